Context: an optimization exercise on an open-source flow, tuned for small area. The choices shown serve that exercise and are no tape-out recipe. Where RTL was checked, it was by simulation tests only, not by an equivalence proof against the original. Runs are listed by start time; runs that overlapped did not see each other's results, and the first one shown may already differ from the original design. The series may have gaps, and a smaller design here may also do less where the tests do not look. The RTL of runs 2 and 3 was laid out without a check of its function. Power figures rest on the tool's default switching activity, not on a simulated workload.

==> design.v <==
`timescale 1ns / 1ps
package lstg_pkg;
  localparam logic [63:0] BASE_RESET = 64'h0000_0000_B490_0000;
  localparam logic [15:0] LFSR_SEED  = 16'hACE1;
endpackage
`timescale 1ns / 1ps
`timescale 1ns / 1ps
`timescale 1ns / 1ps
`timescale 1ns / 1ps
module load_store_traffic_generator (
  input  logic        clk,
  input  logic        rst_n,
  input  logic        in_tvalid,
  output logic        in_tready,
  input  logic [7:0]  in_tdata,
  output logic        out_tvalid,
  input  logic        out_tready,
  output logic [71:0] out_tdata,
  input  logic        cfg_valid,
  output logic        cfg_ready,
  input  logic [2:0]  cfg_index,
  input  logic [63:0] cfg_data
);
  localparam logic [1:0] PH_IDLE = 2'd0, PH_RUN = 2'd1, PH_WAIT = 2'd2, PH_DONE = 2'd3;
  localparam logic [3:0] S_IDLE  = 4'd0;
  localparam logic [3:0] S_START = 4'd1;
  localparam logic [3:0] S_R1    = 4'd2;    
  localparam logic [3:0] S_R2    = 4'd3;    
  localparam logic [3:0] S_I1    = 4'd4;    
  localparam logic [3:0] S_I2    = 4'd5;    
  localparam logic [3:0] S_I3    = 4'd6;    
  localparam logic [3:0] S_I4    = 4'd7;    
  localparam logic [3:0] S_A0    = 4'd12;
  localparam logic [3:0] S_A1    = 4'd13;
  localparam logic [3:0] S_A3    = 4'd15;
  logic [63:0] base_r;
  logic [2:0]  mode_r;
  logic [12:0] n_r;         
  logic        loads_r;
  logic [12:0] line_r;
  logic [12:0] n_wr;
  assign cfg_ready = 1'b1;
  always_comb begin
    if (cfg_data[12:0] == 13'd0)                 n_wr = 13'd1;
    else if (cfg_data[12] && |cfg_data[11:0])    n_wr = 13'd4096;
    else                                         n_wr = cfg_data[12:0];
  end
  always_ff @(posedge clk) begin
    if (!rst_n) begin
      base_r  <= lstg_pkg::BASE_RESET;
      mode_r  <= 3'd2;
      n_r     <= 13'd16;
      loads_r <= 1'b1;
      line_r  <= 13'd64;
    end else if (cfg_valid) begin
      case (cfg_index)
        3'd0: base_r  <= cfg_data;
        3'd1: mode_r  <= cfg_data[2:0];
        3'd2: n_r     <= n_wr;
        3'd3: loads_r <= cfg_data[0];
        3'd4: line_r  <= cfg_data[12:0];
        default: ;
      endcase
    end
  end
  logic m_next, m_seq, m_rand, m_wtr;
  assign m_next = (mode_r == 3'd1);
  assign m_seq  = (mode_r == 3'd2);
  assign m_rand = (mode_r == 3'd3);
  assign m_wtr  = (mode_r == 3'd4);
  logic [3:0]  ph;
  logic [3:0]  st, st_nxt;
  logic [1:0]  phase, phase_nxt;
  logic        held, held_nxt;
  logic        f, f_nxt;          
  logic        out_valid;
  logic        r_req, r_bad, r_rd, r_rd_nxt;
  logic        accept, acc_req, acc_bad;
  logic [15:0] iss, rcv, wrc;     
  logic [15:0] lfsr;
  logic [63:0] addr_n;            
  logic [12:0] h;                 
  logic        c, lt, nd, ca;
  logic [1:0] cmd;
  logic       port_acc, resp_wr;
  assign cmd      = in_tdata[1:0];
  assign port_acc = in_tdata[2];
  assign resp_wr  = in_tdata[3];
  logic lap_end, in_al;
  assign lap_end = (ph == 4'd15);
  assign in_al   = (st[3:2] == 2'b11);
  logic n_bit, tot_bit;
  logic [15:0] n_ext;
  assign n_ext   = {3'b000, n_r};
  assign n_bit   = n_ext[ph];
  assign tot_bit = m_wtr ? nd : n_bit;    
  logic a, b, cin, s, cx, cy, cmp_s, use_tot;
  always_comb begin
    case (st)
      S_R1, S_I3: a = wrc[0];
      S_R2:       a = rcv[0];
      default:    a = iss[0];
    endcase
  end
  assign b     = (st == S_A0) ? ~n_bit : 1'b0;    
  assign cin   = (ph == 4'd0) ? 1'b1 : c;
  assign s     = a ^ b ^ cin;
  assign cmp_s   = (st == S_R1) || (st == S_R2) || (st == S_I4);
  assign use_tot = (st == S_R2) || (st == S_I1);
  assign cx    = cmp_s ? s : a;
  assign cy    = use_tot ? tot_bit : n_bit;
  logic x, p, bb, sum;
  logic [13:0] t;
  always_comb begin
    x = 1'b0;
    if (st == S_A0) begin
      if (m_next)      x = (ph == 4'd0);
      else if (m_seq)  x = iss[0];
      else if (m_wtr)  x = r_rd ? s : iss[0];
      else if (m_rand) x = lfsr[0] && (ph < 4'd13);
    end
  end
  assign t   = {1'b0, h} + (x ? {1'b0, line_r} : 14'd0);
  assign p   = t[0];
  assign bb  = base_r[{st[1:0], ph}];
  assign sum = bb ^ p ^ ca;
  always_comb begin
    st_nxt    = st;
    phase_nxt = phase;
    held_nxt  = held;
    f_nxt     = f;
    r_rd_nxt  = r_rd;
    accept    = 1'b0;
    acc_req   = 1'b0;
    acc_bad   = 1'b0;
    if (lap_end) begin
      case (st)
        S_IDLE: begin
          if (in_tvalid && !out_valid) begin
            case (cmd)
              2'd0: begin
                if (phase == PH_IDLE || phase == PH_DONE) st_nxt = S_START;
                else accept = 1'b1;
              end
              2'd1: begin
                if (phase == PH_RUN) st_nxt = S_I1;
                else accept = 1'b1;
              end
              2'd2: begin
                if (phase == PH_IDLE) begin
                  accept  = 1'b1;
                  acc_bad = 1'b1;
                end else if (phase == PH_DONE) begin
                  accept = 1'b1;
                end else begin
                  st_nxt = resp_wr ? S_R1 : S_R2;
                end
              end
              default: accept = 1'b1;
            endcase
          end
        end
        S_START: begin
          phase_nxt = PH_RUN;
          held_nxt  = 1'b0;
          accept    = 1'b1;
          st_nxt    = S_IDLE;
        end
        S_R1: begin
          f_nxt  = !lt;
          st_nxt = S_R2;
        end
        S_R2: begin
          if (!lt) begin
            phase_nxt = PH_DONE;
            held_nxt  = 1'b0;
          end else if (phase == PH_WAIT && resp_wr && f) begin
            phase_nxt = PH_RUN;
          end
          accept = 1'b1;
          st_nxt = S_IDLE;
        end
        S_I1: begin
          if (lt) begin
            st_nxt = S_I2;
          end else begin
            accept = 1'b1;
            st_nxt = S_IDLE;
          end
        end
        S_I2: begin
          r_rd_nxt = m_wtr ? !lt : loads_r;
          st_nxt   = held ? S_I3 : S_A0;
        end
        S_I3: begin
          f_nxt = lt;
          if (port_acc) begin
            st_nxt = S_I4;
          end else begin
            held_nxt = 1'b1;
            accept   = 1'b1;
            acc_req  = 1'b1;
            st_nxt   = S_IDLE;
          end
        end
        S_I4: begin
          if (m_wtr && !r_rd && !lt && f) phase_nxt = PH_WAIT;
          held_nxt = 1'b0;
          accept   = 1'b1;
          acc_req  = 1'b1;
          st_nxt   = S_IDLE;
        end
        S_A3:    st_nxt = S_I3;
        default: st_nxt = in_al ? st + 4'd1 : S_IDLE;
      endcase
    end
  end
  assign in_tready = accept;
  logic clr, we_iss, we_rcv, we_wrc;
  assign clr    = (st == S_START);
  assign we_iss = (st == S_I4);
  assign we_rcv = (st == S_R2);
  assign we_wrc = (st == S_R1);
  logic lfsr_en, fb;
  assign lfsr_en = m_rand && ((st == S_A0) || (st == S_A1 && ph == 4'd0));
  assign fb      = lfsr[0] ^ lfsr[2] ^ lfsr[3] ^ lfsr[5];
  always_ff @(posedge clk) begin
    iss <= {clr ? 1'b0 : (we_iss ? s : iss[0]), iss[15:1]};
    rcv <= {clr ? 1'b0 : (we_rcv ? s : rcv[0]), rcv[15:1]};
    wrc <= {clr ? 1'b0 : (we_wrc ? s : wrc[0]), wrc[15:1]};
    c   <= (a & b) | (a & cin) | (b & cin);
    lt  <= (cx != cy) ? cy : ((ph == 4'd0) ? 1'b0 : lt);
    nd  <= n_bit;
    h   <= in_al ? t[13:1] : 13'd0;
    ca  <= in_al & ((bb & p) | (bb & ca) | (p & ca));
    if (in_al) addr_n <= {~sum, addr_n[63:1]};
    r_rd <= r_rd_nxt;
    f    <= f_nxt;
    if (accept) begin
      r_req <= acc_req;
      r_bad <= acc_bad;
    end
  end
  always_ff @(posedge clk) begin
    if (!rst_n) begin
      ph        <= 4'd0;
      st        <= S_IDLE;
      phase     <= PH_IDLE;
      held      <= 1'b0;
      out_valid <= 1'b0;
      lfsr      <= lstg_pkg::LFSR_SEED;
    end else begin
      ph        <= ph + 4'd1;
      st        <= st_nxt;
      phase     <= phase_nxt;
      held      <= held_nxt;
      out_valid <= accept ? 1'b1 : (out_tready ? 1'b0 : out_valid);
      if (lfsr_en) lfsr <= {(st == S_A0 && ph == 4'd0) ? fb : lfsr[0], lfsr[15:1]};
    end
  end
  logic fin;
  assign fin        = (phase == PH_DONE);
  assign out_tvalid = out_valid;
  assign out_tdata  = {r_bad, fin, fin, fin, 2'b00, r_rd & r_req, ~addr_n & {64{r_req}}, r_req};
endmodule
==> run.sh <==
#!/bin/bash
# synth_recipe.tcl (not shown) runs the flow's synth.tcl, then flattens the netlist and writes it again
# the make line also repeats each setting of config.mk as NAME=value (left out here)
make -C /OpenROAD-flow-scripts/flow DESIGN_CONFIG=/design/flow/config.mk WORK_HOME=/design/flow/orfs CLKGATE_MAP_FILE= SYNTH_SCRIPT=/design/flow/synth_recipe.tcl finish
==> config.mk <==
export PLATFORM = sky130hd
export DESIGN_NAME = load_store_traffic_generator
export DESIGN_NICKNAME = load_store_traffic_generator
export VERILOG_FILES = /design/flow/design.v
export SDC_FILE = /design/flow/constraint.sdc
export NUM_CORES = 4
export LEC_CHECK = 0
export CAP_MARGIN = 20
export CORE_MARGIN = 2
export CORE_UTILIZATION = 40
export PLACE_DENSITY = 0.6
export SLEW_MARGIN = 20
==> constraint.sdc <==
create_clock -name core_clock -period 10.0 [get_ports {clk}]
set_input_delay 2.0000 -clock core_clock [delete_from_list [all_inputs] [get_ports {clk}]]
set_output_delay 2.0000 -clock core_clock [all_outputs]
set_load 0.01 [all_outputs]
==> results_dict.tcl, run 1 <==
set metrics [dict create \
    status "complete, no violations" \
    crit_top_cell "clkdlybuf4s50_1" \
    n_fill_cell 2302 \
    gp_congestion 0.8019 \
    crit_path_top_delay_cell "clkdlybuf4s50_1" \
    place_area_um2 12000 \
    critPathTopFamily "buffers and inverters" \
    max_slew_margin_pct 30.60 \
    synthTopCellsByArea "dfxtp_1 (36%), edfxtp_1 (20%), nand2_1 (6.9%), nor2b_1 (5.2%), a21oi_1 (4.0%)" \
    crit_path_max_incr_delay_ns 0.62 \
    synth-compound-area-share_pct 10.71 \
    cts.sink_count 255 \
    synth-seq-cells 255 \
    antenna_found_initial 0 \
    initial_core_util_pct 41.01 \
    yosys_most_used_dff "dfxtp_1" \
    yosys-mux-area-fraction_pct 6.734 \
    nNetsFinal 1232 \
    crit_path_end_kind "output pin" \
    grt_pass1_wl_mm 35.76 \
    synth_area_per_cell_um2 10.32 \
    clk_pin_slew_worst_paths_ns 0.06 \
    dp_hpwl_mm 14.58 \
    num_vias 7244 \
    hold_viol 0 \
    path_max_fanout 4 \
    row_count 58 \
    critPathKind "in2out" \
    hold_buffers 0 \
    drive_gt1_share_pct 6.894 \
    hp-class "reg2reg" \
    synth_comb_area_leader "simple AND/OR/NAND/NOR gates" \
    worstPathCellList "clkdlybuf4s50_1 -> nor2b_1 -> and2_1 -> or3_1 -> a31oi_1 -> clkdlybuf4s50_1" \
    cts_tree "done" \
    rsz0062_at_grt "false" \
    synth_adder_area_share_pct 3.349 \
    critPathArrivalTime_ns 4.17 \
    fin_crit_sh_pct 61.70 \
    numPortBuffers 147 \
    ys_seq_area_share_pct 55.80 \
    r2r_cells 19 \
    synthDistinctLibCells 65 \
    grt_pass1_vias 7062 \
    synth_largest_area_cell "dfxtp_1" \
    synth_edf_count 69 \
    final.setup.tns_ns 0 \
    firstDrtPassIters 4 \
    hold_ws_ns 0.3225 \
    synth_area_um2 10390 \
    max-vdd-ir-drop_uv 104.5 \
    layout_min_cycle_time_ns 6.170 \
    postCtsSetupRepairBufs 0 \
    setup_viol 0 \
    die_area_um2 27270 \
    async_reset_ff_share_pct 0 \
    maxCapViolCount 0 \
    numCtsBuffers 27 \
    antenna_cells 0 \
    slew_violations 0 \
    clock_path_buffers 3 \
    pre_cts_ws_ns 3.813 \
    gr-total-overflow 0 \
    clkLatencyLatePin_ns 0.52 \
    path_depth 6 \
    yosys_warnings 1 \
    synth_cells 1006 \
    drt-vias-per-instance 4.908 \
    synth_top_area_share_pct 35.85 \
    htree_levels 1 \
    final_cell_area_um2 12910 \
    fin_skew_ns 0.01246 \
    die_x_um 165.1 \
    hold_depth 0 \
    core_area_um2 25330 \
    fmax_ghz 0.1621 \
    io_pins 155 \
    required_ns 8.00 \
    p_per_area_nw_per_um2 168.5 \
    grt_use_total_pct 16.11 \
    path_buf_inv 2 \
    yosys.area_share.xor_xnor_pct 1.096 \
    drt_iter0_markers 440 \
    cts_resized 0 \
    syn_to_final_growth_pct 24.30 \
    wire_per_inst_um 14.82 \
    die_h_um 165.1 \
    setup_ws_ns 3.830 \
    cts-root-buf "clkbuf_16" \
    synth_simple_gate_area_share_pct 18.54 \
    worstMarginPinSlew_ns 1.040 \
    drt-total-wl_mm 21.87 \
    drtAntennaViolNets 0 \
    worstSetupStartpointType "input port" \
    drc_errors 0 \
    grt_max_degree 78 \
    p_leak_nw 4.732 \
]
==> per-layer routing <==
layer | GRT usage, % | vias to the layer above | wire [µm] | share of wire [%]
met5 | 0 | - | 0 | 0
met4 | 4.743 | 0 | 538 | 2.5
met3 | 2.373 | 32 | 1002 | 4.6
met2 | 26.46 | 175 | 9985 | 46
met1 | 22.11 | 3349 | 10340 | 47
li1 | - | 3688 | - | -
==> final cells by class <==
| class | count | area (µm²) | area share (%) |
|---|---|---|---|
| clock inverter | 17 | 147.6 | 1.144 |
| sequential | 255 | 5796 | 44.89 |
| tap | 330 | 412.9 | 3.198 |
| clock buffer | 32 | 757.0 | 5.864 |
| timing repair buffer | 152 | 1509 | 11.69 |
| multi-input combinational | 672 | 4220 | 32.69 |
| inverter | 18 | 67.56 | 0.5234 |
==> state kept, by name, summed over array words and instances, names as in the netlist, 3 cells and up <==
register / count
addr_n: 64
base_r: 64
h: 13
iss: 16
lfsr: 16
line_r: 13
mode_r: 3
n_r: 13
ph: 4
rcv: 16
st: 4
wrc: 16
==> worst register-to-register path, stage by stage (launching register included) <==
cell	delay (ns)
dfxtp_1	1.00
mux4_2	0.39
o22ai_1	0.11
a31oi_2	0.23
nor2_1	0.10
fa_1	0.63
nand2_1	0.07
o21ai_0	0.08
nand2_1	0.09
a21oi_2	0.42
and2_1	0.19
ha_1	0.16
inv_1	0.06
fa_1	0.39
nor2b_1	0.21
o31a_1	0.20
o31a_1	0.23
o21a_1	0.15
nor3_1	0.05
nor3_1	0.16
==> cell usage in the layout (no fill, tap or decap), types with 23 or more instances in the layout <==
cell / count
nand2_1: 190
dfxtp_1: 186
clkdlybuf4s50_1: 147
nor2b_1: 86
a21oi_1: 83
edfxtp_1: 69
nor2_1: 47
clkbuf_16: 29
mux2i_1: 26
ha_1: 23
==> Yosys cell counts (all sizes together) (16+ instances only) <==
library cell	count
nor2	48
and2	20
o21ai	18
clkbuf	33
nand2	192
a21oi	84
nand3	18
mux2i	26
a22oi	17
dfxtp	186
buf	29
inv	18
mux4	18
edfxtp	69
a21boi	16
nor2b	86
ha	23
==> logic make-up (layout without fill, tap and decap cells) <==
group | Yosys count | count (layout)
flops | 255 | 255
simple gates | 406 | 406
mux | 45 | 45
buf+inv | 80 | 219
compound gates | 179 | 179
xor+xnor | 13 | 13
fa+ha+maj | 26 | 26
other cells | 2 | 3
==> final timing paths <==
check | start | to | slack, ns
setup / recovery | in_tdata[0] | in_tready | 3.83
hold / removal | iss[5] | iss[4] | 0.32
setup reg to reg | ph[1] | h[7] | 5.00
hold reg to reg | iss[5] | iss[4] | 0.32
==> stage by stage <==
step | utilization (%) | total power [mW] | cells
floorplan | - | 1.149 | 1007
global placement | 47.38 | 1.197 | 1427
detailed placement | 47.40 | 1.198 | 1427
CTS | 50.97 | 2.202 | 1476
global route | 50.97 | 2.251 | 1476
finish | 50.97 | 2.176 | 1476
==> report_power, final <==
group	leakage [nW]	internal (mW)	total, mW	switching [mW]
Sequential	2.12	1.07	1.08	0.0117
Clock	0.459	0.594	1.00	0.408
Combinational	2.15	0.0518	0.0970	0.0451
==> run 2, diff against run 1 <==
--- a/design.v
+++ b/design.v
@@ -47,20 +47,21 @@
   end
+  logic [63:0] base_n;
+  logic [2:0]  mode_n;
+  logic [12:0] n_n;
+  logic        loads_n;
+  logic [12:0] line_n;
+  logic        rst_p;
+  assign rst_p = !rst_n;
   always_ff @(posedge clk) begin
-    if (!rst_n) begin
-      base_r  <= lstg_pkg::BASE_RESET;
-      mode_r  <= 3'd2;
-      n_r     <= 13'd16;
-      loads_r <= 1'b1;
-      line_r  <= 13'd64;
-    end else if (cfg_valid) begin
-      case (cfg_index)
-        3'd0: base_r  <= cfg_data;
-        3'd1: mode_r  <= cfg_data[2:0];
-        3'd2: n_r     <= n_wr;
-        3'd3: loads_r <= cfg_data[0];
-        3'd4: line_r  <= cfg_data[12:0];
-        default: ;
-      endcase
-    end
-  end
+    if (rst_p || (cfg_valid && cfg_index == 3'd0)) base_n  <= rst_n ? ~cfg_data       : ~lstg_pkg::BASE_RESET;
+    if (rst_p || (cfg_valid && cfg_index == 3'd1)) mode_n  <= rst_n ? ~cfg_data[2:0]  : ~3'd2;
+    if (rst_p || (cfg_valid && cfg_index == 3'd2)) n_n     <= rst_n ? ~n_wr           : ~13'd16;
+    if (rst_p || (cfg_valid && cfg_index == 3'd3)) loads_n <= rst_n ? ~cfg_data[0]    : 1'b0;
+    if (rst_p || (cfg_valid && cfg_index == 3'd4)) line_n  <= rst_n ? ~cfg_data[12:0] : ~13'd64;
+  end
+  assign base_r  = ~base_n;
+  assign mode_r  = ~mode_n;
+  assign n_r     = ~n_n;
+  assign loads_r = ~loads_n;
+  assign line_r  = ~line_n;
   logic m_next, m_seq, m_rand, m_wtr;
@@ -76,3 +77,3 @@
   logic        out_valid;
-  logic        r_req, r_bad, r_rd, r_rd_nxt;
+  logic        r_req, r_req_n, r_bad, r_rd, r_rd_nxt;
   logic        accept, acc_req, acc_bad;
@@ -239,3 +240,3 @@
     if (accept) begin
-      r_req <= acc_req;
+      r_req_n <= !acc_req;
       r_bad <= acc_bad;
@@ -261,5 +262,6 @@
   logic fin;
+  assign r_req      = !r_req_n;
   assign fin        = (phase == PH_DONE);
   assign out_tvalid = out_valid;
-  assign out_tdata  = {r_bad, fin, fin, fin, 2'b00, r_rd & r_req, ~addr_n & {64{r_req}}, r_req};
+  assign out_tdata  = {r_bad, fin, fin, fin, 2'b00, r_rd & r_req, ~(addr_n | {64{r_req_n}}), r_req};
 endmodule
==> flow/run.sh (new file) <==
#!/bin/bash
# Standard layout, with the port buffers made of the smallest buffer cell.
set -euo pipefail
export BUFFER_PORTS_ARGS="-buffer_cell sky130_fd_sc_hd__buf_1"
bash standard.sh > standard_flow.log 2>&1
==> standard.sh (new file) <==
#!/bin/bash
# synth_recipe.tcl (not shown) runs the flow's synth.tcl, then flattens the netlist and writes it again
# the make line also repeats each setting of config.mk as NAME=value (left out here)
make -C /OpenROAD-flow-scripts/flow DESIGN_CONFIG=/design/flow/config.mk WORK_HOME=/design/flow/orfs CLKGATE_MAP_FILE= SYNTH_SCRIPT=/design/flow/synth_recipe.tcl "${@:-finish}"
--- a/config.mk
+++ b/config.mk
@@ -9,4 +9,5 @@
 export CORE_MARGIN = 2
-export CORE_UTILIZATION = 40
-export PLACE_DENSITY = 0.6
+export CORE_UTILIZATION = 70
+export CTS_BUF_LIST = sky130_fd_sc_hd__clkbuf_4
+export PLACE_DENSITY = 0.8
 export SLEW_MARGIN = 20
removed: run.sh
==> results_dict.tcl, run 2 <==
set metrics [dict create \
    status "complete, no violations" \
    wire_per_inst_um 16.16 \
    grt_pass1_wl_mm 32.54 \
    synthTopCellsByArea "edfxtp_1 (48%), dfxtp_1 (18%), nor2_1 (4.2%), mux4_2 (4.0%), nand2_1 (3.6%)" \
    n_fill_cell 830 \
    grt_pass1_vias 6872 \
    crit_start "in_tdata[1]" \
    regToRegSetupSlack_ns 4.95 \
    max-vdd-ir-drop_uv 136.1 \
    setup_viol 0 \
    core_area_um2 14420 \
    drt-total-wl_mm 19.65 \
    nNetsFinal 1087 \
    worstSetupStartpointType "input port" \
    timing.rr.start "ph[2]" \
    cts_tree "done" \
    die_area_um2 15610 \
    die_x_um 124.9 \
    synth_area_um2 10240 \
    p_per_area_nw_per_um2 180.9 \
    synth_top_area_share_pct 47.81 \
    dp_hpwl_mm 13.37 \
    finalPower_mw 2.115 \
    required_ns 8.00 \
    dr.max_layer_used "met4" \
    cts_resized 0 \
    drt-vias-per-instance 5.632 \
    synthDistinctLibCells 63 \
    clk_pin_slew_worst_paths_ns 0.07 \
    hold_viol 0 \
    hold_buffers 0 \
    drt_iter0_markers 601 \
    numCtsBuffers 61 \
    htree_levels 2 \
    firstDrtPassIters 5 \
    layout_commonest_cell "edfxtp_1" \
    rsz0062_at_grt "false" \
    synth_cells 807 \
    final_cell_area_um2 11690 \
    synth_edf_count 163 \
    yosys-top-cells-count "edfxtp_1 (163), nor2_1 (114), nand2_1 (99)" \
    max_slew_margin_pct 39.01 \
    crit_end "in_tready" \
    yosys_warnings 1 \
    drtAntennaViolNets 0 \
    num_vias 6848 \
    clkLatencyLatePin_ns 0.69 \
    antenna_found_initial 0 \
    numPortBuffers 147 \
    cts.sink_count 255 \
    place_area_um2 10880 \
    fin_skew_ns 0.02968 \
    fmax_ghz 0.1759 \
    drt-met1-wl_mm 8.000 \
    cts-root-buf "clkbuf_4" \
    final.setup.tns_ns 0 \
    mostFrequentLayoutCells "edfxtp_1 (163), buf_1 (146), nor2_1 (114), nand2_1 (99), dfxtp_1 (92)" \
    yosys_most_used_dff "edfxtp_1" \
    path_max_fanout 7 \
    slew_violations 0 \
    p_leak_nw 4.406 \
    synth_area_per_cell_um2 12.69 \
    r2r_cells 18 \
    die_h_um 124.9 \
    grt_use_total_pct 25.72 \
    hp-class "reg2reg" \
    layout_min_cycle_time_ns 5.684 \
    maxCapViolCount 0 \
    dr_wl_met3_mm 1.370 \
    gr-total-overflow 0 \
    async_reset_ff_share_pct 0 \
    row_count 44 \
    reg_top3 "addr_n: 64 flops, base_n: 64 flops" \
    crit_path_end_kind "output pin" \
    synth_largest_area_cell "edfxtp_1" \
    worstMarginPinSlew_ns 0.9148 \
    initial_core_util_pct 70.98 \
    gp_congestion 0.9058 \
    critPathArrivalTime_ns 3.68 \
    critPathKind "in2out" \
    ys_seq_area_share_pct 65.79 \
    drive_gt1_share_pct 12.71 \
    wl_met2_mm 9.865 \
    clock_path_buffers 3 \
    yosysMostFrequentCell "edfxtp_1" \
    synth-seq-cells 255 \
    fin_crit_sh_pct 56.84 \
    postCtsSetupRepairBufs 0 \
    drc_errors 0 \
    grt_max_degree 78 \
    io_pins 155 \
    r2r-end "h[9]" \
    syn_to_final_growth_pct 14.21 \
]
run 2: worst min-delay path by stage:
stage,start,end,slack [ns],cells after the start
after floorplan,iss[1],iss[0],0.31,0
after global routing,rcv[5],rcv[4],0.33,0
after CTS,iss[15],iss[14],0.32,0
after detailed placement,iss[1],iss[0],0.31,0
final,iss[15],iss[14],0.32,0
after global placement,rcv[2],rcv[1],0.31,0
run 2: cells by family (layout without fill, tap and decap cells):
logic type / after synthesis / count (layout) / share of synthesized area (%)
other: 2 / 4 / 0.07335
adder cells (fa/ha/maj): 26 / 26 / 3.397
AO/OA/AOI/OAI: 105 / 105 / 6.807
flip-flops: 255 / 255 / 65.79
AND/OR/NAND/NOR: 293 / 293 / 12.75
XOR/XNOR: 10 / 10 / 0.8554
buffers and inverters: 68 / 291 / 3.092
multiplexers: 48 / 48 / 7.235
run 2: power by group:
group | internal [mW] | total, mW | switching, mW
registers | 1.16 | 1.17 | 0.0171
clock network | 0.439 | 0.834 | 0.394
logic | 0.0500 | 0.108 | 0.0576
run 2: cell type report:
cell class	instances	area (µm²)	area share [%]
Sequential cell	255	6736	57.61
Clock buffer	90	675.6	5.778
Multi-Input combinational cell	485	3217	27.51
Timing Repair Buffer	156	631.9	5.403
Inverter	22	82.58	0.7062
Antenna cell	1	2.502	0.02140
Clock inverter	23	117.6	1.006
Tap cell	184	230.2	1.969
run 2: metrics by stage:
step	utilization [%]	instances	setup slack, ns	hold WS [ns]
final	81.07	1216	4.316	0.3194
after global routing	81.05	1215	4.211	0.3340
after global placement	75.31	1100	4.341	0.3106
after floorplan	-	808	2.525	0.3096
after detailed placement	75.42	1101	4.340	0.3121
after CTS	80.92	1214	4.338	0.3238
run 2: worst max-delay path: stages:
cell and delay, ns:
buf_1 0.22, xor2_1 0.18, nor2_1 0.05, or4_1 0.51, a31oi_1 0.51, buf_1 0.21
run 2: layer usage:
| metal | global-route usage [%] | up-vias |
|---|---|---|
| met4 | 11.63 | 0 |
| met2 | 42.59 | 301 |
| li1 | - | 3267 |
| met3 | 5.734 | 38 |
| met1 | 33.06 | 3242 |
| met5 | 0 | - |
==> run 3, diff against run 2 <==
==> run.sh (new file) <==
#!/bin/bash
# synth_recipe.tcl (not shown) runs the flow's synth.tcl, then flattens the netlist and writes it again
# the make line also repeats each setting of config.mk as NAME=value (left out here)
make -C /OpenROAD-flow-scripts/flow DESIGN_CONFIG=/design/flow/config.mk WORK_HOME=/design/flow/orfs CLKGATE_MAP_FILE= SYNTH_SCRIPT=/design/flow/synth_recipe.tcl finish
removed: flow/run.sh
removed: standard.sh
==> results_dict.tcl, run 3 <==
set metrics [dict create \
    num_vias 6954 \
    initial_core_util_pct 70.98 \
    clock_path_buffers 3 \
    antenna_cells 0 \
    synthDistinctLibCells 63 \
    yosys-top-cells-count "edfxtp_1 (163), nor2_1 (114), nand2_1 (99)" \
    regToRegSetupSlack_ns 4.77 \
    cts-root-buf "clkbuf_4" \
    r2r-end "h[11]" \
    worstSetupStartpointType "input port" \
    layout_min_cycle_time_ns 6.520 \
    layout_commonest_cell "edfxtp_1" \
    grt_pass1_wl_mm 34.92 \
    synth_area_per_cell_um2 12.69 \
    setup_ws_ns 3.480 \
    worstMarginPinSlew_ns 0.9175 \
    synth-seq-cells 255 \
    gr-total-overflow 0 \
    grt_pass1_vias 7151 \
    hp-class "reg2reg" \
    max_slew_margin_pct 38.83 \
    grt_use_total_pct 28.04 \
    crit_end "in_tready" \
    grt_max_degree 78 \
    clkPwrFrac_pct 39.2 \
    drtAntennaViolNets 0 \
    yosys_most_used_dff "edfxtp_1" \
    antenna_found_initial 0 \
    ys_seq_area_share_pct 65.79 \
    firstDrtPassIters 5 \
    die_h_um 124.9 \
    yosysMostFrequentCell "edfxtp_1" \
    hold_viol 0 \
    path_max_fanout 7 \
    comb_power_share_pct 5.8 \
    drt-vias-per-instance 5.728 \
    synth_largest_area_cell "edfxtp_1" \
    required_ns 8.00 \
    synthTopCellsByArea "edfxtp_1 (48%), dfxtp_1 (18%), nor2_1 (4.2%), mux4_2 (4.0%), nand2_1 (3.6%)" \
    fmax_ghz 0.1534 \
    synth_edf_count 163 \
    n_fill_cell 662 \
    core_area_um2 14420 \
    synth_top_area_share_pct 47.81 \
    synth_cells 807 \
    drc_errors 0 \
    status "complete, no violations" \
    drive_gt1_share_pct 13.30 \
    clk_pin_slew_worst_paths_ns 0.08 \
    syn_to_final_growth_pct 23.00 \
    slew_violations 0 \
    dp_hpwl_mm 14.48 \
    setup_viol 0 \
    drt_iter0_markers 578 \
    crit_path_end_kind "output pin" \
    hold_buffers 0 \
    nNetsFinal 1086 \
    fin_skew_ns 0.03929 \
    fin_crit_sh_pct 65.20 \
    max-vdd-ir-drop_uv 137.0 \
    async_reset_ff_share_pct 0 \
    critPathKind "in2out" \
    crit_start "in_tdata[1]" \
    row_count 44 \
    drt-total-wl_mm 21.88 \
    finish.utilization_pct 87.31 \
    numPortBuffers 147 \
    io_pins 155 \
    cts_resized 0 \
    wire_per_inst_um 18.02 \
    die_area_um2 15610 \
    maxCapViolCount 0 \
    cts.sink_count 255 \
    postCtsSetupRepairBufs 0 \
    power_switching_uw 483.8 \
    yosys_warnings 1 \
    power.internal_mw 1.656 \
    sw_frac_of_total_pct 22.60 \
    mostFrequentLayoutCells "edfxtp_1 (163), clkdlybuf4s50_1 (146), nor2_1 (114), nand2_1 (99), clkbuf_4 (95)" \
    pwr-share-seq_pct 55.0 \
    r2r_cells 18 \
    clkLatencyLatePin_ns 0.68 \
    p_per_area_nw_per_um2 169.9 \
    rsz0062_at_grt "false" \
    htree_levels 2 \
    synth_area_um2 10240 \
    hold_ws_ns 0.3145 \
    cts_tree "done" \
    timing.rr.start "st[1]" \
    final.setup.tns_ns 0 \
    critPathArrivalTime_ns 4.52 \
    pre_cts_ws_ns 3.530 \
    gp_congestion 0.9074 \
    reg_top3 "addr_n: 64 flops, base_n: 64 flops" \
    numCtsBuffers 60 \
    p_leak_nw 4.775 \
    die_x_um 124.9 \
]
==> run 3: cell counts after synthesis <==
Identical to the previous run, type by type.
==> run 3: cell families (layout without fill, tap and decap cells) <==
logic type      after synthesis  in the layout  synth area share, %
other cells                   2              3              0.07335
simple gates                293            293                12.75
mux                          48             48                7.235
fa+ha+maj                    26             26                3.397
flops                       255            255                65.79
buf+inv                      68            290                3.092
compound gates              105            105                6.807
xor+xnor                     10             10               0.8554
==> run 3: layer usage <==
metal | share of wire [%] | GRT usage (%)
met1 | 39 | 34.29
met2 | 52 | 48.83
met3 | 6.7 | 6.247
met4 | 2.6 | 11.57
met5 | 0 | 0
==> run 3: cell type report <==
class | count | area [µm²] | area share, %
Inverter | 22 | 82.58 | 0.6557
Sequential cell | 255 | 6738 | 53.50
Multi-Input combinational cell | 485 | 3217 | 25.54
Clock buffer | 95 | 713.2 | 5.663
Clock inverter | 17 | 67.56 | 0.5365
Timing Repair Buffer | 156 | 1545 | 12.27
Tap cell | 184 | 230.2 | 1.828
==> run 3: worst min-delay path by stage <==
| stage | from | to | cells after the start |
|---|---|---|---|
| 2_1_floorplan | iss[1] | iss[0] | 0 |
| 3_3_place_gp | rcv[3] | rcv[2] | 0 |
| 3_5_place_dp | wrc[3] | wrc[2] | 0 |
| 4_1_cts | wrc[3] | wrc[2] | 0 |
| 5_1_grt | wrc[11] | wrc[10] | 0 |
| 6_report | wrc[3] | wrc[2] | 0 |
==> run 3: stage by stage <==
stage,cell area [µm²],power [mW],std cells
2_1_floorplan,10240,1.266,808
3_5_place_dp,11790,1.324,1101
3_3_place_gp,11780,1.315,1100
5_1_grt,12590,2.217,1214
4_1_cts,12570,2.155,1213
6_report,12590,2.140,1214
==> run 3: critical path: stages <==
cell and delay (ns):
clkdlybuf4s50_1 0.58, xor2_1 0.16, nor2_1 0.05, or4_1 0.52, a31oi_1 0.52, clkdlybuf4s50_1 0.68
==> run 3: power groups by stage <==
stage / sequential [mW] / combinational, mW / clock [mW]
after floorplan: 1.19 / 0.0779 / 0
after global placement: 1.20 / 0.119 / 0
after detailed placement: 1.20 / 0.124 / 0
after CTS: 1.18 / 0.125 / 0.853
after global routing: 1.18 / 0.136 / 0.901
final: 1.18 / 0.125 / 0.838
==> run 4, diff against run 3 <==
--- a/design.v
+++ b/design.v
@@ -32,5 +32,8 @@
   localparam logic [3:0] S_I4    = 4'd7;    
-  localparam logic [3:0] S_A0    = 4'd12;
-  localparam logic [3:0] S_A1    = 4'd13;
-  localparam logic [3:0] S_A3    = 4'd15;
+  localparam logic [3:0] S_P     = 4'd9;     
+  localparam logic [3:0] S_H0    = 4'd10;    
+  localparam logic [3:0] S_H1    = 4'd11;    
+  localparam logic [3:0] S_F0    = 4'd12;    
+  localparam logic [3:0] S_F1    = 4'd13;
+  localparam logic [3:0] S_F3    = 4'd15;
   logic [63:0] base_r;
@@ -47,21 +50,22 @@
   end
-  logic [63:0] base_n;
   logic [2:0]  mode_n;
-  logic [12:0] n_n;
   logic        loads_n;
-  logic [12:0] line_n;
-  logic        rst_p;
-  assign rst_p = !rst_n;
+  logic        base_dflt, line_dflt, n_dflt;
+  logic        rst_p, we_base, we_n, we_line;
+  assign rst_p   = !rst_n;
+  assign we_base = cfg_valid && (cfg_index == 3'd0);
+  assign we_n    = cfg_valid && (cfg_index == 3'd2);
+  assign we_line = cfg_valid && (cfg_index == 3'd4);
   always_ff @(posedge clk) begin
-    if (rst_p || (cfg_valid && cfg_index == 3'd0)) base_n  <= rst_n ? ~cfg_data       : ~lstg_pkg::BASE_RESET;
+    if (we_base) base_r <= cfg_data;
+    if (we_n)    n_r    <= n_wr;
+    if (we_line) line_r <= cfg_data[12:0];
+    base_dflt <= rst_p || (base_dflt && !we_base);
+    line_dflt <= rst_p || (line_dflt && !we_line);
+    n_dflt    <= rst_p || (n_dflt && !we_n);
     if (rst_p || (cfg_valid && cfg_index == 3'd1)) mode_n  <= rst_n ? ~cfg_data[2:0]  : ~3'd2;
-    if (rst_p || (cfg_valid && cfg_index == 3'd2)) n_n     <= rst_n ? ~n_wr           : ~13'd16;
     if (rst_p || (cfg_valid && cfg_index == 3'd3)) loads_n <= rst_n ? ~cfg_data[0]    : 1'b0;
-    if (rst_p || (cfg_valid && cfg_index == 3'd4)) line_n  <= rst_n ? ~cfg_data[12:0] : ~13'd64;
-  end
-  assign base_r  = ~base_n;
+  end
   assign mode_r  = ~mode_n;
-  assign n_r     = ~n_n;
   assign loads_r = ~loads_n;
-  assign line_r  = ~line_n;
   logic m_next, m_seq, m_rand, m_wtr;
@@ -82,4 +86,5 @@
   logic [63:0] addr_n;            
-  logic [12:0] h;                 
-  logic        c, lt, nd, ca;
+  logic [3:0]  j;                 
+  logic        xj;                
+  logic        c, lt, nd, ca, dly;
   logic [1:0] cmd;
@@ -89,5 +94,7 @@
   assign resp_wr  = in_tdata[3];
-  logic lap_end, in_al;
+  logic lap_end, in_f, in_h, in_lo;
   assign lap_end = (ph == 4'd15);
-  assign in_al   = (st[3:2] == 2'b11);
+  assign in_f    = (st[3:2] == 2'b11);
+  assign in_h    = (st == S_H0) || (st == S_H1);
+  assign in_lo   = in_f || in_h;
   logic n_bit, tot_bit;
@@ -95,3 +102,3 @@
   assign n_ext   = {3'b000, n_r};
-  assign n_bit   = n_ext[ph];
+  assign n_bit   = n_dflt ? (ph == 4'd4) : n_ext[ph];    
   assign tot_bit = m_wtr ? nd : n_bit;    
@@ -105,3 +112,3 @@
   end
-  assign b     = (st == S_A0) ? ~n_bit : 1'b0;    
+  assign b     = (st == S_P || in_h) ? ~n_bit : 1'b0;    
   assign cin   = (ph == 4'd0) ? 1'b1 : c;
@@ -112,17 +119,24 @@
   assign cy    = use_tot ? tot_bit : n_bit;
-  logic x, p, bb, sum;
-  logic [13:0] t;
-  always_comb begin
-    x = 1'b0;
-    if (st == S_A0) begin
-      if (m_next)      x = (ph == 4'd0);
-      else if (m_seq)  x = iss[0];
-      else if (m_wtr)  x = r_rd ? s : iss[0];
-      else if (m_rand) x = lfsr[0] && (ph < 4'd13);
-    end
-  end
-  assign t   = {1'b0, h} + (x ? {1'b0, line_r} : 14'd0);
-  assign p   = t[0];
-  assign bb  = base_r[{st[1:0], ph}];
-  assign sum = bb ^ p ^ ca;
+  logic idx_bit, take;
+  always_comb begin
+    if (m_next)      idx_bit = (ph == 4'd0);
+    else if (m_seq)  idx_bit = iss[0];
+    else if (m_wtr)  idx_bit = r_rd ? s : iss[0];
+    else if (m_rand) idx_bit = lfsr[0];
+    else             idx_bit = 1'b0;
+  end
+  assign take = (st == S_P || st == S_H1) && (ph == j);
+  logic [15:0] line_ext;
+  logic lbit, bb, op1, op2, sum, a0;
+  assign line_ext = {3'b000, line_r};
+  assign lbit = (st == S_H0) && (line_dflt ? (ph == 4'd6) : line_ext[ph]);    
+  logic [63:0] base_rst;
+  assign base_rst = lstg_pkg::BASE_RESET;
+  assign bb   = base_dflt ? base_rst[{st[1:0], ph}] : base_r[{st[1:0], ph}];
+  assign a0   = ~addr_n[0];
+  logic first;
+  assign first = (st == S_H0) ? (j == 4'd12) : (j == 4'd11);
+  assign op1  = in_h ? (dly && !first && !(st == S_H0 && ph == 4'd0)) : (a0 && !st[1]);
+  assign op2  = in_h ? (xj && lbit) : bb;
+  assign sum  = op1 ^ op2 ^ ca;
   always_comb begin
@@ -193,3 +207,3 @@
           r_rd_nxt = m_wtr ? !lt : loads_r;
-          st_nxt   = held ? S_I3 : S_A0;
+          st_nxt   = held ? S_I3 : S_P;
         end
@@ -213,4 +227,7 @@
         end
-        S_A3:    st_nxt = S_I3;
-        default: st_nxt = in_al ? st + 4'd1 : S_IDLE;
+        S_P:     st_nxt = S_H0;
+        S_H0:    st_nxt = S_H1;
+        S_H1:    st_nxt = (j == 4'd15) ? S_F0 : S_H0;
+        S_F3:    st_nxt = S_I3;
+        default: st_nxt = in_f ? st + 4'd1 : S_IDLE;
       endcase
@@ -225,3 +242,3 @@
   logic lfsr_en, fb;
-  assign lfsr_en = m_rand && ((st == S_A0) || (st == S_A1 && ph == 4'd0));
+  assign lfsr_en = m_rand && ((st == S_P) || in_h || (st == S_F0 && ph == 4'd0));
   assign fb      = lfsr[0] ^ lfsr[2] ^ lfsr[3] ^ lfsr[5];
@@ -234,5 +251,9 @@
     nd  <= n_bit;
-    h   <= in_al ? t[13:1] : 13'd0;
-    ca  <= in_al & ((bb & p) | (bb & ca) | (p & ca));
-    if (in_al) addr_n <= {~sum, addr_n[63:1]};
+    ca  <= in_lo & ((op1 & op2) | (op1 & ca) | (op2 & ca));
+    dly <= a0;
+    if (in_f) addr_n[63:32] <= {~sum, addr_n[63:33]};
+    if (in_lo) addr_n[31:0] <= {in_f ? addr_n[32] : ~sum, addr_n[31:1]};
+    if (take) xj <= idx_bit;
+    if (st == S_I2) j <= 4'd12;
+    else if (st == S_H0 && lap_end) j <= j - 4'd1;
     r_rd <= r_rd_nxt;
@@ -258,3 +279,3 @@
       out_valid <= accept ? 1'b1 : (out_tready ? 1'b0 : out_valid);
-      if (lfsr_en) lfsr <= {(st == S_A0 && ph == 4'd0) ? fb : lfsr[0], lfsr[15:1]};
+      if (lfsr_en) lfsr <= {(st == S_F0) ? fb : lfsr[0], lfsr[15:1]};
     end
==> flow/run.sh (new file) <==
#!/bin/bash
# Standard layout, with the port buffers made of the smallest buffer cell and a lean clock tree.
set -euo pipefail
export BUFFER_PORTS_ARGS="-buffer_cell sky130_fd_sc_hd__buf_1"
export CTS_ARGS="-sink_clustering_enable -repair_clock_nets -buf_list sky130_fd_sc_hd__clkbuf_4 -sink_clustering_size 10 -sink_clustering_max_diameter 50 -dont_use_dummy_load"
bash standard.sh > standard_flow.log 2>&1
==> standard.sh (new file) <==
#!/bin/bash
# synth_recipe.tcl (not shown) runs the flow's synth.tcl, then flattens the netlist and writes it again
# the make line also repeats each setting of config.mk as NAME=value (left out here)
make -C /OpenROAD-flow-scripts/flow DESIGN_CONFIG=/design/flow/config.mk WORK_HOME=/design/flow/orfs CLKGATE_MAP_FILE= SYNTH_SCRIPT=/design/flow/synth_recipe.tcl "${@:-finish}"
--- a/config.mk
+++ b/config.mk
@@ -10,3 +10,2 @@
 export CORE_UTILIZATION = 70
-export CTS_BUF_LIST = sky130_fd_sc_hd__clkbuf_4
 export PLACE_DENSITY = 0.8
removed: run.sh
==> results_dict.tcl, run 4 <==
set metrics [dict create \
    status "complete, no violations" \
    place_inst 1019 \
    hold_ws_ns 0.3121 \
    crit_top_cell "buf_1" \
    synth-compound-area-share_pct 6.807 \
    path_buf_inv 2 \
    hold_viol 0 \
    die_x_um 122.0 \
    yosys-mux-area-fraction_pct 6.370 \
    synth_simple_gate_area_share_pct 11.55 \
    hold_depth 0 \
    yosysMostFrequentCell "edfxtp_1" \
    grt_max_degree 67 \
    yosys.area_share.xor_xnor_pct 1.079 \
    wire_per_inst_um 17.78 \
    cts_resized 0 \
    maxCapViolCount 0 \
    clk_pin_slew_worst_paths_ns 0.09 \
    finalNonFillerCells 1053 \
    synth_area_um2 9742 \
    critPathArrivalTime_ns 3.19 \
    worstSetupStartpointType "input port" \
    hp-class "reg2reg" \
    synth_top_area_share_pct 50.55 \
    num_vias 6096 \
    crit_start "in_tdata[1]" \
    die_area_um2 14880 \
    grt_pass1_vias 5947 \
    p_leak_nw 3.679 \
    critPathKind "in2out" \
    fmax_ghz 0.1927 \
    r2r-end "lt" \
    synth_cells 730 \
    r2r_cells 9 \
    pre_cts_ws_ns 4.833 \
    worstPathCellList "buf_1 -> nand2b_1 -> o22ai_1 -> a21o_1 -> a21oi_1 -> buf_1" \
    layout_commonest_cell "edfxtp_1" \
    reg_top3 "addr_n: 64 flops, base_r: 64 flops" \
    hold_buffers 0 \
    grt_pass1_wl_mm 29.29 \
    holdPathEnd "rcv[10]" \
    crit_path_end_kind "output pin" \
    critPathTopFamily "compound AO/OA/AOI/OAI gates" \
    synth_area_per_cell_um2 13.34 \
    p_per_area_nw_per_um2 155.1 \
    htree_levels 1 \
    fin_crit_sh_pct 51.89 \
    drtAntennaViolNets 0 \
    yosys_warnings 1 \
    numPortBuffers 147 \
    dp_hpwl_mm 12.77 \
    crit_path_top_delay_cell "a21oi_1" \
    synth-seq-cells 251 \
    max-vdd-ir-drop_uv 133.0 \
    synth_edf_count 164 \
    ys_seq_area_share_pct 68.43 \
    drt-vias-per-instance 5.789 \
    async_reset_ff_share_pct 0 \
    gp_congestion 0.8131 \
    timing.rr.start "st[0]" \
    synthTopCellsByArea "edfxtp_1 (51%), dfxtp_1 (18%), nor2_1 (3.8%), mux2i_1 (3.0%), mux4_2 (2.8%)" \
    drt_iter0_markers 406 \
    io_pins 155 \
    yosys-top-cells-count "edfxtp_1 (164), nor2_1 (99), dfxtp_1 (87)" \
    cts.sink_count 251 \
    path_max_fanout 4 \
    setup_viol 0 \
    drive_gt1_share_pct 7.348 \
    synthDistinctLibCells 70 \
    max_slew_margin_pct 48.09 \
    cts_tree "done" \
    final.setup.tns_ns 0 \
    regToRegSetupSlack_ns 6.52 \
    firstDrtPassIters 5 \
    numCtsBuffers 30 \
    yosys_most_used_dff "edfxtp_1" \
    initial_core_util_pct 71.01 \
    fin_skew_ns 0.06836 \
    core_area_um2 13720 \
    slew_violations 0 \
    synth_comb_area_leader "simple AND/OR/NAND/NOR gates" \
    gr-total-overflow 0 \
    setup_ws_ns 4.811 \
    rsz0062_at_grt "false" \
    required_ns 8.00 \
    drc_errors 0 \
    finalPower_mw 1.641 \
    antenna_found_initial 1 \
    mostFrequentLayoutCells "edfxtp_1 (164), buf_1 (147), nor2_1 (99), dfxtp_1 (87), nand2_1 (40)" \
    die_h_um 122.0 \
    crit_path_max_incr_delay_ns 0.35 \
    nNetsFinal 968 \
    clock_path_buffers 3 \
    worstMarginPinSlew_ns 0.7786 \
    postCtsSetupRepairBufs 0 \
    syn_to_final_growth_pct 8.567 \
    synth_largest_area_cell "edfxtp_1" \
    hold_path.startpoint "rcv[11]" \
    grt_use_total_pct 25.29 \
    row_count 43 \
    drt-total-wl_mm 18.72 \
    clkLatencyLatePin_ns 0.68 \
    synth_adder_area_share_pct 2.081 \
    cts-root-buf "clkbuf_4" \
    layout_min_cycle_time_ns 5.189 \
]
## run 4: cell types whose count changed after synthesis, sizes merged, moves of 4 or more
cell,previous run,this run
nand2,99,40
nor2b,15,30
nor2,114,100
ha,23,13
a22o,7,0
a31oi,4,11
mux4,20,13
a21o,7,1
buf,21,27
clkbuf,25,19
dfxtp,92,87
nand2b,20,15
o21ai,28,24
## run 4: metal layers
layer | vias to the layer above | global-route usage [%] | share of wire [%]
met2 | 275 | 42.95 | 49
met3 | 41 | 4.541 | 6.6
met5 | - | 0 | 0
met4 | 0 | 7.974 | 2.7
li1 | 2890 | - | -
met1 | 2890 | 33.51 | 42
## run 4: logic make-up after synthesis
family	Yosys count
compound gates	100
xor+xnor	12
fa+ha+maj	15
buf+inv	70
flops	251
mux	45
other cells	2
simple gates	235
## run 4: worst max path at each step
stage	to	slack [ns]	depth (start not counted)
2_1_floorplan	base_r[0]	2.47	2
3_3_place_gp	in_tready	4.91	6
3_5_place_dp	in_tready	4.83	6
4_1_cts	in_tready	4.83	6
5_1_grt	in_tready	4.73	6
6_report	in_tready	4.81	6
## run 4: final cells by class
type	instances	area, µm²
tap	180	225.2
fill	883	3143
timing repair buffer	156	626.9
clock buffer	30	225.2
multi-input combinational	410	2738
sequential	251	6666
inverter	24	90.09
antenna	2	5.005
## run 4: power by group
| group | total (mW) | switching, mW | internal [mW] |
|---|---|---|---|
| registers | 1.13 | 0.00945 | 1.12 |
| clock network | 0.430 | 0.293 | 0.137 |
| logic | 0.0853 | 0.0483 | 0.0371 |
## run 4: stage by stage
step           instance area, µm²  utilization, %
2_1_floorplan                9746               -
6_report                    10580           77.09
3_5_place_dp                10320           75.25
3_3_place_gp                10320           75.25
5_1_grt                     10580           77.09
4_1_cts                     10550           76.89
==> run 5, diff against run 4 <==
==> flow/run.sh (replaced) <==
#!/bin/bash
# Standard layout, with the port buffers made of the smallest buffer cell and a lean clock tree.
set -euo pipefail
export BUFFER_PORTS_ARGS="-buffer_cell sky130_fd_sc_hd__buf_1"
export CTS_ARGS="-sink_clustering_enable -repair_clock_nets -buf_list sky130_fd_sc_hd__clkbuf_8 -sink_clustering_size 16 -sink_clustering_max_diameter 60 -dont_use_dummy_load"
bash standard.sh > standard_flow.log 2>&1
==> results_dict.tcl, run 5 <==
set metrics [dict create \
    status "complete, no violations" \
    cts-root-buf "clkbuf_8" \
    r2r_cells 13 \
    clkPwrFrac_pct 28.1 \
    gp_congestion 0.8131 \
    synth-seq-cells 251 \
    cts_resized 0 \
    die_x_um 122.0 \
    layout_commonest_cell "edfxtp_1" \
    drt-total-wl_mm 18.60 \
    holdPathEnd "rcv[3]" \
    worstSetupStartpointType "input port" \
    synth_area_per_cell_um2 13.34 \
    sw_frac_of_total_pct 20.83 \
    core_area_um2 13720 \
    final.setup.tns_ns 0 \
    n_fill_cell 875 \
    power_switching_uw 350.6 \
    max-vdd-ir-drop_uv 136.0 \
    synth_area_um2 9742 \
    p_per_area_nw_per_um2 158.5 \
    rsz0062_at_grt "false" \
    timing.rr.start "ph[1]" \
    gr-total-overflow 0 \
    layout_min_cycle_time_ns 5.219 \
    p_leak_nw 3.684 \
    grt_max_degree 67 \
    hold_buffers 0 \
    critPathArrivalTime_ns 3.22 \
    finish.utilization_pct 77.42 \
    path_max_fanout 4 \
    htree_levels 1 \
    clkLatencyLatePin_ns 0.53 \
    yosys-top-cells-count "edfxtp_1 (164), nor2_1 (99), dfxtp_1 (87)" \
    maxCapViolCount 0 \
    num_vias 5991 \
    worstMarginPinSlew_ns 0.7640 \
    hold_path.startpoint "rcv[4]" \
    comb_power_share_pct 5.1 \
    yosys_warnings 1 \
    power.internal_mw 1.333 \
    async_reset_ff_share_pct 0 \
    firstDrtPassIters 5 \
    cts_tree "done" \
    grt_pass1_vias 5903 \
    setup_viol 0 \
    required_ns 8.00 \
    numCtsBuffers 20 \
    critPathKind "in2out" \
    cts.sink_count 251 \
    synthTopCellsByArea "edfxtp_1 (51%), dfxtp_1 (18%), nor2_1 (3.8%), mux2i_1 (3.0%), mux4_2 (2.8%)" \
    fmax_ghz 0.1916 \
    synth_cells 730 \
    hp-class "reg2reg" \
    final_cell_area_um2 10620 \
    fin_skew_ns 0.03576 \
    grt_use_total_pct 25.29 \
    postCtsSetupRepairBufs 0 \
    syn_to_final_growth_pct 9.029 \
    drt_iter0_markers 423 \
    die_area_um2 14880 \
    clock_path_buffers 3 \
    io_pins 155 \
    synth_edf_count 164 \
    reg_top3 "addr_n: 64 flops, base_r: 64 flops" \
    drc_errors 0 \
    antenna_found_initial 0 \
    drt-vias-per-instance 5.755 \
    ys_seq_area_share_pct 68.43 \
    antenna_cells 0 \
    wire_per_inst_um 17.86 \
    numPortBuffers 147 \
    clk_pin_slew_worst_paths_ns 0.09 \
    row_count 43 \
    dp_hpwl_mm 12.77 \
    slew_violations 0 \
    yosys_most_used_dff "edfxtp_1" \
    grt_pass1_wl_mm 29.37 \
    finalPower_mw 1.683 \
    synth_top_area_share_pct 50.55 \
    nNetsFinal 958 \
    max_slew_margin_pct 49.01 \
    crit_path_end_kind "output pin" \
    setup_ws_ns 4.781 \
    pre_cts_ws_ns 4.833 \
    fin_crit_sh_pct 52.19 \
    die_h_um 122.0 \
    hold_viol 0 \
    regToRegSetupSlack_ns 6.47 \
    yosysMostFrequentCell "edfxtp_1" \
    mostFrequentLayoutCells "edfxtp_1 (164), buf_1 (147), nor2_1 (99), dfxtp_1 (87), nand2_1 (40)" \
    hold_depth 0 \
    drtAntennaViolNets 0 \
    initial_core_util_pct 71.01 \
    place_area_um2 10320 \
    synth_largest_area_cell "edfxtp_1" \
    r2r-end "lt" \
    pwr-share-seq_pct 66.8 \
    synthDistinctLibCells 70 \
    drive_gt1_share_pct 6.272 \
]
## run 5: kinds of logic after synthesis
group,share of synthesized area [%]
simple gates,11.55
compound gates,6.807
other cells,0.07709
buf+inv,3.609
xor+xnor,1.079
fa+ha+maj,2.081
mux,6.370
flops,68.43
## run 5: worst max path at each step
| stage | from | to | slack (ns) | cells past startpoint |
|---|---|---|---|---|
| after global routing | in_tdata[1] | in_tready | 4.71 | 6 |
| final | in_tdata[1] | in_tready | 4.78 | 6 |
| after detailed placement | in_tdata[1] | in_tready | 4.83 | 6 |
| after floorplan | cfg_valid | base_r[0] | 2.47 | 2 |
| after CTS | in_tdata[1] | in_tready | 4.81 | 6 |
| after global placement | in_tdata[1] | in_tready | 4.91 | 6 |
## run 5: critical path: stages
cell	delay, ns
buf_1	0.15
nand2b_1	0.21
o22ai_1	0.12
a21o_1	0.16
a21oi_1	0.36
buf_1	0.21
## run 5: area by class of cell
class / instances / area (µm²) / area share [%]
inverter: 24 / 90.09 / 0.8482
multi-input combinational: 410 / 2738 / 25.77
sequential: 251 / 6666 / 62.76
clock buffer: 20 / 275.3 / 2.592
timing repair buffer: 156 / 626.9 / 5.902
tap: 180 / 225.2 / 2.120
## run 5: per-stage QoR
step | hold slack [ns] | std cells
floorplan | 0.3096 | 731
global placement | 0.3119 | 1019
detailed placement | 0.3121 | 1019
CTS | 0.3155 | 1039
global route | 0.3160 | 1041
finish | 0.3114 | 1041
## run 5: per-layer routing
layer	vias up	track usage (%)	routed length, µm
met3	46	3.979	1161
met4	0	7.974	539
met1	2862	33.74	7669
met5	-	0	0
li1	2854	-	-
met2	229	43.12	9225
## run 5: power groups by stage
stage	clock, mW	sequential, mW	combinational, mW
CTS	0.482	1.13	0.0856
global placement	0	1.15	0.0826
global route	0.516	1.13	0.0935
detailed placement	0	1.15	0.0848
finish	0.473	1.13	0.0853
floorplan	0	1.14	0.0623
==> run 6, diff against run 5 <==
--- a/design.v
+++ b/design.v
@@ -84,3 +84,4 @@
   logic [15:0] iss, rcv, wrc;     
-  logic [15:0] lfsr;
+  logic [15:0] lfsr;              
+  logic        lfsr_dflt, fbq;
   logic [63:0] addr_n;            
@@ -119,2 +120,8 @@
   assign cy    = use_tot ? tot_bit : n_bit;
+  logic [15:0] seed, seed_nx;
+  logic        l_tap, l_nx;
+  assign seed    = lstg_pkg::LFSR_SEED;
+  assign seed_nx = {seed[0], seed[15:1]};
+  assign l_tap   = lfsr_dflt ? seed[ph]    : lfsr[0];    
+  assign l_nx    = lfsr_dflt ? seed_nx[ph] : lfsr[1];    
   logic idx_bit, take;
@@ -124,3 +131,3 @@
     else if (m_wtr)  idx_bit = r_rd ? s : iss[0];
-    else if (m_rand) idx_bit = lfsr[0];
+    else if (m_rand) idx_bit = l_tap;
     else             idx_bit = 1'b0;
@@ -241,5 +248,4 @@
   assign we_wrc = (st == S_R1);
-  logic lfsr_en, fb;
-  assign lfsr_en = m_rand && ((st == S_P) || in_h || (st == S_F0 && ph == 4'd0));
-  assign fb      = lfsr[0] ^ lfsr[2] ^ lfsr[3] ^ lfsr[5];
+  logic l_step;
+  assign l_step = m_rand && (st == S_F0);
   always_ff @(posedge clk) begin
@@ -256,2 +262,4 @@
     if (take) xj <= idx_bit;
+    lfsr <= {l_step ? (lap_end ? fbq : l_nx) : lfsr[0], lfsr[15:1]};
+    fbq  <= (ph == 4'd0) ? l_tap : (fbq ^ (l_tap && (ph == 4'd2 || ph == 4'd3 || ph == 4'd5)));
     if (st == S_I2) j <= 4'd12;
@@ -272,3 +280,3 @@
       out_valid <= 1'b0;
-      lfsr      <= lstg_pkg::LFSR_SEED;
+      lfsr_dflt <= 1'b1;
     end else begin
@@ -279,3 +287,3 @@
       out_valid <= accept ? 1'b1 : (out_tready ? 1'b0 : out_valid);
-      if (lfsr_en) lfsr <= {(st == S_F0) ? fb : lfsr[0], lfsr[15:1]};
+      if (l_step && lap_end) lfsr_dflt <= 1'b0;
     end
==> results_dict.tcl, run 6 <==
set metrics [dict create \
    yosys-top-cells-count "edfxtp_1 (164), nor2_1 (103), dfxtp_1 (89)" \
    synth_edf_count 164 \
    synth_largest_area_cell "edfxtp_1" \
    status "complete, no violations" \
    cts.sink_count 253 \
    finalPower_mw 1.695 \
    final-seq-area_um2 6708 \
    initial_core_util_pct 72.10 \
    regToRegSetupSlack_ns 6.44 \
    synthTopCellsByArea "edfxtp_1 (51%), dfxtp_1 (19%), nor2_1 (4.0%), mux2i_1 (2.1%), ha_1 (2.0%)" \
    maxCapViolCount 0 \
    worstPathCellList "buf_1 -> nand2b_1 -> o22ai_1 -> a21o_1 -> a21oi_1 -> buf_1" \
    synth-compound-area-share_pct 6.903 \
    synth_comb_area_leader "simple AND/OR/NAND/NOR gates" \
    io_pins 155 \
    clock_path_buffers 3 \
    fmax_ghz 0.1952 \
    grt_pass1_vias 5775 \
    timing.rr.start "ph[0]" \
    hold_buffers 0 \
    multi_input_area_um2 2606 \
    grt_max_degree 67 \
    grt_pass1_wl_mm 28.84 \
    n_fill_cell 843 \
    syn_to_final_growth_pct 9.257 \
    htree_levels 1 \
    path_max_fanout 4 \
    final.setup.tns_ns 0 \
    finish.utilization_pct 78.78 \
    wire_per_inst_um 17.59 \
    yosys_most_used_dff "edfxtp_1" \
    path_depth 6 \
    fin_crit_sh_pct 51.24 \
    r2r_cells 12 \
    core_area_um2 13350 \
    nNetsFinal 943 \
    worstSetupStartpointType "input port" \
    crit_path_top_delay_cell "a21oi_1" \
    ys_seq_area_share_pct 69.68 \
    yosysMostFrequentCell "edfxtp_1" \
    yosys_warnings 1 \
    cts_tree "done" \
    synth_area_per_cell_um2 13.54 \
    drc_errors 0 \
    hold_viol 0 \
    mostFrequentLayoutCells "edfxtp_1 (164), buf_1 (147), nor2_1 (103), dfxtp_1 (88), nor2b_1 (30)" \
    crit_path_max_incr_delay_ns 0.31 \
    critPathKind "in2out" \
    postCtsSetupRepairBufs 0 \
    crit_path_end_kind "output pin" \
    p_leak_nw 3.672 \
    required_ns 8.00 \
    crit_end "in_tready" \
    drtAntennaViolNets 0 \
    cts_resized 0 \
    layout_commonest_cell "edfxtp_1" \
    max_slew_margin_pct 42.25 \
    max-vdd-ir-drop_uv 144.0 \
    clkLatencyLatePin_ns 0.52 \
    synth_adder_area_share_pct 2.366 \
    grt_use_total_pct 25.11 \
    drt-vias-per-instance 5.864 \
    hp-class "reg2reg" \
    synth_top_area_share_pct 51.17 \
    antenna_found_initial 0 \
    crit_start "in_tdata[1]" \
    synth_cells 711 \
    path_buf_inv 2 \
    row_count 42 \
    fin_skew_ns 0.04819 \
    async_reset_ff_share_pct 0 \
    yosys.area_share.xor_xnor_pct 0.7280 \
    yosys-mux-area-fraction_pct 5.941 \
    p_per_area_nw_per_um2 161.2 \
    crit_top_cell "buf_1" \
    gp_congestion 0.8725 \
    clk_pin_slew_worst_paths_ns 0.09 \
    synth_simple_gate_area_share_pct 10.97 \
    layout_min_cycle_time_ns 5.124 \
    numPortBuffers 147 \
    numCtsBuffers 20 \
    synth_area_um2 9624 \
    critPathTopFamily "compound AO/OA/AOI/OAI gates" \
    synthDistinctLibCells 63 \
    drt_iter0_markers 502 \
    antenna_cells 0 \
    critPathArrivalTime_ns 3.12 \
    num_vias 5981 \
    drive_gt1_share_pct 5.569 \
    die_area_um2 14700 \
    cts-root-buf "clkbuf_8" \
    die_h_um 121.3 \
    slew_violations 0 \
    firstDrtPassIters 6 \
    rsz0062_at_grt "false" \
    r2r-end "lt" \
    worstMarginPinSlew_ns 0.8650 \
    setup_viol 0 \
    synth-seq-cells 253 \
    dp_hpwl_mm 12.26 \
    drt-total-wl_mm 17.94 \
    die_x_um 121.3 \
    gr-total-overflow 0 \
    reg_top3 "addr_n: 64 flops, base_r: 64 flops" \
]
[run 6: cell families (layout without fill, tap and decap cells)]
family          after synthesis  count (layout)
mux                          38              38
xor+xnor                      8               8
other cells                   2               3
flops                       253             253
fa+ha+maj                    17              17
compound gates              102             102
buf+inv                      68             200
simple gates                223             223
[run 6: metal layers]
metal | part of all wire (%) | GRT usage (%) | routed length (µm)
met1 | 43 | 35.19 | 7680
met2 | 48 | 40.70 | 8523
met3 | 6.8 | 4.417 | 1226
met4 | 2.8 | 8.118 | 510
met5 | 0 | 0 | 0
[run 6: final cells by class]
type	count	share of cell area (%)
multi-input combinational	391	24.79
inverter	25	0.8924
sequential	253	63.79
timing repair buffer	155	5.819
clock buffer	20	2.618
tap	176	2.094
[run 6: per-stage QoR]
stage	area (µm²)	setup slack (ns)	hold slack, ns	std cells
finish	10520	4.876	0.3200	1020
global placement	10240	4.921	0.3132	1000
global route	10520	4.771	0.3243	1020
CTS	10520	4.890	0.3179	1020
floorplan	9628	2.467	0.3096	712
detailed placement	10240	4.904	0.3128	1000
[run 6: where the power goes]
part	total [mW]	internal [mW]	switching, mW
Sequential	1.14	1.13	0.0109
Clock	0.465	0.180	0.286
Combinational	0.0925	0.0399	0.0526
[run 6: worst min-delay path by stage]
stage | start | end | cells after the start
CTS | wrc[4] | wrc[3] | 0
finish | wrc[4] | wrc[3] | 0
global placement | iss[9] | iss[8] | 0
detailed placement | rcv[6] | rcv[5] | 0
floorplan | iss[1] | iss[0] | 0
global route | wrc[4] | wrc[3] | 0
==> run 7, diff against run 6 <==
==> flow/run.sh (replaced) <==
#!/bin/bash
# Standard layout, with the port buffers made of the smallest buffer cell and a lean clock tree.
set -euo pipefail
export BUFFER_PORTS_ARGS="-buffer_cell sky130_fd_sc_hd__buf_1"
export CTS_ARGS="-sink_clustering_enable -repair_clock_nets -buf_list sky130_fd_sc_hd__clkbuf_16 -sink_clustering_size 30 -sink_clustering_max_diameter 80 -dont_use_dummy_load"
bash standard.sh > standard_flow.log 2>&1
==> results_dict.tcl, run 7 <==
set metrics [dict create \
    status "complete, no violations" \
    timing.rr.start "ph[0]" \
    die_h_um 121.3 \
    critPathKind "in2out" \
    crit_path_top_delay_cell "a21oi_1" \
    clkLatencyLatePin_ns 0.47 \
    drc_errors 0 \
    die_area_um2 14700 \
    cts_resized 0 \
    row_count 42 \
    gr-total-overflow 0 \
    mostFrequentLayoutCells "edfxtp_1 (164), buf_1 (147), nor2_1 (103), dfxtp_1 (88), nor2b_1 (30)" \
    n_fill_cell 829 \
    fin_crit_sh_pct 51.21 \
    num_vias 5925 \
    critPathArrivalTime_ns 3.12 \
    nNetsFinal 935 \
    p_leak_nw 3.676 \
    layout_commonest_cell "edfxtp_1" \
    wire_per_inst_um 17.70 \
    regToRegSetupSlack_ns 6.43 \
    worstPathCellList "buf_1 -> nand2b_1 -> o22ai_1 -> a21o_1 -> a21oi_1 -> buf_1" \
    p_per_area_nw_per_um2 163.9 \
    max_slew_margin_pct 41.24 \
    final-seq-area_um2 6708 \
    grt_pass1_wl_mm 28.65 \
    synth_edf_count 164 \
    numPortBuffers 147 \
    syn_to_final_growth_pct 9.516 \
    dp_hpwl_mm 12.26 \
    synth-seq-cells 253 \
    synth_top_area_share_pct 51.17 \
    r2r_cells 12 \
    yosys_warnings 1 \
    hold_ws_ns 0.3188 \
    rsz0062_at_grt "false" \
    grt_pass1_vias 5723 \
    setup_viol 0 \
    final.setup.tns_ns 0 \
    crit_top_cell "buf_1" \
    clock_path_buffers 3 \
    synthTopCellsByArea "edfxtp_1 (51%), dfxtp_1 (19%), nor2_1 (4.0%), mux2i_1 (2.1%), ha_1 (2.0%)" \
    crit_path_end_kind "output pin" \
    pre_cts_ws_ns 4.904 \
    worstSetupStartpointType "input port" \
    reg_top3 "addr_n: 64 flops, base_r: 64 flops" \
    firstDrtPassIters 5 \
    drive_gt1_share_pct 4.665 \
    cts-root-buf "clkbuf_16" \
    layout_min_cycle_time_ns 5.121 \
    drtAntennaViolNets 0 \
    synth_cells 711 \
    clk_pin_slew_worst_paths_ns 0.11 \
    hp-class "reg2reg" \
    path_max_fanout 4 \
    cts.sink_count 253 \
    async_reset_ff_share_pct 0 \
    gp_congestion 0.8725 \
    io_pins 155 \
    hold_buffers 0 \
    drt-vias-per-instance 5.855 \
    setup_ws_ns 4.879 \
    finish.utilization_pct 78.97 \
    synth_largest_area_cell "edfxtp_1" \
    hold_depth 0 \
    slew_violations 0 \
    drt_iter0_markers 612 \
    yosys_most_used_dff "edfxtp_1" \
    cts_tree "done" \
    crit_path_max_incr_delay_ns 0.31 \
    max-vdd-ir-drop_uv 184.5 \
    grt_max_degree 67 \
    numCtsBuffers 12 \
    synthDistinctLibCells 63 \
    worstMarginPinSlew_ns 0.8801 \
    multi_input_area_um2 2606 \
    antenna_cells 0 \
    antenna_found_initial 0 \
    yosys-top-cells-count "edfxtp_1 (164), nor2_1 (103), dfxtp_1 (89)" \
    yosysMostFrequentCell "edfxtp_1" \
    holdPathEnd "wrc[10]" \
    drt-total-wl_mm 17.92 \
    core_area_um2 13350 \
    grt_use_total_pct 24.90 \
    postCtsSetupRepairBufs 0 \
    htree_levels 1 \
    fin_skew_ns 0.05204 \
    die_x_um 121.3 \
    r2r-end "lt" \
    hold_path.startpoint "wrc[11]" \
    synth_area_per_cell_um2 13.54 \
    hold_viol 0 \
    fmax_ghz 0.1953 \
    maxCapViolCount 0 \
    synth_area_um2 9624 \
    initial_core_util_pct 72.10 \
    required_ns 8.00 \
    ys_seq_area_share_pct 69.68 \
]
run 7: cell count changes in the layout (fill, tap and decap cells not counted):
cell	before	now
clkbuf_8	20	0
clkbuf_16	0	12
run 7: area by class of cell:
| type | count | area share, % |
|---|---|---|
| well taps | 176 | 2.089 |
| flip-flops and latches | 253 | 63.64 |
| clock buffers | 12 | 2.849 |
| multi-input cells | 391 | 24.73 |
| inverters | 25 | 0.8903 |
| repair buffers | 155 | 5.805 |
run 7: stage by stage:
step	instance area [µm²]	power, mW	instances
floorplan	9628	1.222	712
global placement	10240	1.249	1000
detailed placement	10240	1.253	1000
CTS	10540	1.736	1012
global route	10540	1.785	1012
finish	10540	1.727	1012
run 7: worst max-delay path: cells and delay by family:
| kind | cells | cell delay (ns) |
|---|---|---|
| compound gates | 3 | 0.60 |
| simple gates | 1 | 0.18 |
| buf+inv | 2 | 0.35 |
run 7: worst max-delay path by stage:
stage | from | end | slack, ns | cells past startpoint
after floorplan | cfg_valid | base_r[0] | 2.47 | 2
after global routing | in_tdata[1] | in_tready | 4.77 | 6
final | in_tdata[1] | in_tready | 4.88 | 6
after global placement | in_tdata[2] | in_tready | 4.92 | 6
after CTS | in_tdata[2] | in_tready | 4.90 | 6
after detailed placement | in_tdata[2] | in_tready | 4.90 | 6
run 7: kinds of logic after synthesis:
family          share of synthesized area [%]
xor+xnor                               0.7281
mux                                     5.941
fa+ha+maj                               2.366
flops                                   69.68
compound gates                          6.903
simple gates                            10.97
other cells                           0.07803
buf+inv                                 3.328
run 7: report_power, final:
group | switching [mW] | total, mW | leakage (nW) | internal (mW)
logic | 0.0528 | 0.0927 | 1.33 | 0.0399
clock network | 0.280 | 0.497 | 0.148 | 0.217
registers | 0.0108 | 1.14 | 2.20 | 1.13
run 7: layer usage:
| metal | track usage [%] | vias to the layer above | share of wire [%] | wire length, µm |
|---|---|---|---|---|
| met2 | 41.26 | 262 | 48 | 8616 |
| met5 | 0 | - | 0 | 0 |
| li1 | - | 2796 | - | - |
| met4 | 7.687 | 0 | 2.6 | 473 |
| met1 | 34.55 | 2829 | 43 | 7614 |
| met3 | 3.900 | 38 | 6.8 | 1211 |
==> run 8, diff against run 7 <==
--- a/design.v
+++ b/design.v
@@ -80,2 +80,4 @@
   logic        f, f_nxt;          
+  assign held = iss[0];
+  assign f    = wrc[0];
   logic        out_valid;
@@ -251,5 +253,5 @@
   always_ff @(posedge clk) begin
-    iss <= {clr ? 1'b0 : (we_iss ? s : iss[0]), iss[15:1]};
+    iss <= {lap_end ? held_nxt : clr ? 1'b0 : (we_iss ? s : iss[0]), iss[15:1]};
     rcv <= {clr ? 1'b0 : (we_rcv ? s : rcv[0]), rcv[15:1]};
-    wrc <= {clr ? 1'b0 : (we_wrc ? s : wrc[0]), wrc[15:1]};
+    wrc <= {lap_end ? f_nxt : clr ? 1'b0 : (we_wrc ? s : wrc[0]), wrc[15:1]};
     c   <= (a & b) | (a & cin) | (b & cin);
@@ -267,3 +269,2 @@
     r_rd <= r_rd_nxt;
-    f    <= f_nxt;
     if (accept) begin
@@ -278,3 +279,2 @@
       phase     <= PH_IDLE;
-      held      <= 1'b0;
       out_valid <= 1'b0;
@@ -285,3 +285,2 @@
       phase     <= phase_nxt;
-      held      <= held_nxt;
       out_valid <= accept ? 1'b1 : (out_tready ? 1'b0 : out_valid);
==> flow/run.sh (replaced) <==
#!/bin/bash
# Standard layout, with the port buffers made of the smallest buffer cell and a lean clock tree.
set -euo pipefail
export BUFFER_PORTS_ARGS="-buffer_cell sky130_fd_sc_hd__buf_1"
export CTS_ARGS="-sink_clustering_enable -repair_clock_nets -buf_list sky130_fd_sc_hd__clkbuf_8 -sink_clustering_size 16 -sink_clustering_max_diameter 60 -dont_use_dummy_load"
bash standard.sh > standard_flow.log 2>&1
==> results_dict.tcl, run 8 <==
set metrics [dict create \
    status "complete, no violations" \
    synth_top_area_share_pct 50.94 \
    final_cell_area_um2 10500 \
    hp-class "reg2reg" \
    grt_pass1_wl_mm 29.40 \
    pwr-share-seq_pct 67.2 \
    hold_path.startpoint "wrc[5]" \
    layout_min_cycle_time_ns 5.236 \
    synthDistinctLibCells 62 \
    num_vias 5949 \
    antenna_found_initial 0 \
    crit_start "in_tdata[0]" \
    critPathKind "in2out" \
    max_slew_margin_pct 45.09 \
    required_ns 8.00 \
    io_pins 155 \
    grt_max_degree 67 \
    yosys_most_used_dff "edfxtp_1" \
    grt_use_total_pct 25.65 \
    synth_edf_count 163 \
    synth-seq-cells 251 \
    finalNonFillerCells 1015 \
    place_inst 995 \
    critPathArrivalTime_ns 3.24 \
    synth_area_per_cell_um2 13.59 \
    clkLatencyLatePin_ns 0.52 \
    mostFrequentLayoutCells "edfxtp_1 (163), buf_1 (147), nor2_1 (87), dfxtp_1 (87), o21ai_0 (36)" \
    drt_iter0_markers 600 \
    final.setup.tns_ns 0 \
    p_leak_nw 3.621 \
    gr-total-overflow 0 \
    fin_skew_ns 0.02377 \
    cts.sink_count 251 \
    layout_commonest_cell "edfxtp_1" \
    clk_pin_slew_worst_paths_ns 0.09 \
    fmax_ghz 0.1910 \
    die_h_um 121.2 \
    drive_gt1_share_pct 6.198 \
    dp_hpwl_mm 12.53 \
    cts_tree "done" \
    yosys_warnings 1 \
    die_x_um 121.2 \
    worstMarginPinSlew_ns 0.8225 \
    comb_power_share_pct 5.5 \
    clkPwrFrac_pct 27.3 \
    synth_largest_area_cell "edfxtp_1" \
    yosysMostFrequentCell "edfxtp_1" \
    place_area_um2 10230 \
    power_switching_uw 349.9 \
    syn_to_final_growth_pct 9.219 \
    power.internal_mw 1.330 \
    async_reset_ff_share_pct 0 \
    maxCapViolCount 0 \
    fin_crit_sh_pct 52.36 \
    die_area_um2 14680 \
    setup_viol 0 \
    gp_congestion 0.8358 \
    p_per_area_nw_per_um2 160.0 \
    rsz0062_at_grt "false" \
    cts-root-buf "clkbuf_8" \
    drt-vias-per-instance 5.861 \
    drtAntennaViolNets 0 \
    initial_core_util_pct 71.99 \
    reg_top3 "addr_n: 64 flops, base_r: 64 flops" \
    postCtsSetupRepairBufs 0 \
    sw_frac_of_total_pct 20.83 \
    ys_seq_area_share_pct 69.27 \
    numPortBuffers 147 \
    firstDrtPassIters 5 \
    grt_pass1_vias 5869 \
    timing.rr.start "ph[0]" \
    hold_viol 0 \
    antenna_cells 0 \
    drt-total-wl_mm 18.26 \
    path_max_fanout 4 \
    yosys-top-cells-count "edfxtp_1 (163), dfxtp_1 (88), nor2_1 (87)" \
    nNetsFinal 940 \
    synth_area_um2 9609 \
    row_count 42 \
    max-vdd-ir-drop_uv 149.7 \
    wire_per_inst_um 17.99 \
    clock_path_buffers 3 \
    hold_buffers 0 \
    synth_cells 707 \
    core_area_um2 13350 \
    slew_violations 0 \
    synthTopCellsByArea "edfxtp_1 (51%), dfxtp_1 (18%), nor2_1 (3.4%), mux4_2 (3.0%), mux2i_1 (2.3%)" \
    numCtsBuffers 19 \
    drc_errors 0 \
    htree_levels 1 \
    worstSetupStartpointType "input port" \
    cts_resized 0 \
    crit_path_end_kind "output pin" \
]
run 8: cell types whose count changed in the layout (fill, tap and decap cells not counted), moves of 10 or more:
| cell | before | now |
|---|---|---|
| a21oi_1 | 24 | 14 |
| clkbuf_16 | 12 | 0 |
| nor2_1 | 103 | 87 |
| clkbuf_8 | 0 | 19 |
| o21ai_0 | 26 | 36 |
run 8: cell families (layout without fill, tap and decap cells):
group                      Yosys count  in the layout  share of synthesized area, %
AOI/OAI and AO/OA                  109            109                         7.461
xor gates and xnor gates             9              9                        0.8204
adders and majority gates           19             19                         2.630
buffers and inverters               65            196                         3.177
DFF                                251            251                         69.27
muxes                               40             40                         5.924
other                                2              3                       0.07815
and+or+nand+nor                    212            212                         10.64
run 8: per-stage QoR:
| stage | power, mW | hold WS, ns | setup slack, ns | utilization, % |
|---|---|---|---|---|
| after global routing | 1.740 | 0.3311 | 4.563 | 78.63 |
| final | 1.679 | 0.3247 | 4.764 | 78.63 |
| after detailed placement | 1.245 | 0.3121 | 4.755 | 76.61 |
| after floorplan | 1.213 | 0.3096 | 2.467 | - |
| after global placement | 1.240 | 0.3105 | 4.813 | 76.61 |
| after CTS | 1.693 | 0.3288 | 4.758 | 78.57 |
run 8: final timing paths:
path	slack (ns)	depth (start not counted)	to
setup / recovery	4.76	7	in_tready
setup reg to reg	6.56	11	lt
hold reg to reg	0.32	0	wrc[4]
hold / removal	0.32	0	wrc[4]
run 8: cell type report:
cell class / count / area [µm²]
flip-flops and latches: 251 / 6658
fillers: 843 / 2853
multi-input cells: 392 / 2661
repair buffers: 155 / 611.8
clock buffers: 19 / 261.5
well taps: 176 / 220.2
inverters: 22 / 82.58
run 8: critical path: stages:
cell and delay (ns):
buf_1 0.11, nor2b_1 0.27, o2bb2ai_1 0.17, o21ai_0 0.11, a221oi_1 0.27, nor2_1 0.14, buf_1 0.17
run 8: power by group through the flow:
stage / registers, mW / clock network, mW / logic (mW)
floorplan: 1.15 / 0 / 0.0650
finish: 1.13 / 0.458 / 0.0927
detailed placement: 1.15 / 0 / 0.0922
global placement: 1.15 / 0 / 0.0886
global route: 1.13 / 0.505 / 0.103
CTS: 1.13 / 0.471 / 0.0927
run 8: routing by layer:
metal / part of all wire (%) / GRT usage [%]
met5: 0 / 0
met1: 42 / 35.56
met4: 2.0 / 7.040
met2: 49 / 42.80
met3: 6.5 / 4.276
==> run 9, diff against run 8 <==
--- a/config.mk
+++ b/config.mk
@@ -7,6 +7,6 @@
 export LEC_CHECK = 0
-export CAP_MARGIN = 20
+export CAP_MARGIN = 0
 export CORE_MARGIN = 2
-export CORE_UTILIZATION = 70
-export PLACE_DENSITY = 0.8
-export SLEW_MARGIN = 20
+export CORE_UTILIZATION = 85
+export PLACE_DENSITY = 0.9
+export SLEW_MARGIN = 0
==> results_dict.tcl, run 9 <==
set metrics [dict create \
    synthTopCellsByArea "edfxtp_1 (51%), dfxtp_1 (18%), nor2_1 (3.4%), mux4_2 (3.0%), mux2i_1 (2.3%)" \
    crit_path_top_delay_cell "a221oi_1" \
    path_max_fanout 4 \
    comb_power_share_pct 6.2 \
    crit_path_end_kind "output pin" \
    layout_commonest_cell "edfxtp_1" \
    gr-total-overflow 0 \
    status "complete, no violations" \
    die_x_um 110.3 \
    synth_area_per_cell_um2 13.59 \
    io_pins 155 \
    hp-class "reg2reg" \
    numPortBuffers 147 \
    clk_pin_slew_worst_paths_ns 0.09 \
    worstMarginPinSlew_ns 1.339 \
    max-vdd-ir-drop_uv 255.7 \
    final.setup.tns_ns 0 \
    gp_congestion 0.8941 \
    drt-vias-per-instance 7.213 \
    sw_frac_of_total_pct 22.83 \
    worstPathCellList "buf_1 -> nor2b_1 -> o2bb2ai_1 -> o21ai_0 -> a221oi_1 -> nor2_1 -> buf_1" \
    async_reset_ff_share_pct 0 \
    pwr-share-seq_pct 65.8 \
    p_leak_nw 3.617 \
    mostFrequentLayoutCells "edfxtp_1 (163), buf_1 (147), nor2_1 (87), dfxtp_1 (87), o21ai_0 (36)" \
    fmax_ghz 0.1837 \
    row_count 38 \
    num_vias 7054 \
    grt_use_total_pct 44.09 \
    rsz0062_at_grt "false" \
    grt_pass1_wl_mm 38.76 \
    reg_top3 "addr_n: 64 flops, base_r: 64 flops" \
    hold_viol 0 \
    yosys-top-cells-count "edfxtp_1 (163), dfxtp_1 (88), nor2_1 (87)" \
    antenna_cells 0 \
    htree_levels 1 \
    synth_top_area_share_pct 50.94 \
    clock_path_buffers 3 \
    power_switching_uw 393.6 \
    synth_edf_count 163 \
    max_slew_margin_pct 10.55 \
    drt_iter0_markers 1508 \
    ys_seq_area_share_pct 69.27 \
    clkLatencyLatePin_ns 0.53 \
    wire_per_inst_um 26.73 \
    critPathArrivalTime_ns 3.45 \
    finalNonFillerCells 978 \
    hold_ws_ns 0.3276 \
    path_buf_inv 2 \
    fin_skew_ns 0.02411 \
    antenna_found_initial 0 \
    holdPathEnd "iss[12]" \
    die_area_um2 12170 \
    synth_largest_area_cell "edfxtp_1" \
    synth-seq-cells 251 \
    firstDrtPassIters 7 \
    required_ns 8.00 \
    regToRegSetupSlack_ns 6.22 \
    critPathKind "in2out" \
    grt_max_degree 67 \
    crit_top_cell "buf_1" \
    cts.sink_count 251 \
    p_per_area_nw_per_um2 165.2 \
    core_area_um2 10940 \
    timing.rr.start "st[0]" \
    cts_resized 0 \
    synth_cells 707 \
    cts-root-buf "clkbuf_8" \
    grt_pass1_vias 6886 \
    cts_tree "done" \
    clkPwrFrac_pct 28.0 \
    setup_viol 0 \
    syn_to_final_growth_pct 8.620 \
    nNetsFinal 939 \
    crit_path_max_incr_delay_ns 0.32 \
    numCtsBuffers 19 \
    drive_gt1_share_pct 5.847 \
    hold_depth 0 \
    maxCapViolCount 0 \
    slew_violations 0 \
    die_h_um 110.3 \
    drtAntennaViolNets 0 \
    synth_area_um2 9609 \
    place_inst 959 \
    layout_min_cycle_time_ns 5.445 \
    postCtsSetupRepairBufs 0 \
    pre_cts_ws_ns 4.644 \
    fin_crit_sh_pct 54.45 \
    initial_core_util_pct 87.87 \
    hold_buffers 0 \
    yosys_warnings 1 \
    dp_hpwl_mm 15.35 \
    drt-total-wl_mm 26.14 \
    finish.utilization_pct 95.45 \
    critPathTopFamily "compound AO/OA/AOI/OAI gates" \
    drc_errors 0 \
    power.internal_mw 1.331 \
    synthDistinctLibCells 62 \
    r2r-end "wrc[15]" \
    hold_path.startpoint "iss[13]" \
    yosys_most_used_dff "edfxtp_1" \
    n_fill_cell 238 \
    yosysMostFrequentCell "edfxtp_1" \
    r2r_cells 10 \
    setup_ws_ns 4.555 \
    worstSetupStartpointType "input port" \
]
run 9: cell counts after synthesis:
Identical to the previous run, type by type.
run 9: worst max-delay path by stage:
| stage | startpoint | to | slack [ns] | cells past startpoint |
|---|---|---|---|---|
| after floorplan | cfg_valid | base_r[0] | 2.47 | 2 |
| after global placement | in_tdata[0] | in_tready | 4.82 | 7 |
| after detailed placement | in_tdata[0] | in_tready | 4.64 | 7 |
| after CTS | in_tdata[0] | in_tready | 4.63 | 7 |
| after global routing | in_tdata[0] | in_tready | 4.52 | 7 |
| final | in_tdata[0] | in_tready | 4.55 | 7 |
run 9: cell families (layout without fill, tap and decap cells):
family                     after synthesis  count (layout)  share of synthesized area, %
AOI/OAI and AO/OA                      109             109                         7.461
buffers and inverters                   65             195                         3.177
adders and majority gates               19              19                         2.630
xor gates and xnor gates                 9               9                        0.8204
DFF                                    251             251                         69.27
muxes                                   40              40                         5.924
and+or+nand+nor                        212             212                         10.64
other                                    2               3                       0.07815
run 9: layer usage:
metal | wire, µm | vias up | share of wire (%) | global-route usage [%]
met5 | 0 | - | 0 | 0
met4 | 2229 | 0 | 8.5 | 26.07
met3 | 3235 | 247 | 12 | 8.583
met2 | 12410 | 842 | 47 | 74.45
met1 | 8268 | 3171 | 32 | 53.11
li1 | - | 2794 | - | -
run 9: worst reg2reg max path: cells and delay by family (launching register included):
| kind | cells | cell delay, ns |
|---|---|---|
| simple gates | 2 | 0.59 |
| buf+inv | 1 | 0.26 |
| compound gates | 5 | 1.03 |
| flops | 1 | 0.47 |
| fa+ha+maj | 2 | 1.28 |
run 9: cell type report:
| type | count | area (µm²) | share of cell area [%] |
|---|---|---|---|
| clock buffers | 19 | 261.5 | 2.505 |
| multi-input cells | 392 | 2656 | 25.45 |
| well taps | 140 | 175.2 | 1.678 |
| flip-flops and latches | 251 | 6658 | 63.79 |
| inverters | 22 | 82.58 | 0.7912 |
| repair buffers | 154 | 604.3 | 5.790 |
run 9: power by group through the flow:
| stage | registers (mW) | logic, mW | clock network (mW) |
|---|---|---|---|
| 2_1_floorplan | 1.15 | 0.0650 | 0 |
| 3_3_place_gp | 1.15 | 0.0870 | 0 |
| 3_5_place_dp | 1.15 | 0.0971 | 0 |
| 4_1_cts | 1.13 | 0.102 | 0.472 |
| 5_1_grt | 1.13 | 0.112 | 0.498 |
| 6_report | 1.13 | 0.107 | 0.483 |
run 9: metrics by stage:
stage,power (mW),area [µm²]
floorplan,1.213,9613
global placement,1.237,10180
detailed placement,1.251,10180
CTS,1.706,10440
global route,1.744,10440
finish,1.724,10440
==> run 10, diff against run 9 <==
--- a/design.v
+++ b/design.v
@@ -179,3 +179,3 @@
                 end else begin
-                  st_nxt = resp_wr ? S_R1 : S_R2;
+                  st_nxt = S_R1;
                 end
@@ -193,3 +193,3 @@
         S_R1: begin
-          f_nxt  = !lt;
+          f_nxt  = !lt;    
           st_nxt = S_R2;
@@ -219,15 +219,8 @@
         S_I3: begin
-          f_nxt = lt;
-          if (port_acc) begin
-            st_nxt = S_I4;
-          end else begin
-            held_nxt = 1'b1;
-            accept   = 1'b1;
-            acc_req  = 1'b1;
-            st_nxt   = S_IDLE;
-          end
+          f_nxt  = lt;
+          st_nxt = S_I4;
         end
         S_I4: begin
-          if (m_wtr && !r_rd && !lt && f) phase_nxt = PH_WAIT;
-          held_nxt = 1'b0;
+          if (port_acc && m_wtr && !r_rd && !lt && f) phase_nxt = PH_WAIT;
+          held_nxt = !port_acc;
           accept   = 1'b1;
@@ -247,5 +240,5 @@
   assign clr    = (st == S_START);
-  assign we_iss = (st == S_I4);
+  assign we_iss = (st == S_I4) && port_acc;
   assign we_rcv = (st == S_R2);
-  assign we_wrc = (st == S_R1);
+  assign we_wrc = (st == S_R1) && resp_wr;
   logic l_step;
--- a/config.mk
+++ b/config.mk
@@ -7,6 +7,6 @@
 export LEC_CHECK = 0
-export CAP_MARGIN = 0
+export CAP_MARGIN = 20
 export CORE_MARGIN = 2
-export CORE_UTILIZATION = 85
-export PLACE_DENSITY = 0.9
-export SLEW_MARGIN = 0
+export CORE_UTILIZATION = 70
+export PLACE_DENSITY = 0.8
+export SLEW_MARGIN = 20
==> results_dict.tcl, run 10 <==
set metrics [dict create \
    status "complete, no violations" \
    reg_top3 "addr_n: 64 flops, base_r: 64 flops" \
    synth_edf_count 163 \
    yosys-top-cells-count "edfxtp_1 (163), nor2_1 (100), dfxtp_1 (88)" \
    synth_area_um2 9559 \
    synthDistinctLibCells 65 \
    dp_hpwl_mm 12.85 \
    cts-root-buf "clkbuf_8" \
    max_slew_margin_pct 48.18 \
    place_inst 997 \
    path_max_fanout 5 \
    syn_to_final_growth_pct 9.594 \
    yosys_warnings 1 \
    num_vias 5971 \
    worstMarginPinSlew_ns 0.7774 \
    drt-vias-per-instance 5.877 \
    wire_per_inst_um 18.43 \
    antenna_found_initial 0 \
    drc_errors 0 \
    hold_viol 0 \
    synth_largest_area_cell "edfxtp_1" \
    power_switching_uw 350.8 \
    synth_cells 702 \
    crit_path_max_incr_delay_ns 0.45 \
    die_h_um 120.9 \
    final.setup.tns_ns 0 \
    htree_levels 1 \
    worstPathCellList "buf_1 -> inv_1 -> ha_1 -> a21oi_1 -> a21oi_1 -> nor2_1 -> nor3_1 -> buf_1" \
    maxCapViolCount 0 \
    clk_pin_slew_worst_paths_ns 0.10 \
    p_leak_nw 3.592 \
    hold_depth 0 \
    ys_seq_area_share_pct 69.63 \
    hp-class "reg2reg" \
    postCtsSetupRepairBufs 0 \
    sw_frac_of_total_pct 20.88 \
    required_ns 8.00 \
    comb_power_share_pct 5.7 \
    io_pins 155 \
    cts.sink_count 251 \
    power.internal_mw 1.329 \
    cts_resized 0 \
    grt_max_degree 67 \
    grt_pass1_wl_mm 29.84 \
    slew_violations 0 \
    drt_iter0_markers 553 \
    clkPwrFrac_pct 27.3 \
    numCtsBuffers 19 \
    finalPower_mw 1.680 \
    fin_skew_ns 0.02952 \
    pwr-share-seq_pct 66.9 \
    clkLatencyLatePin_ns 0.51 \
    crit_path_end_kind "output pin" \
    fin_crit_sh_pct 54.50 \
    die_area_um2 14610 \
    finalNonFillerCells 1016 \
    fmax_ghz 0.1835 \
    p_per_area_nw_per_um2 160.4 \
    critPathKind "in2out" \
    hold_buffers 0 \
    clock_path_buffers 3 \
    core_area_um2 13300 \
    gr-total-overflow 0 \
    drtAntennaViolNets 0 \
    async_reset_ff_share_pct 0 \
    antenna_cells 0 \
    grt_pass1_vias 6003 \
    r2r_cells 11 \
    nNetsFinal 945 \
    critPathArrivalTime_ns 3.45 \
    yosys_most_used_dff "edfxtp_1" \
    synth-seq-cells 251 \
    cts_tree "done" \
    layout_min_cycle_time_ns 5.450 \
    row_count 42 \
    critPathTopFamily "simple AND/OR/NAND/NOR gates" \
    yosysMostFrequentCell "edfxtp_1" \
    drt-total-wl_mm 18.73 \
    setup_ws_ns 4.550 \
    path_depth 8 \
    pre_cts_ws_ns 4.571 \
    drive_gt1_share_pct 6.786 \
    layout_commonest_cell "edfxtp_1" \
    firstDrtPassIters 6 \
    synthTopCellsByArea "edfxtp_1 (51%), dfxtp_1 (18%), nor2_1 (3.9%), mux4_2 (3.8%), ha_1 (2.7%)" \
    hold_ws_ns 0.3267 \
    crit_path_top_delay_cell "nor3_1" \
    synth_area_per_cell_um2 13.62 \
    rsz0062_at_grt "false" \
    worstSetupStartpointType "input port" \
    grt_use_total_pct 26.11 \
    initial_core_util_pct 71.90 \
    max-vdd-ir-drop_uv 130.9 \
    synth_top_area_share_pct 51.20 \
    path_buf_inv 3 \
    gp_congestion 0.9693 \
    die_x_um 120.9 \
    mostFrequentLayoutCells "edfxtp_1 (163), buf_1 (147), nor2_1 (100), dfxtp_1 (88), nand2_1 (31)" \
    setup_viol 0 \
    numPortBuffers 147 \
]
## run 10: path summary, 6_finish.rpt
path               startpoint         to  slack [ns]
setup reg to reg        ph[0]    wrc[15]        6.54
setup / recovery  in_tdata[0]  in_tready        4.55
hold / removal         iss[2]     iss[1]        0.33
hold reg to reg        iss[2]     iss[1]        0.33
## run 10: cell type report
class | instances | area (µm²)
clock buffers | 19 | 261.5
flip-flops and latches | 251 | 6656
repair buffers | 157 | 626.9
fillers | 809 | 2819
inverters | 27 | 101.3
well taps | 176 | 220.2
multi-input cells | 386 | 2610
## run 10: power by group through the flow
stage / Combinational, mW / Sequential [mW] / Clock (mW)
2_1_floorplan: 0.0657 / 1.15 / 0
3_3_place_gp: 0.0924 / 1.15 / 0
3_5_place_dp: 0.0957 / 1.15 / 0
4_1_cts: 0.0960 / 1.12 / 0.470
5_1_grt: 0.106 / 1.13 / 0.505
6_report: 0.0964 / 1.12 / 0.459
## run 10: layer usage
layer | up-vias | GRT usage, % | wire (µm)
li1 | 2797 | - | -
met1 | 2873 | 34.87 | 7582
met2 | 265 | 45.08 | 9432
met3 | 36 | 4.182 | 1299
met4 | 0 | 6.977 | 409
met5 | - | 0 | 0
## run 10: cells by family (layout without fill, tap and decap cells)
logic type | count (synthesis) | in the layout | share of synthesized area, %
AO/OA/AOI/OAI | 103 | 103 | 6.898
adder cells (fa/ha/maj) | 23 | 23 | 3.168
XOR/XNOR | 8 | 8 | 0.7330
multiplexers | 35 | 35 | 5.825
flip-flops | 251 | 251 | 69.63
other | 2 | 3 | 0.07856
buffers and inverters | 66 | 203 | 3.154
AND/OR/NAND/NOR | 214 | 214 | 10.51
## run 10: stage by stage
| step | util (%) | area (µm²) |
|---|---|---|
| 5_1_grt | 78.80 | 10480 |
| 2_1_floorplan | - | 9563 |
| 4_1_cts | 78.80 | 10480 |
| 3_3_place_gp | 76.83 | 10210 |
| 3_5_place_dp | 76.83 | 10210 |
| 6_report | 78.80 | 10480 |

-- re-timing with driven ports --
The flow's constraints put no driver on any port. The routed layouts listed below were extracted and timed again, unchanged, in two steps.
Step 1 assumes that a clkbuf_16 drives the clock port and a buf_2 every other input.
Step 2, shift: input delay + t, output delay - t, t = (earliest + latest rising clock arrival at the registers) / 2. This alone moves slack from input paths to output paths.
a / b / c = ideal ports / drivers / drivers and shift; a / b = the first two.
| run | shift t [ns] | slack for setup (ns) | clock arrival spread, ns | cell pins on the clock port's net |
|---|---|---|---|---|
| run 1 | 0.565 | 3.830 / 3.802 / 3.802 | 0.014 / 0.014 | 1 |
| run 2 | 0.714 | 4.316 / 4.290 / 4.290 | 0.030 / 0.031 | 1 |
| run 3 | 0.703 | 3.480 / 3.445 / 3.445 | 0.041 / 0.041 | 1 |
| run 4 | 0.691 | 4.811 / 4.779 / 4.779 | 0.068 / 0.069 | 1 |
| run 5 | 0.549 | 4.781 / 4.750 / 4.750 | 0.036 / 0.035 | 1 |
| run 6 | 0.531 | 4.876 / 4.844 / 4.844 | 0.051 / 0.052 | 1 |
| run 7 | 0.487 | 4.879 / 4.847 / 4.847 | 0.053 / 0.052 | 1 |
| run 8 | 0.540 | 4.764 / 4.742 / 4.742 | 0.025 / 0.025 | 1 |
| run 9 | 0.551 | 4.555 / 4.514 / 4.514 | 0.026 / 0.025 | 1 |
| run 10 | 0.531 | 4.550 / 4.514 / 4.514 | 0.030 / 0.030 | 1 |
After both steps setup and hold are still met in every run listed. For run 9, which loses most, drivers alone change the setup slack by -0.041 ns; drivers and shift together by -0.041 ns.
